Background: an optimization exercise with open tools, aiming at small area and a short achievable clock period. Do not read the settings as production practice.
Where RTL was checked, it was by simulation tests only, not by an equivalence proof against the original.
Order is by start time. A run may have started before the one above it ended, and the first run may already hold edits.
Some runs may be left out. An edit can pass the tests and still lose a function that they never use.
The RTL of runs 1 to 3 was laid out without a check of its function.
No driver is modelled on the clock port, so clocking that relies on it looks cheaper here than on a real chip.
Power and IR drop assume default switching activity.

$ cat flow/run.sh
#!/bin/bash
# synth_recipe.tcl (not shown) runs the flow's synth.tcl, then flattens the netlist and writes it again
# the make line also repeats each setting of config.mk as NAME=value (left out here)
make -C /OpenROAD-flow-scripts/flow DESIGN_CONFIG=/design/flow/config.mk WORK_HOME=/design/flow/orfs CLKGATE_MAP_FILE= SYNTH_SCRIPT=/design/flow/synth_recipe.tcl finish
$ cat flow/config.mk
export PLATFORM = sky130hd
export DESIGN_NAME = hub75_soc
export DESIGN_NICKNAME = hub75_soc
export VERILOG_FILES = /design/flow/design.v
export SDC_FILE = /design/flow/constraint.sdc
export NUM_CORES = 4
export LEC_CHECK = 0
export CAP_MARGIN = 20
export CORE_MARGIN = 2
export CORE_UTILIZATION = 50
export CTS_CLUSTER_DIAMETER = 80
export CTS_CLUSTER_SIZE = 25
export SETUP_SLACK_MARGIN = 2.6
export SLEW_MARGIN = 20
export SYNTH_HIERARCHICAL = 1
export SYNTH_MEMORY_MAX_BITS = 16384
export SYNTH_MINIMUM_KEEP_SIZE = 0
$ cat flow/constraint.sdc
create_clock -name core_clock -period 5.0 [get_ports {core_clk}]
set_input_delay 1.0000 -clock core_clock [delete_from_list [all_inputs] [get_ports {core_clk}]]
set_output_delay 1.0000 -clock core_clock [all_outputs]
set_load 0.01 [all_outputs]
$ cat flow/design.v
`timescale 1ns/1ns
module hub75_soc (
    input  logic        core_clk,
    input  logic        arst_n,
    input  logic [31:0] host_addr,
    input  logic [31:0] host_wdata,
    input  logic [3:0]  host_wmask,
    input  logic        host_wen,
    input  logic        host_ren,
    output logic [31:0] host_rdata,
    output logic        host_done,
    output logic        panel_r0,
    output logic        panel_g0,
    output logic        panel_b0,
    output logic        panel_r1,
    output logic        panel_g1,
    output logic        panel_b1,
    output logic        panel_row_a,
    output logic        panel_row_b,
    output logic        panel_row_c,
    output logic        panel_row_d,
    output logic        panel_row_e,
    output logic        panel_clk,
    output logic        panel_stb,
    output logic        panel_oe,
    output logic        led
);
    localparam int WORDS = 128;
    logic       mem_hit;
    logic       pp_hit;
    logic [6:0] idx;
    assign mem_hit = ~|host_addr[31:9];
    assign pp_hit  = host_addr[31:2] == 30'h0004_0000;
    assign idx     = host_addr[8:2];
    logic [WORDS-1:0] sel;
    always_comb begin
        for (int w = 0; w < WORDS; w++) sel[w] = idx == 7'(w);
    end
    logic [3:0] lane_we;
    assign lane_we = host_wmask & {4{host_wen & mem_hit}};
    logic [31:0] word_q [WORDS];
    for (genvar w = 0; w < WORDS; w++) begin : g_word
        for (genvar l = 0; l < 4; l++) begin : g_lane
            always_ff @(posedge core_clk) begin
                if (sel[w] && lane_we[l]) word_q[w][l*8 +: 8] <= host_wdata[l*8 +: 8];
            end
        end
    end
    logic [31:1] pp_q;
    logic        pp0_n;
    logic [31:0] pp_val;
    assign pp_val = {pp_q, ~pp0_n};
    always_ff @(posedge core_clk or negedge arst_n) begin
        if (!arst_n) begin
            pp0_n <= 1'b1;
        end else if (host_wen && pp_hit && host_wmask[0]) begin
            pp0_n <= ~host_wdata[0];
        end
    end
    always_ff @(posedge core_clk or negedge arst_n) begin
        if (!arst_n) begin
            pp_q <= '0;
        end else if (host_wen && pp_hit) begin
            if (host_wmask[0]) pp_q[7:1]   <= host_wdata[7:1];
            if (host_wmask[1]) pp_q[15:8]  <= host_wdata[15:8];
            if (host_wmask[2]) pp_q[23:16] <= host_wdata[23:16];
            if (host_wmask[3]) pp_q[31:24] <= host_wdata[31:24];
        end
    end
    localparam int GROUPS = (WORDS + 2) / 3;
    logic [3*GROUPS-1:0] rd_sel;
    logic [31:0]         rd_in [3*GROUPS];
    logic [GROUPS-1:0]   rd_grp_n [32];
    logic [31:0]         mem_rd;
    logic [31:0]         rdata_d;
    logic [31:0]         rdata_q;
    always_comb begin
        rd_sel = '0;
        rd_sel[WORDS-1:0] = sel;
        for (int i = 0; i < 3*GROUPS; i++) rd_in[i] = '0;
        for (int w = 0; w < WORDS; w++) rd_in[w] = word_q[w];
    end
    for (genvar b = 0; b < 32; b++) begin : g_rbit
        for (genvar g = 0; g < GROUPS; g++) begin : g_grp
            ao222_n u_ao (
                .a0 (rd_in[3*g][b]),   .s0 (rd_sel[3*g]),
                .a1 (rd_in[3*g+1][b]), .s1 (rd_sel[3*g+1]),
                .a2 (rd_in[3*g+2][b]), .s2 (rd_sel[3*g+2]),
                .y  (rd_grp_n[b][g])
            );
        end
        assign mem_rd[b] = ~&rd_grp_n[b];
    end
    assign rdata_d = (mem_rd & {32{mem_hit}}) | (pp_val & {32{pp_hit}});
    always_ff @(posedge core_clk) begin
        rdata_q <= rdata_d;
    end
    logic done_q;
    always_ff @(posedge core_clk or negedge arst_n) begin
        if (!arst_n) done_q <= 1'b0;
        else         done_q <= host_ren | host_wen;
    end
    assign host_rdata  = rdata_q;
    assign host_done   = done_q;
    assign panel_r0    = pp_q[8];
    assign panel_r1    = pp_q[9];
    assign panel_g0    = pp_q[10];
    assign panel_g1    = pp_q[11];
    assign panel_b0    = pp_q[12];
    assign panel_b1    = pp_q[13];
    assign panel_row_a = pp_q[16];
    assign panel_row_b = pp_q[17];
    assign panel_row_c = pp_q[18];
    assign panel_row_d = pp_q[19];
    assign panel_row_e = pp_q[20];
    assign panel_stb   = pp_q[21];
    assign panel_oe    = pp_q[22];
    assign panel_clk   = pp_q[24];
    assign led         = pp0_n;
endmodule
module ao222_n (
    input  logic a0,
    input  logic s0,
    input  logic a1,
    input  logic s1,
    input  logic a2,
    input  logic s2,
    output logic y
);
    assign y = ~((a0 & s0) | (a1 & s1) | (a2 & s2));
endmodule
==> flow_metrics.py, run 1 <==
metrics = {
    "layout": {
        "fin_nets": 8760,
        "multi_input_comb_area_sq_um": 24960,
        "final_cells": 12680,
        "layout-drive-gt1-share_pct": 28.67,
        "fillerInstances": 20330,
        "seq_area_sq_um": 124600,
        "layout-area-overhead-vs-synth_pct": 22.19,
    },
    "grt": {
        "grt_pass1_vias": 81290,
        "grt_start_max_net_pins": 130,
        "grt_pass1_wl_microns": 614600,
        "grt_usage_pct": 29.50,
        "antenna_found_initial": 15,
        "grt.overflow.total": 0,
    },
    "logic_synthesis": {
        "syn-cell-area_sq_um": 145700,
        "avgSynthCellArea_sq_um": 20.86,
        "synthFlopType": "edfxtp_1",
        "synthCells": 6986,
        "synth-seq-cells": 4161,
        "post-synth-top-area-cell": "edfxtp_1",
        "synth_top_cell_area_share_pct": 84.39,
        "yosysSeqAreaShare_pct": 85.40,
        "synth_area_leaders": "edfxtp_1 84%, a222oi_1 9.5%, nand4_1 1.4%",
        "synth_edf_count": 4096,
        "synth_cell_types": 35,
        "yosys_warnings": 12,
        "async_flop_share_pct": 0.7931,
    },
    "setup_path": {
        "crit_slowest_cell": "nor4_4",
        "crit_path_end_kind": "register",
        "reg2regPathDepth": 6,
        "crit_path_start": "host_addr[5]",
        "crit_required_ns": 5.79,
        "worstPathMaxFanout": 5,
        "critical_path.max_stage_delay_ns": 0.49,
        "reg2reg_from": "word_q[63][13]",
        "critPathKind": "in2reg",
        "crit_chain": "buf_6, buf_8, buf_8, nand2b_4, nor2_4, nand2_4, buf_6, clkinvlp_4, buf_12, a222oi_1, buf_4, nand4_1, buf_4, nor4_4, and3_1, o2bb2ai_1",
        "arrival_ns": 4.09,
        "worstReg2RegEnd": "rdata_q[13]",
        "r2r_slack_ns": 2.43,
        "startpoint_type": "input pin",
    },
    "detailed_routing": {
        "drc": 0,
        "via_count": 85300,
        "vias_per_cell": 6.730,
        "ant_nets": 0,
        "drt_first_iter_violations": 17030,
        "dr.pass1.iters": 13,
        "wl_per_cell_microns": 35.57,
        "drt_wl_total_microns": 450800,
    },
    "sta": {
        "maxSlewViolCount": 0,
        "period_needed_ns": 3.304,
        "hold_viol_final": 0,
        "rsz0062_at_grt": "true",
        "maxSlewHeadroom_pct": 24.88,
        "fmax_mhz": 302.7,
        "worst_pin_slew_ns": 1.127,
        "final-setup-viol-count": 0,
        "fin_crit_sh_pct": 66.08,
        "finalClockSkew_ns": 0.05724,
        "tns_ns": 0,
    },
    "floorplanning": {
        "die_w_microns": 543.9,
        "start_util_pct": 50.15,
        "ios": 120,
        "die_h_microns": 543.9,
        "core_sq_um": 290600,
        "die_area_sq_um": 295800,
        "rows": 198,
    },
    "pwr": {
        "power_density_nw_per_um2": 326.3,
        "ir_drop_uv": 390.7,
        "power_leakage_nw": 56.34,
    },
    "clock_tree": {
        "cts_buffers": 193,
        "clk_pin_slew_worst_paths_ns": 0.10,
        "cts_hold_buf": 0,
        "clkLatencyLatePin_ns": 0.93,
        "clock_sinks": 4161,
        "clockBufferDepth": 4,
        "cts_root_buffer": "clkbuf_16",
        "cts_tree": "done",
        "cts.htree.levels": 4,
    },
    "placement": {
        "place_congestion": 0.9211,
        "numPortBuffers": 117,
        "dp_hpwl_microns": 283600,
        "placedCellCount": 11970,
    },
    "run_status": {
        "outcome": "complete, no violations",
    },
    "job": {
        "maxCapViolCount": 0,
    },
    "min_path": {
        "hp-class": "in2async",
    },
}
## through the flow
stage	setup slack (ns)	utilization, %	area, sq um	hold WS [ns]	power, mW
after floorplan	1.780	-	146800	0.4435	39.32
after global routing	1.712	61.28	178100	0.2061	59.41
after global placement	-0.3985	55.58	161500	0.4526	40.75
final	1.696	61.29	178100	0.1810	58.11
after detailed placement	-0.4125	55.58	161500	0.4580	40.80
after CTS	1.858	60.44	175600	0.1491	58.17
## layer usage
metal,global-route usage [%],vias to the layer above,routed length [microns]
met4,11.56,0,22560
li1,-,35130,-
met3,4.516,581,48430
met1,41.27,44460,167500
met5,0,-,0
met2,46.97,5130,212400
## placed cells by master, fill, tap and decap left out, types with 14 or more instances in the layout
cell type	synthesis	routed
a222oi_1	1376	1376
and3_1	35	15
and3_4	0	19
buf_12	0	245
buf_16	0	53
buf_2	14	15
buf_4	7	775
buf_6	40	355
buf_8	0	33
clkbuf_1	17	50
clkbuf_16	0	212
clkinvlp_4	0	63
conb_1	1	64
dfrtp_1	32	27
dfxtp_4	0	19
edfxtp_1	4096	4096
inv_1	129	55
inv_2	0	14
mux2_2	31	31
nand2_1	132	74
nand2_2	0	29
nand2_4	0	22
nand3_1	32	32
nand4_1	320	320
nor2_1	524	70
nor2_2	0	57
nor2_4	0	397
nor3_2	1	19
nor3_4	1	15
nor4_2	0	26
nor4_4	1	34
o2bb2ai_1	32	26
## kinds of logic after synthesis
| kind of cell | count (synthesis) | synth area share [%] |
|---|---|---|
| compound gates | 1408 | 9.642 |
| buf+inv | 208 | 0.7718 |
| flops | 4161 | 85.40 |
| mux | 32 | 0.2464 |
| other cells | 1 | 0.002573 |
| simple gates | 1176 | 3.939 |
## how the worst max path moves through the flow
stage	endpoint	slack (ns)	cells after the start
final	rdata_q[14]	1.70	16
after global routing	rdata_q[30]	1.71	16
after CTS	rdata_q[14]	1.86	16
after detailed placement	rdata_q[18]	-0.41	14
after global placement	rdata_q[14]	-0.40	13
after floorplan	word_q[33][0]	1.78	6
## registers in the layout, indices dropped and copies added, names as in the netlist
register	count
rdata_q	32
word_q	4096
pp0_n	1
done_q	1
pp_q	31
## cell type report
| type | count | area share (%) |
|---|---|---|
| Antenna cell | 7 | 0.009836 |
| Tap cell | 3900 | 2.740 |
| Clock inverter | 21 | 0.1110 |
| Multi-Input combinational cell | 2680 | 14.02 |
| Inverter | 129 | 0.4033 |
| Timing Repair Buffer | 1517 | 9.806 |
| Sequential cell | 4161 | 69.94 |
| Clock buffer | 254 | 2.949 |
| Timing Repair inverter | 6 | 0.02389 |
## cells in the mapped netlist, types with 2 or more instances
master / instances
nand2b_1: 4
o2bb2ai_1: 32
buf_4: 7
nand3_1: 32
edfxtp_1: 4096
nor3b_1: 2
nand2_1: 132
nand4_1: 320
nor4_1: 68
buf_2: 14
dfxtp_1: 32
buf_6: 40
nor2_1: 524
and2_1: 5
dfrtp_1: 32
clkbuf_1: 17
nand4_4: 4
and3_1: 35
a222oi_1: 1376
nor3_1: 38
nand4b_1: 4
inv_1: 129
mux2_2: 31
## modules after synthesis, one instance, submodules excluded
module / copies in the design / flops+latches / cell area [sq um]
ao222_n: 1376 / 0 / 10.01
hub75_soc: 1 / 4161 / 132000
## critical path, delay by kind of cell
| family | cells | cell delay (ns) |
|---|---|---|
| AO/OA/AOI/OAI | 2 | 0.40 |
| buffers and inverters | 8 | 1.20 |
| AND/OR/NAND/NOR | 6 | 1.46 |
## repair_timing
item,in CTS,in global routing
setup endpoints to repair,4192,3844
pin swaps,339,184
setup buffers,278,73
gates resized for setup,1483,331
gates cloned,56,14
## report_power, final
part | total, mW | switching [mW] | internal [mW]
clock | 17.9 | 10.4 | 7.50
combinational | 2.03 | 1.46 | 0.575
sequential | 38.2 | 0.0000720 | 38.2
total | 58.1 | 11.8 | 46.3
==> inputs of run 2 (changes only) <==
--- a/flow/design.v
+++ b/flow/design.v
@@ -26,5 +26,6 @@
     output logic        led
 );
-    localparam int WORDS = 128;
+    localparam int WORDS  = 128;
+    localparam int GROUPS = 43;    
     logic       mem_hit;
     logic       pp_hit;
@@ -33,7 +34,15 @@
     assign pp_hit  = host_addr[31:2] == 30'h0004_0000;
     assign idx     = host_addr[8:2];
+    logic [15:0] dec_lo;
+    logic [7:0]  dec_hi;
+    for (genvar j = 0; j < 16; j++) begin : g_dlo
+        dec4 #(.VAL(j)) u_dec (.a(idx[3:0]), .y(dec_lo[j]));
+    end
+    for (genvar i = 0; i < 8; i++) begin : g_dhi
+        dec3 #(.VAL(i)) u_dec (.a(idx[6:4]), .y(dec_hi[i]));
+    end
     logic [WORDS-1:0] sel;
-    always_comb begin
-        for (int w = 0; w < WORDS; w++) sel[w] = idx == 7'(w);
+    for (genvar w = 0; w < WORDS; w++) begin : g_sel
+        and2 u_sel (.a(dec_hi[w/16]), .b(dec_lo[w%16]), .y(sel[w]));
     end
     logic [3:0] lane_we;
@@ -42,6 +51,8 @@
     for (genvar w = 0; w < WORDS; w++) begin : g_word
         for (genvar l = 0; l < 4; l++) begin : g_lane
+            logic we;
+            and2 u_we (.a(sel[w]), .b(lane_we[l]), .y(we));
             always_ff @(posedge core_clk) begin
-                if (sel[w] && lane_we[l]) word_q[w][l*8 +: 8] <= host_wdata[l*8 +: 8];
+                if (we) word_q[w][l*8 +: 8] <= host_wdata[l*8 +: 8];
             end
         end
@@ -68,11 +79,11 @@
         end
     end
-    localparam int GROUPS = (WORDS + 2) / 3;
     logic [3*GROUPS-1:0] rd_sel;
     logic [31:0]         rd_in [3*GROUPS];
-    logic [GROUPS-1:0]   rd_grp_n [32];
-    logic [31:0]         mem_rd;
-    logic [31:0]         rdata_d;
-    logic [31:0]         rdata_q;
+    logic [31:0]         rd_a_d;
+    logic [31:0]         rd_b_d;
+    logic [31:0]         rd_a_q;
+    logic [31:0]         rd_b_q;
+    logic [31:0]         rdata;
     always_comb begin
         rd_sel = '0;
@@ -82,18 +93,39 @@
     end
     for (genvar b = 0; b < 32; b++) begin : g_rbit
-        for (genvar g = 0; g < GROUPS; g++) begin : g_grp
+        logic [43:0] l1_n;    
+        logic [10:0] l2;      
+        logic [5:0]  l3_n;    
+        logic [1:0]  l4;      
+        for (genvar g = 0; g < GROUPS - 1; g++) begin : g_l1
             ao222_n u_ao (
                 .a0 (rd_in[3*g][b]),   .s0 (rd_sel[3*g]),
                 .a1 (rd_in[3*g+1][b]), .s1 (rd_sel[3*g+1]),
                 .a2 (rd_in[3*g+2][b]), .s2 (rd_sel[3*g+2]),
-                .y  (rd_grp_n[b][g])
+                .y  (l1_n[g])
             );
         end
-        assign mem_rd[b] = ~&rd_grp_n[b];
-    end
-    assign rdata_d = (mem_rd & {32{mem_hit}}) | (pp_val & {32{pp_hit}});
+        ao22_n u_ao_last (
+            .a0 (rd_in[WORDS-2][b]), .s0 (rd_sel[WORDS-2]),
+            .a1 (rd_in[WORDS-1][b]), .s1 (rd_sel[WORDS-1]),
+            .y  (l1_n[GROUPS-1])
+        );
+        assign l1_n[43] = 1'b1;
+        for (genvar g = 0; g < 11; g++) begin : g_l2
+            nand4 u_n (.a(l1_n[4*g]), .b(l1_n[4*g+1]), .c(l1_n[4*g+2]), .d(l1_n[4*g+3]), .y(l2[g]));
+        end
+        for (genvar g = 0; g < 5; g++) begin : g_l3
+            nor2 u_n (.a(l2[2*g]), .b(l2[2*g+1]), .y(l3_n[g]));
+        end
+        assign l3_n[5] = ~l2[10];
+        nand3 u_l4a (.a(l3_n[0]), .b(l3_n[1]), .c(l3_n[2]), .y(l4[0]));
+        nand3 u_l4b (.a(l3_n[3]), .b(l3_n[4]), .c(l3_n[5]), .y(l4[1]));
+        assign rd_a_d[b] = (l4[0] & mem_hit) | (pp_val[b] & pp_hit);
+        assign rd_b_d[b] = l4[1] & mem_hit;
+    end
     always_ff @(posedge core_clk) begin
-        rdata_q <= rdata_d;
-    end
+        rd_a_q <= rd_a_d;
+        rd_b_q <= rd_b_d;
+    end
+    assign rdata = rd_a_q | rd_b_q;
     logic done_q;
     always_ff @(posedge core_clk or negedge arst_n) begin
@@ -101,5 +133,5 @@
         else         done_q <= host_ren | host_wen;
     end
-    assign host_rdata  = rdata_q;
+    assign host_rdata  = rdata;
     assign host_done   = done_q;
     assign panel_r0    = pp_q[8];
@@ -120,12 +152,53 @@
 endmodule
 module ao222_n (
-    input  logic a0,
-    input  logic s0,
-    input  logic a1,
-    input  logic s1,
-    input  logic a2,
-    input  logic s2,
+    input  logic a0, s0, a1, s1, a2, s2,
     output logic y
 );
     assign y = ~((a0 & s0) | (a1 & s1) | (a2 & s2));
 endmodule
+module ao22_n (
+    input  logic a0, s0, a1, s1,
+    output logic y
+);
+    assign y = ~((a0 & s0) | (a1 & s1));
+endmodule
+module nand4 (
+    input  logic a, b, c, d,
+    output logic y
+);
+    assign y = ~(a & b & c & d);
+endmodule
+module nand3 (
+    input  logic a, b, c,
+    output logic y
+);
+    assign y = ~(a & b & c);
+endmodule
+module nor2 (
+    input  logic a, b,
+    output logic y
+);
+    assign y = ~(a | b);
+endmodule
+module and2 (
+    input  logic a, b,
+    output logic y
+);
+    assign y = a & b;
+endmodule
+module dec4 #(
+    parameter int VAL = 0
+) (
+    input  logic [3:0] a,
+    output logic       y
+);
+    assign y = a == 4'(VAL);
+endmodule
+module dec3 #(
+    parameter int VAL = 0
+) (
+    input  logic [2:0] a,
+    output logic       y
+);
+    assign y = a == 3'(VAL);
+endmodule
==> flow/flow/run.sh (new file) <==
#!/bin/bash
# Standard ORFS layout, with the setup-slack margin applied only from clock
# tree synthesis on (with ideal clocks before CTS the margin would make the
# resizer upsize every input-to-register path for nothing), and explicit CTS
# clustering. Each step's full output goes to a log file in this folder.
set -euo pipefail
MARGIN=2.3
bash standard.sh synth > log_synth.txt 2>&1
bash standard.sh floorplan > log_floorplan.txt 2>&1
bash standard.sh place > log_place.txt 2>&1
SETUP_SLACK_MARGIN=$MARGIN \
CTS_ARGS="-sink_clustering_enable -repair_clock_nets -sink_clustering_size 25 -sink_clustering_max_diameter 80" \
  bash standard.sh cts > log_cts.txt 2>&1
SETUP_SLACK_MARGIN=$MARGIN bash standard.sh route > log_route.txt 2>&1
SETUP_SLACK_MARGIN=$MARGIN bash standard.sh finish > log_finish.txt 2>&1
test -f out/final.def
==> flow/standard.sh (new file) <==
#!/bin/bash
# synth_recipe.tcl (not shown) runs the flow's synth.tcl, then flattens the netlist and writes it again
# the make line also repeats each setting of config.mk as NAME=value (left out here)
make -C /OpenROAD-flow-scripts/flow DESIGN_CONFIG=/design/flow/config.mk WORK_HOME=/design/flow/orfs CLKGATE_MAP_FILE= SYNTH_SCRIPT=/design/flow/synth_recipe.tcl "${@:-finish}"
--- a/flow/config.mk
+++ b/flow/config.mk
@@ -8,8 +8,5 @@
 export CAP_MARGIN = 20
 export CORE_MARGIN = 2
-export CORE_UTILIZATION = 50
-export CTS_CLUSTER_DIAMETER = 80
-export CTS_CLUSTER_SIZE = 25
-export SETUP_SLACK_MARGIN = 2.6
+export CORE_UTILIZATION = 60
 export SLEW_MARGIN = 20
 export SYNTH_HIERARCHICAL = 1
removed: flow/run.sh
==> run 2 against run 1 <==
  * Hold slack improved by 0.047 ns
  * Total power decreased by 0.63%
  * Synthesized cell count increased by 1.3%
  * Sequential share of layout area increased by 2.4 points
  * Die area decreased by 15%
  * Critical endpoint is now rd_a_q[25]
  * Highest routed layer is now met5
  * Clock power about the same
  * Wire length decreased by 4.7%
  * Non-clock buffer count decreased by 374
  * Combinational power decreased by 18%
==> flow_metrics.py, run 2 <==
metrics = {
    "layout": {
        "layout-drive-gt1-share_pct": 22.55,
        "multi_input_comb_area_sq_um": 24350,
        "seq_area_sq_um": 125200,
        "fillerInstances": 15400,
        "layout-area-overhead-vs-synth_pct": 16.82,
        "largest_reg_flops": 4096,
        "fin_util_pct": 70.42,
        "final_common_cell": "edfxtp_1",
        "reg.largest.list": "word_q (4096), rd_a_q (32), rd_b_q (32)",
        "final_cell_mix": "4,096 x edfxtp_1, 1,344 x a222oi_1, 634 x buf_4",
        "fin_nets": 8505,
        "top_register": "word_q",
    },
    "setup_path": {
        "arrival_ns": 3.83,
        "crit_chain": "buf_8, buf_8, nor3b_4, buf_6, buf_6, buf_6, and2_4, buf_12, buf_12, a222oi_1, nand4_1, nor2_1, nand3_1, nor2b_1, a21oi_1, nor2_1",
        "crit_path_frequent_cell": "buf_6",
        "crit_slowest_cell": "a222oi_1",
        "crit_required_ns": 5.74,
        "critPathKind": "in2reg",
        "crit_path_end_kind": "register",
        "startpoint_type": "input pin",
        "critical_path.max_stage_delay_ns": 0.60,
        "reg2regPathDepth": 8,
        "critPathTopFamily": "simple AND/OR/NAND/NOR gates",
        "worstPathMaxFanout": 8,
        "cp.depth": 16,
        "cp_num_buf_inv": 7,
    },
    "logic_synthesis": {
        "synth_edf_count": 4096,
        "yosysSeqAreaShare_pct": 84.47,
        "synth_area_leaders": "edfxtp_1 83%, a222oi_1 9.1%, and2_1 2.8%",
        "synthFlopType": "edfxtp_1",
        "synth-seq-cells": 4193,
        "synth_cell_types": 34,
        "synth_top_cells_by_count": "4,096 x edfxtp_1, 1,344 x a222oi_1, 673 x and2_1, 352 x nand4_1, 193 x nor2_1",
        "avgSynthCellArea_sq_um": 20.93,
        "synth_most_common_cell": "edfxtp_1",
        "async_flop_share_pct": 0.7870,
        "post-synth-top-area-cell": "edfxtp_1",
        "yosys_warnings": 11,
        "synth_top_cell_area_share_pct": 83.05,
        "synthCells": 7076,
        "syn-cell-area_sq_um": 148100,
    },
    "pwr": {
        "p_clk_share_pct": 30.5,
        "power_density_nw_per_um2": 333.8,
        "power.internal_mw": 46.31,
        "totalPowerFinal_mw": 57.75,
        "ir_drop_uv": 405.0,
        "power_leakage_nw": 55.82,
        "power_frac_seq_pct": 66.6,
        "power_frac_comb_pct": 2.9,
        "swShare_pct": 19.80,
        "power_switching_mw": 11.43,
    },
    "sta": {
        "maxSlewViolCount": 0,
        "maxSlewHeadroom_pct": 21.15,
        "fin_ws_ns": 1.911,
        "fmax_mhz": 323.7,
        "finalClockSkew_ns": 0.03548,
        "fin_crit_sh_pct": 61.79,
        "rsz0062_at_grt": "true",
        "hold_viol_final": 0,
        "tns_ns": 0,
        "period_needed_ns": 3.089,
        "final-setup-viol-count": 0,
        "worst_pin_slew_ns": 1.183,
    },
    "clock_tree": {
        "clkLatencyLatePin_ns": 0.90,
        "clk_pin_slew_worst_paths_ns": 0.10,
        "cts_tree": "done",
        "cts_root_buffer": "clkbuf_16",
        "cts.htree.levels": 4,
        "cts_buffers": 189,
        "clockBufferDepth": 3,
        "clock_sinks": 4193,
    },
    "run_status": {
        "outcome": "complete, no violations",
    },
    "job": {
        "maxCapViolCount": 0,
    },
    "floorplanning": {
        "die_h_microns": 500.8,
        "die_w_microns": 500.8,
        "core_sq_um": 245700,
        "start_util_pct": 60.27,
        "die_area_sq_um": 250800,
        "rows": 182,
        "ios": 120,
    },
    "placement": {
        "numPortBuffers": 117,
        "dp_slack_ns": -0.004426,
        "place_congestion": 0.8737,
        "dp_hpwl_microns": 246100,
    },
    "detailed_routing": {
        "vias_per_cell": 7.147,
        "via_count": 83950,
        "dr.pass1.iters": 14,
        "ant_nets": 0,
        "drt_wl_total_microns": 429500,
        "drc": 0,
        "drt_first_iter_violations": 16940,
        "wl_per_cell_microns": 36.56,
    },
    "grt": {
        "grt_start_max_net_pins": 118,
        "antenna_found_initial": 20,
        "grt.overflow.total": 0,
        "grt_pass1_wl_microns": 576400,
        "grt_pass1_vias": 78370,
        "grt_usage_pct": 32.57,
    },
    "min_path": {
        "hp-class": "in2async",
    },
}
-- run 2: changes by cell type after synthesis, moves of 33 or more --
| cell | before | now |
|---|---|---|
| inv_1 | 129 | 37 |
| and2_1 | 5 | 673 |
| nor4_1 | 68 | 3 |
| nand2_1 | 132 | 1 |
| nor2_1 | 524 | 193 |
| buf_6 | 40 | 0 |
| or2_2 | 1 | 34 |
| nor3_1 | 38 | 0 |
-- run 2: logic make-up after synthesis --
| logic type | Yosys count | share of synthesized area, % |
|---|---|---|
| muxes | 32 | 0.2602 |
| DFF | 4193 | 84.47 |
| and+or+nand+nor | 1391 | 5.671 |
| AOI/OAI and AO/OA | 1408 | 9.462 |
| other | 1 | 0.002532 |
| buffers and inverters | 51 | 0.1293 |
-- run 2: worst paths after layout --
| kind | startpoint | endpoint | slack, ns |
|---|---|---|---|
| worst max-delay path | host_addr[7] | rd_a_q[25] | 1.91 |
| worst min-delay path | arst_n | pp_q[13] | 0.23 |
| min in group core_clock | host_wdata[20] | word_q[75][20] | 0.47 |
| worst max register to register | word_q[51][3] | rd_a_q[3] | 2.56 |
| max in group asynchronous | arst_n | pp_q[9] | 4.14 |
| worst min register to register | pp_q[26] | pp_q[26] | 0.50 |
-- run 2: worst register-to-register path, stage by stage, from the launching register on --
cell and delay, ns:
edfxtp_1 0.37, a222oi_1 0.75, nand4_1 0.40, nor2_1 0.22
buf_4 0.17, nand3_2 0.06, nor2b_1 0.13, a21oi_1 0.14
nor2_1 0.05
-- run 2: Yosys stat by module (local to each module, per instance), excerpt --
module / flops+latches / times used / area (sq um)
and2: 0 / 640 / 6.256
ao222_n: 0 / 1344 / 10.01
ao22_n: 0 / 32 / 12.51
hub75_soc: 4193 / 1 / 126800
nand3: 0 / 64 / 5.005
nand4: 0 / 352 / 6.256
nor2: 0 / 160 / 3.754
-- run 2: area by class of cell --
type / count / share of cell area (%)
tap: 3220 / 2.329
timing repair buffer: 1143 / 8.006
sequential: 4193 / 72.38
clock buffer: 252 / 2.944
antenna: 7 / 0.01012
inverter: 37 / 0.08027
multi-input combinational: 2869 / 14.07
clock inverter: 26 / 0.1765
-- run 2: power groups by stage --
stage	logic, mW	registers (mW)	clock network, mW
floorplan	0.284	39.3	0
global placement	1.35	39.3	0
detailed placement	1.40	39.3	0
CTS	1.54	38.5	17.8
global route	1.72	38.5	18.9
finish	1.66	38.5	17.6
-- run 2: through the flow --
step | hold slack, ns | cell area, sq um | instances
after floorplan | 0.4584 | 148200 | 7107
after global placement | 0.4696 | 159900 | 11080
after detailed placement | 0.4764 | 159900 | 11080
after CTS | 0.1850 | 170100 | 11590
after global routing | 0.2506 | 173000 | 11740
final | 0.2281 | 173000 | 11750
-- run 2: repair_timing --
action | in CTS | in global routing
hold buffers | 0 | 0
setup endpoints to repair | 4239 | 3855
setup buffers | 166 | 115
pin swaps | 236 | 263
gates cloned | 69 | 33
gates resized for setup | 822 | 390
-- run 2: layer usage --
layer | up-vias | wire (microns) | GRT usage, % | part of all wire [%]
li1 | 34720 | - | - | -
met5 | - | 13 | 0 | 0.0030
met1 | 43540 | 166500 | 49.38 | 39
met2 | 5190 | 200500 | 50.03 | 47
met4 | 2 | 13750 | 9.012 | 3.2
met3 | 497 | 48640 | 4.997 | 11
==> inputs of run 3 (changes only) <==
==> flow/design.v (replaced) <==
`timescale 1ns/1ns
module hub75_soc (
    input  logic        core_clk,
    input  logic        arst_n,
    input  logic [31:0] host_addr,
    input  logic [31:0] host_wdata,
    input  logic [3:0]  host_wmask,
    input  logic        host_wen,
    input  logic        host_ren,
    output logic [31:0] host_rdata,
    output logic        host_done,
    output logic        panel_r0,
    output logic        panel_g0,
    output logic        panel_b0,
    output logic        panel_r1,
    output logic        panel_g1,
    output logic        panel_b1,
    output logic        panel_row_a,
    output logic        panel_row_b,
    output logic        panel_row_c,
    output logic        panel_row_d,
    output logic        panel_row_e,
    output logic        panel_clk,
    output logic        panel_stb,
    output logic        panel_oe,
    output logic        led
);
    localparam int WORDS  = 128;
    localparam int GROUPS = 43;    
    logic       mem_hit;
    logic       pp_hit;
    logic [6:0] idx;
    assign mem_hit = ~|host_addr[31:9];
    logic hit_hi;
    logic hit_lo;
    assign hit_hi = ~|host_addr[31:20];
    assign hit_lo = ~|host_addr[19:9];
    assign pp_hit  = host_addr[31:2] == 30'h0004_0000;
    assign idx     = host_addr[8:2];
    logic [15:0] dec_lo;       
    logic [7:0]  dec_hi;       
    logic [15:0] dec_lo_w;     
    logic [7:0]  dec_hi_w;     
    logic [3:0]  lane_we;      
    for (genvar j = 0; j < 16; j++) begin : g_dlo
        dec4   #(.VAL(j)) u_dec   (.a(idx[3:0]), .y(dec_lo[j]));
        dec4w  #(.VAL(j)) u_dec_w (.a(idx[3:0]), .y(dec_lo_w[j]));
    end
    for (genvar i = 0; i < 8; i++) begin : g_dhi
        dec3   #(.VAL(i)) u_dec   (.a(idx[6:4]), .y(dec_hi[i]));
        dec3w  #(.VAL(i)) u_dec_w (.a(idx[6:4]), .en(hit_lo), .y(dec_hi_w[i]));
    end
    for (genvar l = 0; l < 4; l++) begin : g_lane
        and3 u_lane (.a(host_wmask[l]), .b(host_wen), .c(hit_hi), .y(lane_we[l]));
    end
    logic [31:0] word_q [WORDS];
    for (genvar w = 0; w < WORDS; w++) begin : g_word
        for (genvar l = 0; l < 4; l++) begin : g_lane
            logic we;
            and3 u_we (.a(dec_hi_w[w/16]), .b(dec_lo_w[w%16]), .c(lane_we[l]), .y(we));
            always_ff @(posedge core_clk) begin
                if (we) word_q[w][l*8 +: 8] <= host_wdata[l*8 +: 8];
            end
        end
    end
    logic [31:1] pp_q;
    logic        pp0_n;
    logic [31:0] pp_val;
    assign pp_val = {pp_q, ~pp0_n};
    always_ff @(posedge core_clk or negedge arst_n) begin
        if (!arst_n) begin
            pp0_n <= 1'b1;
        end else if (host_wen && pp_hit && host_wmask[0]) begin
            pp0_n <= ~host_wdata[0];
        end
    end
    always_ff @(posedge core_clk or negedge arst_n) begin
        if (!arst_n) begin
            pp_q <= '0;
        end else if (host_wen && pp_hit) begin
            if (host_wmask[0]) pp_q[7:1]   <= host_wdata[7:1];
            if (host_wmask[1]) pp_q[15:8]  <= host_wdata[15:8];
            if (host_wmask[2]) pp_q[23:16] <= host_wdata[23:16];
            if (host_wmask[3]) pp_q[31:24] <= host_wdata[31:24];
        end
    end
    logic [31:0] rdata;
    logic [31:0] rd_a_n_d;
    logic [31:0] rd_b_n_d;
    logic [31:0] rd_p_n_d;
    logic [31:0] rd_a_n_q;
    logic [31:0] rd_b_n_q;
    logic [31:0] rd_p_n_q;
    logic        mem_hit_n;
    assign mem_hit_n = ~mem_hit;
    assign rd_p_n_d  = ~(pp_val & {32{pp_hit}});
    for (genvar b = 0; b < 32; b++) begin : g_rbit
        logic [7:0] grp_n;    
        for (genvar i = 0; i < 8; i++) begin : g_grp
            logic [5:0] l1_n;   
            logic [1:0] l2;     
            for (genvar k = 0; k < 5; k++) begin : g_l1
                ao222_n u_ao (
                    .a0 (word_q[16*i+3*k][b]),   .s0 (dec_lo[3*k]),
                    .a1 (word_q[16*i+3*k+1][b]), .s1 (dec_lo[3*k+1]),
                    .a2 (word_q[16*i+3*k+2][b]), .s2 (dec_lo[3*k+2]),
                    .y  (l1_n[k])
                );
            end
            nand2 u_last (.a(word_q[16*i+15][b]), .b(dec_lo[15]), .y(l1_n[5]));
            nand3 u_l2a (.a(l1_n[0]), .b(l1_n[1]), .c(l1_n[2]), .y(l2[0]));
            nand3 u_l2b (.a(l1_n[3]), .b(l1_n[4]), .c(l1_n[5]), .y(l2[1]));
            oa21_n u_l3 (.a0(l2[0]), .a1(l2[1]), .b(dec_hi[i]), .y(grp_n[i]));
        end
        ao41 u_ra (.a(grp_n[0]), .b(grp_n[1]), .c(grp_n[2]), .d(grp_n[3]), .e(mem_hit_n), .y(rd_a_n_d[b]));
        ao41 u_rb (.a(grp_n[4]), .b(grp_n[5]), .c(grp_n[6]), .d(grp_n[7]), .e(mem_hit_n), .y(rd_b_n_d[b]));
    end
    always_ff @(posedge core_clk) begin
        rd_a_n_q <= rd_a_n_d;
        rd_b_n_q <= rd_b_n_d;
        rd_p_n_q <= rd_p_n_d;
    end
    assign rdata = ~(rd_a_n_q & rd_b_n_q & rd_p_n_q);
    logic done_q;
    always_ff @(posedge core_clk or negedge arst_n) begin
        if (!arst_n) done_q <= 1'b0;
        else         done_q <= host_ren | host_wen;
    end
    assign host_rdata  = rdata;
    assign host_done   = done_q;
    assign panel_r0    = pp_q[8];
    assign panel_r1    = pp_q[9];
    assign panel_g0    = pp_q[10];
    assign panel_g1    = pp_q[11];
    assign panel_b0    = pp_q[12];
    assign panel_b1    = pp_q[13];
    assign panel_row_a = pp_q[16];
    assign panel_row_b = pp_q[17];
    assign panel_row_c = pp_q[18];
    assign panel_row_d = pp_q[19];
    assign panel_row_e = pp_q[20];
    assign panel_stb   = pp_q[21];
    assign panel_oe    = pp_q[22];
    assign panel_clk   = pp_q[24];
    assign led         = pp0_n;
endmodule
module ao222_n (
    input  logic a0, s0, a1, s1, a2, s2,
    output logic y
);
    assign y = ~((a0 & s0) | (a1 & s1) | (a2 & s2));
endmodule
module ao41 (
    input  logic a, b, c, d, e,
    output logic y
);
    assign y = (a & b & c & d) | e;
endmodule
module nand3 (
    input  logic a, b, c,
    output logic y
);
    assign y = ~(a & b & c);
endmodule
module nand2 (
    input  logic a, b,
    output logic y
);
    assign y = ~(a & b);
endmodule
module and3 (
    input  logic a, b, c,
    output logic y
);
    assign y = a & b & c;
endmodule
module and2 (
    input  logic a, b,
    output logic y
);
    assign y = a & b;
endmodule
module oa21_n (
    input  logic a0, a1, b,
    output logic y
);
    assign y = ~((a0 | a1) & b);
endmodule
module dec4 #(
    parameter int VAL = 0
) (
    input  logic [3:0] a,
    output logic       y
);
    assign y = a == 4'(VAL);
endmodule
module dec4w #(
    parameter int VAL = 0
) (
    input  logic [3:0] a,
    output logic       y
);
    assign y = a == 4'(VAL);
endmodule
module dec3 #(
    parameter int VAL = 0
) (
    input  logic [2:0] a,
    output logic       y
);
    assign y = a == 3'(VAL);
endmodule
module dec3w #(
    parameter int VAL = 0
) (
    input  logic [2:0] a,
    input  logic       en,
    output logic       y
);
    assign y = en & (a == 3'(VAL));
endmodule
==> flow/flow/run.sh (replaced) <==
#!/bin/bash
# Standard ORFS layout, with three changes:
# - the setup-slack margin is applied only from clock tree synthesis on
#   (with ideal clocks before CTS the margin would make the resizer upsize
#   every input-to-register path for nothing);
# - explicit CTS clustering;
# - after placement, port buffers that came out as delay cells are made
#   plain buffers (flow/swap_ports.tcl).
# Each step's full output goes to a log file in this folder.
set -euo pipefail
MARGIN=2.5
RES=orfs/results/sky130hd/hub75_soc/base
bash standard.sh synth > log_synth.txt 2>&1
bash standard.sh floorplan > log_floorplan.txt 2>&1
bash standard.sh place > log_place.txt 2>&1
ODB_FILE=$RES/3_place.odb openroad -no_init -exit flow/swap_ports.tcl > log_swap_ports.txt 2>&1
SETUP_SLACK_MARGIN=$MARGIN \
CTS_ARGS="-sink_clustering_enable -repair_clock_nets -sink_clustering_size 25 -sink_clustering_max_diameter 80" \
  bash standard.sh cts > log_cts.txt 2>&1
SETUP_SLACK_MARGIN=$MARGIN bash standard.sh route > log_route.txt 2>&1
SETUP_SLACK_MARGIN=$MARGIN bash standard.sh finish > log_finish.txt 2>&1
test -f out/final.def
==> flow/flow/swap_ports.tcl (new file) <==
# Give each port a plain buffer: port buffering picks a delay cell
# (clkdlybuf4s50), which the footprint-matched resizer can only swap for
# other delay cells. Replaces those port buffers with buf_4 in place.
read_liberty $::env(FLOW_HOME)/platforms/sky130hd/lib/sky130_fd_sc_hd__tt_025C_1v80.lib
read_db $::env(ODB_FILE)
set block [ord::get_db_block]
set n 0
foreach bt [$block getBTerms] {
  set net [$bt getNet]
  if {$net eq "NULL"} continue
  foreach it [$net getITerms] {
    set inst [$it getInst]
    set m [[$inst getMaster] getName]
    if {[string match "*clkdlybuf*" $m] || [string match "*dlygate*" $m]} {
      replace_cell [$inst getName] sky130_fd_sc_hd__buf_4
      incr n
    }
  }
}
puts "replaced $n port buffers"
write_db $::env(ODB_FILE)
==> run 3 against run 2 <==
  * Still clean
  * Wire length down 3.3%
  * Sequential power about the same
  * Via count down 0.41%
  * Clock-buffer cell count up 56
  * Synthesized cell count up 2.9%
  * Total power up 2.2%
  * Critical path depth down 15
  * Non-clock buffer count down 711
  * Sequential cell count up 32
  * Maximum frequency up 19%
  * First-iteration DRC count up 2.7%
  * Critical path type is now reg2out
  * Largest power group unchanged
==> flow_metrics.py, run 3 <==
metrics = {
    "run_status": {
        "outcome": "complete, no violations",
    },
    "logic_synthesis": {
        "yosysSeqAreaShare_pct": 84.52,
        "synth_top_cell_area_share_pct": 82.68,
        "synth_top_cells_by_count": "4,096 x edfxtp_1, 1,280 x a222oi_1, 545 x nand3_1, 517 x and3_1, 293 x nand2_1",
        "syn-cell-area_sq_um": 148800,
        "yosys_warnings": 9,
        "synth_edf_count": 4096,
        "post-synth-top-area-cell": "edfxtp_1",
        "synthCells": 7283,
        "synthFlopType": "edfxtp_1",
        "synth_area_leaders": "edfxtp_1 83%, a222oi_1 8.6%, and3_1 2.2%",
        "synth_cell_types": 31,
        "async_flop_share_pct": 0.7811,
        "synth-seq-cells": 4225,
        "avgSynthCellArea_sq_um": 20.43,
        "synth_most_common_cell": "edfxtp_1",
    },
    "floorplanning": {
        "die_area_sq_um": 251900,
        "ios": 120,
        "core_sq_um": 246200,
        "die_w_microns": 501.9,
        "die_h_microns": 501.9,
        "rows": 182,
        "start_util_pct": 60.44,
    },
    "layout": {
        "top_register": "word_q",
        "layout-area-overhead-vs-synth_pct": 11.44,
        "layout-drive-gt1-share_pct": 17.34,
        "fin_nets": 7983,
        "fin_util_pct": 67.35,
        "final_common_cell": "edfxtp_1",
        "largest_reg_flops": 4096,
        "final_cells": 11440,
        "final_cell_mix": "4,096 x edfxtp_1, 1,280 x a222oi_1, 512 x nand3_1",
    },
    "sta": {
        "worst_pin_slew_ns": 1.201,
        "fmax_mhz": 385.9,
        "final-setup-viol-count": 0,
        "tns_ns": 0,
        "maxSlewHeadroom_pct": 19.65,
        "rsz0062_at_grt": "true",
        "maxSlewViolCount": 0,
        "period_needed_ns": 2.592,
        "hold_viol_final": 0,
        "fin_crit_sh_pct": 51.83,
        "finalClockSkew_ns": 0.02531,
    },
    "placement": {
        "place_congestion": 0.8186,
        "placedCellCount": 10940,
        "numPortBuffers": 117,
        "dp_hpwl_microns": 229600,
    },
    "job": {
        "maxCapViolCount": 0,
    },
    "setup_path": {
        "critPathKind": "reg2out",
        "r2r_slack_ns": 3.16,
        "crit_path_end_kind": "output pin",
        "crit_slowest_cell": "dfstp_2",
        "worstReg2RegEnd": "rd_a_n_q[15]",
        "arrival_ns": 1.59,
        "cp_num_buf_inv": 1,
        "startpoint_type": "register",
        "reg2regPathDepth": 4,
        "worstPathMaxFanout": 2,
        "crit_chain": "buf_6",
        "critPathTopFamily": "flip-flops",
        "reg2reg_from": "word_q[22][15]",
        "crit_required_ns": 4.00,
        "critical_path.max_stage_delay_ns": 0.60,
    },
    "clock_tree": {
        "clk_pin_slew_worst_paths_ns": 0.10,
        "cts_hold_buf": 0,
        "cts_buffers": 189,
        "cts_root_buffer": "clkbuf_16",
        "cts_tree": "done",
        "clockBufferDepth": 3,
        "clkLatencyLatePin_ns": 0.88,
        "clock_sinks": 4225,
        "cts.htree.levels": 4,
    },
    "grt": {
        "grt_pass1_vias": 79150,
        "grt_start_max_net_pins": 129,
        "antenna_found_initial": 43,
        "grt_pass1_wl_microns": 576700,
        "grt.overflow.total": 0,
        "grt_usage_pct": 32.16,
    },
    "detailed_routing": {
        "vias_per_cell": 7.311,
        "ant_nets": 0,
        "via_count": 83600,
        "wl_per_cell_microns": 36.33,
        "drt_wl_total_microns": 415500,
        "dr.pass1.iters": 13,
        "drt_first_iter_violations": 17400,
        "drc": 0,
    },
    "min_path": {
        "hp-class": "in2async",
    },
    "pwr": {
        "power_density_nw_per_um2": 356.1,
        "ir_drop_uv": 352.2,
        "power_leakage_nw": 52.42,
    },
}
[run 3: how the worst max path moves through the flow]
stage                        startpoint  slack (ns)  cells past startpoint              to
final                             pp0_n        2.41                      1             led
after global routing              pp0_n        2.36                      1             led
after CTS                         pp0_n        2.35                      1             led
after detailed placement  host_addr[21]        0.67                      7   word_q[9][27]
after global placement    host_addr[21]        0.68                      7  word_q[78][27]
after floorplan            host_addr[2]       -2.79                      5     rd_a_n_q[0]
[run 3: per-module statistics from Yosys, one instance, submodules excluded, a selection]
module	flops+latches	cells inside	area, sq um
and3	0	1	6.256
ao222_n	0	1	10.01
ao41	0	1	10.01
hub75_soc	4225	4351	126700
nand2	0	1	3.754
nand3	0	1	5.005
oa21_n	0	1	5.005
[run 3: kinds of logic after synthesis]
| family | synth area share, % |
|---|---|
| and+or+nand+nor | 5.303 |
| AOI/OAI and AO/OA | 9.904 |
| muxes | 0.2590 |
| DFF | 84.52 |
| buffers and inverters | 0.01009 |
[run 3: power breakdown]
group | internal, mW | switching, mW | total (mW) | leakage (nW)
logic | 0.555 | 1.70 | 2.25 | 11.7
registers | 38.7 | 0.000123 | 38.7 | 38.0
clock network | 7.70 | 10.3 | 18.0 | 2.72
total | 47.0 | 12.0 | 59.0 | 52.4
[run 3: per-layer routing]
layer	wire, microns	up-vias	global-route usage [%]	part of all wire, %
met4	12040	20	9.493	2.9
met5	126	-	0	0.030
met2	199600	5263	50.92	48
met1	156600	43320	46.81	38
met3	47100	531	5.218	11
li1	-	34470	-	-
[run 3: cell type report]
type	instances	area [sq um]
Timing Repair Buffer	432	5157
Sequential cell	4225	125900
Antenna cell	76	190.2
Inverter	1	3.754
Clock buffer	308	5444
Tap cell	3312	4144
Multi-Input combinational cell	3062	24770
Clock inverter	19	206.4
Fill cell	16120	80380
[run 3: timing repair]
action                      CTS  global route
pin swaps                    56            51
resized for setup           676           158
cloned                       15            13
hold endpoints to repair      0             0
setup buffers                56             8
setup endpoints to repair  4195          1931
[run 3: through the flow]
step | hold slack (ns) | instance area (sq um) | worst slack, ns | power (mW)
3_3_place_gp | 0.4177 | 157000 | 0.6837 | 41.62
6_report | 0.2762 | 165800 | 2.408 | 59.03
2_1_floorplan | 0.4073 | 148800 | -2.787 | 40.33
5_1_grt | 0.2331 | 165600 | 2.362 | 60.43
4_1_cts | 0.2083 | 164900 | 2.347 | 59.14
3_5_place_dp | 0.4227 | 157000 | 0.6692 | 41.67
==> inputs of run 4 (changes only) <==
--- a/flow/design.v
+++ b/flow/design.v
@@ -64,20 +64,12 @@
         end
     end
-    logic [31:1] pp_q;
-    logic        pp0_n;
+    logic [31:0] pp_q;
     logic [31:0] pp_val;
-    assign pp_val = {pp_q, ~pp0_n};
-    always_ff @(posedge core_clk or negedge arst_n) begin
-        if (!arst_n) begin
-            pp0_n <= 1'b1;
-        end else if (host_wen && pp_hit && host_wmask[0]) begin
-            pp0_n <= ~host_wdata[0];
-        end
-    end
+    assign pp_val = pp_q;
     always_ff @(posedge core_clk or negedge arst_n) begin
         if (!arst_n) begin
             pp_q <= '0;
         end else if (host_wen && pp_hit) begin
-            if (host_wmask[0]) pp_q[7:1]   <= host_wdata[7:1];
+            if (host_wmask[0]) pp_q[7:0]   <= host_wdata[7:0];
             if (host_wmask[1]) pp_q[15:8]  <= host_wdata[15:8];
             if (host_wmask[2]) pp_q[23:16] <= host_wdata[23:16];
@@ -143,5 +135,5 @@
     assign panel_oe    = pp_q[22];
     assign panel_clk   = pp_q[24];
-    assign led         = pp0_n;
+    assign led         = ~pp_q[0];
 endmodule
 module ao222_n (
==> run 4 against run 3 <==
  * Non-clock buffer count shrank 34
  * First-iteration DRC count shrank 1.3%
  * Register-to-register slack lost 0.07 ns
  * Sequential power is essentially flat
  * Clock skew grew 0.0070 ns
  * Now fails the layout checks on antenna violations
  * Largest cell class unchanged
  * Die area is essentially flat
==> flow_metrics.py, run 4 <==
metrics = {
    "run_status": {
        "outcome": "complete, but fails checks",
        "so.violations": "antenna violations",
    },
    "layout": {
        "top_register": "word_q",
        "final_cells": 11430,
        "final_common_cell": "edfxtp_1",
        "largest_reg_flops": 4096,
        "fin_nets": 7955,
        "final_area_sq_um": 165700,
        "layout-area-overhead-vs-synth_pct": 11.27,
        "final_cell_mix": "4,096 x edfxtp_1, 1,280 x a222oi_1, 513 x nand3_1",
        "layout-drive-gt1-share_pct": 16.66,
    },
    "floorplanning": {
        "ios": 120,
        "die_h_microns": 502.1,
        "start_util_pct": 60.43,
        "core_sq_um": 246400,
        "die_w_microns": 502.1,
        "rows": 182,
        "die_area_sq_um": 252100,
    },
    "logic_synthesis": {
        "synth_cell_types": 28,
        "async_flop_share_pct": 0.7811,
        "synthCells": 7283,
        "synth_top_cells_by_count": "4,096 x edfxtp_1, 1,280 x a222oi_1, 545 x nand3_1, 517 x and3_1, 293 x nand2_1",
        "synth_most_common_cell": "edfxtp_1",
        "yosys_warnings": 9,
        "synthFlopType": "edfxtp_1",
        "synth_edf_count": 4096,
        "synth_top_cell_area_share_pct": 82.61,
        "avgSynthCellArea_sq_um": 20.44,
        "synth-seq-cells": 4225,
        "syn-cell-area_sq_um": 148900,
        "synth_area_leaders": "edfxtp_1 83%, a222oi_1 8.6%, and3_1 2.2%",
        "yosysSeqAreaShare_pct": 84.46,
        "post-synth-top-area-cell": "edfxtp_1",
    },
    "sta": {
        "worst_pin_slew_ns": 1.144,
        "holdWs_ns": 0.2463,
        "rsz0062_at_grt": "true",
        "maxSlewViolCount": 0,
        "fin_crit_sh_pct": 52.67,
        "period_needed_ns": 2.633,
        "hold_viol_final": 0,
        "finalClockSkew_ns": 0.03227,
        "fmax_mhz": 379.7,
        "maxSlewHeadroom_pct": 23.73,
        "final-setup-viol-count": 0,
    },
    "pwr": {
        "power_leakage_nw": 52.37,
        "power_density_nw_per_um2": 356.3,
        "ir_drop_uv": 363.6,
        "totalPowerFinal_mw": 59.03,
    },
    "clock_tree": {
        "cts_tree": "done",
        "clkLatencyLatePin_ns": 0.89,
        "clock_sinks": 4225,
        "cts_buffers": 190,
        "clockBufferDepth": 3,
        "cts_root_buffer": "clkbuf_16",
        "cts.htree.levels": 4,
        "clk_pin_slew_worst_paths_ns": 0.10,
    },
    "grt": {
        "grt_pass1_wl_microns": 575500,
        "antenna_found_initial": 44,
        "grt.overflow.total": 0,
        "grt_pass1_vias": 78500,
        "grt_start_max_net_pins": 113,
        "grt_usage_pct": 32.13,
    },
    "detailed_routing": {
        "drc": 0,
        "drt_wl_total_microns": 415500,
        "highest_layer": "met5",
        "via_count": 83380,
        "route.met2.wl_microns": 199400,
        "wl_met1_microns": 155500,
        "wl_met3_microns": 48410,
        "ant_nets": 2,
        "dr.pass1.iters": 13,
        "drt_first_iter_violations": 17180,
        "wl_per_cell_microns": 36.36,
        "vias_per_cell": 7.296,
    },
    "setup_path": {
        "worstPathMaxFanout": 66,
        "startpoint_type": "input pin",
        "crit_required_ns": 5.82,
        "r2r_slack_ns": 3.09,
        "crit_path_end_kind": "register",
        "arrival_ns": 3.45,
        "critPathKind": "in2reg",
    },
    "placement": {
        "dp_hpwl_microns": 227600,
        "numPortBuffers": 117,
        "dpl-instance-area_sq_um": 157000,
        "place_congestion": 0.8156,
        "placedCellCount": 10910,
    },
    "min_path": {
        "hp-class": "in2async",
    },
    "job": {
        "maxCapViolCount": 0,
    },
}
==> run 4: changes by cell type after synthesis <==
cell     delta
mux2i_1     -1
dfstp_2     -1
nor4b_4     +1
nor4_2      -1
mux2_2     -24
nor4b_2     -1
nor4_4      +1
nor3_1      -1
nor3_2      +1
dfrtp_1     +1
mux2_4     +25
==> run 4: final cells by class <==
cell class	count	area (sq um)
sequential	4225	125900
timing repair buffer	398	4959
inverter	1	3.754
antenna	89	222.7
fill	16160	80720
clock inverter	23	230.2
tap	3312	4144
clock buffer	313	5420
multi-input combinational	3067	24800
==> run 4: what timing repair did <==
action	4_1_cts	5_1_grt
setup buffers	37	21
resized for setup	720	88
hold buffers	0	0
pin swaps	60	37
endpoints found under the setup margin	3879	3201
gates cloned	19	10
==> run 4: cell families (layout without fill, tap and decap cells) <==
group	after synthesis	count (layout)	synth area share, %
flops	4225	4225	84.46
compound gates	1600	1600	9.896
simple gates	1422	1435	5.314
mux	32	32	0.3227
buf+inv	4	735	0.01008
other cells	0	89	0
==> run 4: metal layers <==
layer	global-route usage, %	vias to the layer above
met3	4.935	512
met4	10.66	10
met5	0	-
met1	46.97	42970
li1	-	34460
met2	50.35	5418
==> run 4: per-module statistics from Yosys, one instance, submodules excluded, excerpt <==
module / cells inside / flip-flops and latches / copies in the design / cell area (sq um)
nand3: 1 / 0 / 512 / 5.005
hub75_soc: 4351 / 4225 / 1 / 126800
ao222_n: 1 / 0 / 1280 / 10.01
oa21_n: 1 / 0 / 256 / 5.005
and3: 1 / 0 / 516 / 6.256
ao41: 1 / 0 / 64 / 10.01
nand2: 1 / 0 / 256 / 3.754
==> run 4: metrics by stage <==
step	utilization (%)	setup TNS, ns	setup WS (ns)
6_report	67.24	0	2.367
5_1_grt	67.16	0	2.423
4_1_cts	66.85	0	2.424
3_5_place_dp	63.70	0	0.8443
3_3_place_gp	63.70	0	0.8768
2_1_floorplan	-	-177.84	-2.787
==> run 4: worst paths after layout <==
path | startpoint | endpoint | cells past startpoint
worst max-delay path | host_addr[3] | rd_b_n_q[15] | 9
worst min register to register | pp_q[29] | rd_p_n_q[29] | 1
min in group core_clock | host_ren | done_q | 2
worst max register to register | word_q[60][20] | rd_a_n_q[20] | 4
max in group asynchronous | arst_n | pp_q[24] | 2
worst min-delay path | arst_n | pp_q[21] | 1
==> run 4: worst max-delay path, cell delays in order <==
cell and delay (ns):
buf_12 0.18, buf_16 0.19, and4bb_4 0.23, buf_12 0.18, buf_12 0.25, a222oi_1 0.54
nand3_1 0.13, o21ai_1 0.38, a41o_1 0.22
==> run 4: power breakdown <==
part | total (mW) | leakage [nW] | switching [mW] | internal, mW
registers | 38.7 | 38.0 | 0.000112 | 38.7
logic | 2.25 | 11.6 | 1.70 | 0.554
clock network | 18.1 | 2.72 | 10.4 | 7.65
==> inputs of run 5 (changes only) <==
--- a/flow/design.v
+++ b/flow/design.v
@@ -31,5 +31,14 @@
     logic       pp_hit;
     logic [6:0] idx;
-    assign mem_hit = ~|host_addr[31:9];
+    logic [5:0] hit_part;
+    logic [1:0] hit_half_n;
+    for (genvar k = 0; k < 5; k++) begin : g_hitp
+        nor4 u_hp (.a(host_addr[9+4*k]), .b(host_addr[10+4*k]), .c(host_addr[11+4*k]),
+                   .d(host_addr[12+4*k]), .y(hit_part[k]));
+    end
+    nor3  u_hp5 (.a(host_addr[29]), .b(host_addr[30]), .c(host_addr[31]), .y(hit_part[5]));
+    nand3 u_hh0 (.a(hit_part[0]), .b(hit_part[1]), .c(hit_part[2]), .y(hit_half_n[0]));
+    nand3 u_hh1 (.a(hit_part[3]), .b(hit_part[4]), .c(hit_part[5]), .y(hit_half_n[1]));
+    nor2  u_hit (.a(hit_half_n[0]), .b(hit_half_n[1]), .y(mem_hit));
     logic hit_hi;
     logic hit_lo;
@@ -48,5 +57,5 @@
     end
     for (genvar i = 0; i < 8; i++) begin : g_dhi
-        dec3   #(.VAL(i)) u_dec   (.a(idx[6:4]), .y(dec_hi[i]));
+        dec3w  #(.VAL(i)) u_dec   (.a(idx[6:4]), .en(mem_hit), .y(dec_hi[i]));
         dec3w  #(.VAL(i)) u_dec_w (.a(idx[6:4]), .en(hit_lo), .y(dec_hi_w[i]));
     end
@@ -84,6 +93,4 @@
     logic [31:0] rd_b_n_q;
     logic [31:0] rd_p_n_q;
-    logic        mem_hit_n;
-    assign mem_hit_n = ~mem_hit;
     assign rd_p_n_d  = ~(pp_val & {32{pp_hit}});
     for (genvar b = 0; b < 32; b++) begin : g_rbit
@@ -105,6 +112,6 @@
             oa21_n u_l3 (.a0(l2[0]), .a1(l2[1]), .b(dec_hi[i]), .y(grp_n[i]));
         end
-        ao41 u_ra (.a(grp_n[0]), .b(grp_n[1]), .c(grp_n[2]), .d(grp_n[3]), .e(mem_hit_n), .y(rd_a_n_d[b]));
-        ao41 u_rb (.a(grp_n[4]), .b(grp_n[5]), .c(grp_n[6]), .d(grp_n[7]), .e(mem_hit_n), .y(rd_b_n_d[b]));
+        and4 u_ra (.a(grp_n[0]), .b(grp_n[1]), .c(grp_n[2]), .d(grp_n[3]), .y(rd_a_n_d[b]));
+        and4 u_rb (.a(grp_n[4]), .b(grp_n[5]), .c(grp_n[6]), .d(grp_n[7]), .y(rd_b_n_d[b]));
     end
     always_ff @(posedge core_clk) begin
@@ -143,9 +150,27 @@
     assign y = ~((a0 & s0) | (a1 & s1) | (a2 & s2));
 endmodule
-module ao41 (
-    input  logic a, b, c, d, e,
-    output logic y
-);
-    assign y = (a & b & c & d) | e;
+module and4 (
+    input  logic a, b, c, d,
+    output logic y
+);
+    assign y = a & b & c & d;
+endmodule
+module nor4 (
+    input  logic a, b, c, d,
+    output logic y
+);
+    assign y = ~(a | b | c | d);
+endmodule
+module nor3 (
+    input  logic a, b, c,
+    output logic y
+);
+    assign y = ~(a | b | c);
+endmodule
+module nor2 (
+    input  logic a, b,
+    output logic y
+);
+    assign y = ~(a | b);
 endmodule
 module nand3 (
@@ -194,12 +219,4 @@
 );
     assign y = a == 4'(VAL);
-endmodule
-module dec3 #(
-    parameter int VAL = 0
-) (
-    input  logic [2:0] a,
-    output logic       y
-);
-    assign y = a == 3'(VAL);
 endmodule
 module dec3w #(
==> run 5 against run 4 <==
  * Now clean on timing, DRC and antenna
  * Synthesized area barely moved
  * Total power fell by 0.67%
  * First-iteration DRC count fell by 3.2%
  * Core utilization rose by 0.075 points
  * Combinational power fell by 8%
  * Die area barely moved
  * Maximum frequency rose by 0.97%
  * Synthesized cell count rose by 0.15%
==> flow_metrics.py, run 5 <==
metrics = {
    "logic_synthesis": {
        "synth_cell_types": 28,
        "synth_top_cells_by_count": "4,096 x edfxtp_1, 1,280 x a222oi_1, 547 x nand3_1, 516 x and3_1, 294 x nand2_1",
        "synthFlopType": "edfxtp_1",
        "synth-xor-area-share_pct": 0,
        "async_flop_share_pct": 0.7811,
        "avgSynthCellArea_sq_um": 20.41,
        "post-synth-top-area-cell": "edfxtp_1",
        "synth_comb_area_leader": "compound AO/OA/AOI/OAI gates",
        "synthCells": 7294,
        "synth_edf_count": 4096,
        "synth-seq-cells": 4225,
        "synth_most_common_cell": "edfxtp_1",
        "synth_compound_area_share_pct": 9.467,
        "syn-cell-area_sq_um": 148900,
        "muxShareOfSynthArea_pct": 0.3227,
        "yosysSeqAreaShare_pct": 84.47,
        "synth_top_cell_area_share_pct": 82.62,
        "synth_area_leaders": "edfxtp_1 83%, a222oi_1 8.6%, and3_1 2.2%",
        "synth_adder_area_share_pct": 0,
        "synth_simple_gate_area_share_pct": 5.734,
        "yosys_warnings": 9,
    },
    "pwr": {
        "power_density_nw_per_um2": 353.5,
        "power_switching_mw": 11.86,
        "power_leakage_nw": 51.80,
        "swShare_pct": 20.23,
        "p_clk_share_pct": 30.4,
        "power_frac_seq_pct": 66.0,
        "power.internal_mw": 46.78,
        "ir_drop_uv": 391.3,
        "power_frac_comb_pct": 3.5,
        "totalPowerFinal_mw": 58.64,
    },
    "setup_path": {
        "reg2reg_from": "word_q[32][5]",
        "arrival_ns": 3.39,
        "critPathKind": "in2reg",
        "crit_required_ns": 5.78,
        "crit_path_start": "host_addr[3]",
        "crit_path_end_kind": "register",
        "startpoint_type": "input pin",
        "worstPathMaxFanout": 39,
    },
    "floorplanning": {
        "die_area_sq_um": 252100,
        "core_sq_um": 246400,
        "die_w_microns": 502.1,
        "ios": 120,
        "die_h_microns": 502.1,
        "start_util_pct": 60.42,
        "rows": 182,
    },
    "detailed_routing": {
        "wl_met3_microns": 47080,
        "via_count": 83290,
        "dr.pass1.iters": 15,
        "vias_per_cell": 7.343,
        "highest_layer": "met5",
        "route.met2.wl_microns": 190200,
        "wl_per_cell_microns": 35.81,
        "wl_met1_microns": 160000,
        "drc": 0,
        "ant_nets": 0,
        "drt_first_iter_violations": 16620,
        "drt_wl_total_microns": 406200,
    },
    "sta": {
        "fin_crit_sh_pct": 52.16,
        "rsz0062_at_grt": "true",
        "maxSlewViolCount": 0,
        "fmax_mhz": 383.4,
        "holdWs_ns": 0.3152,
        "maxSlewHeadroom_pct": 22.79,
        "period_needed_ns": 2.608,
        "worst_pin_slew_ns": 1.158,
        "finalClockSkew_ns": 0.02702,
        "final-setup-viol-count": 0,
        "hold_viol_final": 0,
    },
    "layout": {
        "layout-drive-gt1-share_pct": 17.06,
        "final_common_cell": "edfxtp_1",
        "fin_nets": 7953,
        "layout-area-overhead-vs-synth_pct": 11.41,
        "top_register": "word_q",
        "largest_reg_flops": 4096,
        "final_cell_mix": "4,096 x edfxtp_1, 1,280 x a222oi_1, 513 x nand3_1",
    },
    "run_status": {
        "outcome": "complete, no violations",
    },
    "grt": {
        "grt_start_max_net_pins": 108,
        "grt_usage_pct": 31.53,
        "grt_pass1_vias": 78610,
        "grt.overflow.total": 0,
        "grt_pass1_wl_microns": 568500,
        "antenna_found_initial": 35,
    },
    "placement": {
        "numPortBuffers": 117,
        "place_congestion": 0.8289,
        "dp_hpwl_microns": 232200,
    },
    "clock_tree": {
        "cts_tree": "done",
        "clockBufferDepth": 3,
        "cts.htree.levels": 4,
        "cts_buffers": 190,
        "clk_pin_slew_worst_paths_ns": 0.09,
        "clock_sinks": 4225,
        "cts_root_buffer": "clkbuf_16",
        "clkLatencyLatePin_ns": 0.87,
    },
    "min_path": {
        "hp-start": "host_ren",
        "hp-class": "in2reg",
    },
    "job": {
        "maxCapViolCount": 0,
    },
}
-- run 5: critical path, cell delays in order --
cell      delay (ns)
buf_12          0.22
and4bb_4        0.27
buf_12          0.17
buf_16          0.25
a222oi_1        0.49
nand3_1         0.17
o21ai_1         0.34
and4_1          0.33
-- run 5: cells by family after synthesis --
| family | count (synthesis) |
|---|---|
| AO/OA/AOI/OAI | 1536 |
| buffers and inverters | 4 |
| flip-flops | 4225 |
| multiplexers | 32 |
| AND/OR/NAND/NOR | 1497 |
-- run 5: final cells by class --
| cell class | count | area [sq um] |
|---|---|---|
| sequential | 4225 | 125900 |
| fill | 16160 | 80530 |
| multi-input combinational | 3069 | 25570 |
| clock buffer | 297 | 5346 |
| timing repair buffer | 394 | 4614 |
| tap | 3312 | 4144 |
| clock inverter | 23 | 224.0 |
| antenna | 22 | 55.05 |
| inverter | 1 | 3.754 |
-- run 5: layer usage --
| layer | global-route usage [%] | vias up |
|---|---|---|
| met5 | 0 | - |
| met4 | 7.403 | 8 |
| met3 | 5.251 | 426 |
| met2 | 48.09 | 5363 |
| met1 | 48.41 | 43210 |
| li1 | - | 34280 |
-- run 5: per-stage QoR --
stage	setup slack [ns]	utilization [%]	instance area (sq um)	instances	TNS [ns]
final	2.392	67.31	165900	11340	0
after CTS	2.408	66.65	164200	11300	0
after floorplan	-2.733	-	148900	7294	-174.51
after detailed placement	0.6105	63.77	157100	10950	0
after global placement	0.6897	63.76	157100	10950	0
after global routing	2.415	67.30	165800	11330	0
-- run 5: power by group through the flow --
stage               logic, mW  registers [mW]  clock network [mW]
floorplan               0.726            39.6                   0
finish                   2.07            38.7                17.9
global placement         1.93            39.6                   0
global route             2.17            38.7                19.3
CTS                      2.02            38.7                18.1
detailed placement       1.98            39.6                   0
-- run 5: Yosys stat by module (local to each module, per instance), excerpt --
module | times used | cells | flip-flops and latches | area [sq um]
nand3 | 514 | 1 | 0 | 5.005
hub75_soc | 1 | 4353 | 4225 | 126800
ao222_n | 1280 | 1 | 0 | 10.01
nor2 | 1 | 1 | 0 | 3.754
nor4 | 5 | 1 | 0 | 12.51
and4 | 64 | 1 | 0 | 8.758
nand2 | 256 | 1 | 0 | 3.754
and3 | 516 | 1 | 0 | 6.256
oa21_n | 256 | 1 | 0 | 5.005
nor3 | 1 | 1 | 0 | 10.01
-- run 5: worst paths after layout --
kind | endpoint | slack [ns] | depth (start not counted)
min in group asynchronous | pp_q[24] | 0.37 | 2
min | done_q | 0.32 | 2
max reg2reg | rd_a_n_q[5] | 3.12 | 4
max | rd_a_n_q[16] | 2.39 | 8
min reg2reg | rd_p_n_q[27] | 0.43 | 1
max in group asynchronous | pp_q[4] | 3.90 | 2
-- run 5: timing repair --
item                                    in CTS  in global routing
pin swaps                                   18                 32
endpoints found under the setup margin    4193               3403
resized for setup                          685                366
gates cloned                                 5                  8
setup buffers                               21                 13
hold buffers                                 0                  0
==> inputs of run 6 (changes only) <==
--- a/flow/design.v
+++ b/flow/design.v
@@ -47,5 +47,5 @@
     assign pp_hit  = host_addr[31:2] == 30'h0004_0000;
     assign idx     = host_addr[8:2];
-    logic [15:0] dec_lo;       
+    logic [15:0] dec_lo [2];   
     logic [7:0]  dec_hi;       
     logic [15:0] dec_lo_w;     
@@ -53,5 +53,6 @@
     logic [3:0]  lane_we;      
     for (genvar j = 0; j < 16; j++) begin : g_dlo
-        dec4   #(.VAL(j)) u_dec   (.a(idx[3:0]), .y(dec_lo[j]));
+        dec4   #(.VAL(j)) u_dec0  (.a(idx[3:0]), .y(dec_lo[0][j]));
+        dec4   #(.VAL(j)) u_dec1  (.a(idx[3:0]), .y(dec_lo[1][j]));
         dec4w  #(.VAL(j)) u_dec_w (.a(idx[3:0]), .y(dec_lo_w[j]));
     end
@@ -101,11 +102,11 @@
             for (genvar k = 0; k < 5; k++) begin : g_l1
                 ao222_n u_ao (
-                    .a0 (word_q[16*i+3*k][b]),   .s0 (dec_lo[3*k]),
-                    .a1 (word_q[16*i+3*k+1][b]), .s1 (dec_lo[3*k+1]),
-                    .a2 (word_q[16*i+3*k+2][b]), .s2 (dec_lo[3*k+2]),
+                    .a0 (word_q[16*i+3*k][b]),   .s0 (dec_lo[b/16][3*k]),
+                    .a1 (word_q[16*i+3*k+1][b]), .s1 (dec_lo[b/16][3*k+1]),
+                    .a2 (word_q[16*i+3*k+2][b]), .s2 (dec_lo[b/16][3*k+2]),
                     .y  (l1_n[k])
                 );
             end
-            nand2 u_last (.a(word_q[16*i+15][b]), .b(dec_lo[15]), .y(l1_n[5]));
+            nand2 u_last (.a(word_q[16*i+15][b]), .b(dec_lo[b/16][15]), .y(l1_n[5]));
             nand3 u_l2a (.a(l1_n[0]), .b(l1_n[1]), .c(l1_n[2]), .y(l2[0]));
             nand3 u_l2b (.a(l1_n[3]), .b(l1_n[4]), .c(l1_n[5]), .y(l2[1]));
--- a/flow/flow/run.sh
+++ b/flow/flow/run.sh
@@ -6,5 +6,6 @@
 # - explicit CTS clustering;
 # - after placement, port buffers that came out as delay cells are made
-#   plain buffers (flow/swap_ports.tcl).
+#   plain buffers (flow/swap_ports.tcl);
+# - more antenna repair rounds after routing, so no antenna violation is left.
 # Each step's full output goes to a log file in this folder.
 set -euo pipefail
@@ -18,5 +19,6 @@
 CTS_ARGS="-sink_clustering_enable -repair_clock_nets -sink_clustering_size 25 -sink_clustering_max_diameter 80" \
   bash standard.sh cts > log_cts.txt 2>&1
-SETUP_SLACK_MARGIN=$MARGIN bash standard.sh route > log_route.txt 2>&1
+SETUP_SLACK_MARGIN=$MARGIN MAX_REPAIR_ANTENNAS_ITER_GRT=10 MAX_REPAIR_ANTENNAS_ITER_DRT=20 \
+  bash standard.sh route > log_route.txt 2>&1
 SETUP_SLACK_MARGIN=$MARGIN bash standard.sh finish > log_finish.txt 2>&1
 test -f out/final.def
==> run 6 against run 5 <==
  * Via count rose by 1.1%
  * Largest power group unchanged
  * Core utilization is 0.38 points higher
  * Synthesized cell count increased by 0.22%
  * Register-to-register slack is essentially flat
  * Clock skew grew 0.0023 ns
  * Worst setup slack better by 0.050 ns
  * Sequential cell count did not move
  * Hold slack got worse by 0.074 ns
==> flow_metrics.py, run 6 <==
metrics = {
    "detailed_routing": {
        "via_count": 84190,
        "drt_first_iter_violations": 17320,
        "vias_per_cell": 7.356,
        "wl_per_cell_microns": 36.72,
        "ant_nets": 0,
        "drc": 0,
        "dr.pass1.iters": 14,
        "drt_wl_total_microns": 420300,
    },
    "setup_path": {
        "critical_path.max_stage_delay_ns": 0.39,
        "crit_required_ns": 4.00,
        "critPathTopFamily": "flip-flops",
        "crit_slowest_cell": "dfxtp_2",
        "worstPathMaxFanout": 1,
        "arrival_ns": 1.56,
        "critPathKind": "reg2out",
        "cp_num_buf_inv": 1,
        "crit_path_end_kind": "output pin",
        "startpoint_type": "register",
        "crit_chain": "nand3_4, buf_6",
    },
    "layout": {
        "fin_util_pct": 67.70,
        "fin_nets": 8005,
        "final_cells": 11450,
        "top_register": "word_q",
        "layout-area-overhead-vs-synth_pct": 11.90,
        "largest_reg_flops": 4096,
        "layout-drive-gt1-share_pct": 17.62,
        "final_common_cell": "edfxtp_1",
        "final_cell_mix": "4,096 x edfxtp_1, 1,280 x a222oi_1, 512 x nand3_1",
    },
    "placement": {
        "dp_hpwl_microns": 229600,
        "place_congestion": 0.8167,
        "placedCellCount": 10950,
        "numPortBuffers": 117,
    },
    "grt": {
        "antenna_found_initial": 35,
        "grt_use_met3_pct": 5.436,
        "grt_start_max_net_pins": 129,
        "grt_usage_pct": 31.73,
        "grt_pass1_vias": 78190,
        "grt.overflow.total": 0,
        "grt_most_used_layer": "met2",
        "grt_pass1_wl_microns": 570200,
        "met1_usage_pct": 47.58,
        "use_met2_pct": 48.64,
    },
    "floorplanning": {
        "rows": 182,
        "core_sq_um": 246400,
        "ios": 120,
        "die_w_microns": 502.4,
        "die_area_sq_um": 252500,
        "die_h_microns": 502.4,
        "start_util_pct": 60.50,
    },
    "logic_synthesis": {
        "synth_top_cell_area_share_pct": 82.51,
        "synth_edf_count": 4096,
        "synthCells": 7310,
        "avgSynthCellArea_sq_um": 20.39,
        "synth_most_common_cell": "edfxtp_1",
        "yosys_warnings": 10,
        "synthFlopType": "edfxtp_1",
        "syn-cell-area_sq_um": 149100,
        "synth_cell_types": 28,
        "async_flop_share_pct": 0.7811,
        "synth_area_leaders": "edfxtp_1 83%, a222oi_1 8.6%, and3_1 2.2%",
        "synth-seq-cells": 4225,
        "post-synth-top-area-cell": "edfxtp_1",
        "yosysSeqAreaShare_pct": 84.35,
        "synth_top_cells_by_count": "4,096 x edfxtp_1, 1,280 x a222oi_1, 547 x nand3_1, 516 x and3_1, 294 x nand2_1",
    },
    "sta": {
        "maxSlewHeadroom_pct": 24.60,
        "period_needed_ns": 2.558,
        "finalClockSkew_ns": 0.02937,
        "maxSlewViolCount": 0,
        "worst_pin_slew_ns": 1.131,
        "hold_viol_final": 0,
        "final-setup-viol-count": 0,
        "tns_ns": 0,
        "fin_crit_sh_pct": 51.17,
        "rsz0062_at_grt": "true",
        "fmax_mhz": 390.9,
    },
    "clock_tree": {
        "cts_hold_buf": 0,
        "cts_buffers": 190,
        "clkLatencyLatePin_ns": 0.90,
        "cts_root_buffer": "clkbuf_16",
        "cts_tree": "done",
        "clock_sinks": 4225,
        "cts.htree.levels": 4,
        "clockBufferDepth": 3,
        "clk_pin_slew_worst_paths_ns": 0.10,
    },
    "min_path": {
        "hp-class": "in2async",
    },
    "job": {
        "maxCapViolCount": 0,
    },
    "run_status": {
        "outcome": "complete, no violations",
    },
    "pwr": {
        "power_density_nw_per_um2": 353.4,
        "ir_drop_uv": 375.0,
        "power_leakage_nw": 52.02,
    },
}
==> run 6: final cells by class <==
cell class	instances	area (sq um)
Fill cell	16170	79590
Timing Repair Buffer	409	4756
Multi-Input combinational cell	3106	26210
Inverter	1	3.754
Antenna cell	44	110.1
Clock buffer	330	5448
Sequential cell	4225	125900
Clock inverter	18	221.5
Tap cell	3312	4144
==> run 6: path summary, 6_finish.rpt <==
kind	start	end	slack (ns)	cells after the start
worst max-delay path	rd_b_n_q[31]	host_rdata[31]	2.44	2
min in group core_clock	host_ren	done_q	0.31	2
worst min-delay path	arst_n	pp_q[10]	0.24	1
worst max register to register	word_q[16][11]	rd_a_n_q[11]	3.11	4
worst min register to register	pp_q[5]	rd_p_n_q[5]	0.44	1
max in group asynchronous	arst_n	done_q	4.05	1
==> run 6: routing by layer <==
| metal | part of all wire, % | vias to the layer above |
|---|---|---|
| met5 | 0 | - |
| met4 | 2.6 | 0 |
| met3 | 12 | 473 |
| met2 | 47 | 5395 |
| met1 | 38 | 43760 |
| li1 | - | 34560 |
==> run 6: repair_timing <==
item                        CTS  global route
pin swaps                    33            33
setup buffers                37            21
setup endpoints to repair  4216          3942
resized for setup           682           429
gates cloned                  7            28
==> run 6: power by group <==
group / switching (mW) / leakage [nW] / internal, mW / total [mW]
registers: 0.000108 / 38.0 / 38.7 / 38.7
logic: 1.63 / 11.3 / 0.519 / 2.15
clock network: 10.4 / 2.70 / 7.63 / 18.1
total: 12.1 / 52.0 / 46.9 / 59.0
==> run 6: logic make-up (layout without fill, tap and decap cells) <==
group	Yosys count	count (layout)	synth area share, %
other	0	44	0
AND/OR/NAND/NOR	1513	1538	5.859
multiplexers	32	32	0.3223
buffers and inverters	4	758	0.01007
AO/OA/AOI/OAI	1536	1536	9.454
flip-flops	4225	4225	84.35
==> run 6: metrics by stage <==
stage / area (sq um) / hold slack [ns] / setup WS (ns) / total power [mW]
2_1_floorplan: 149200 / 0.4113 / 0.1618 / 40.24
3_3_place_gp: 157100 / 0.4230 / 0.7731 / 41.50
3_5_place_dp: 157100 / 0.4286 / 0.7821 / 41.55
4_1_cts: 164400 / 0.2194 / 2.262 / 58.96
5_1_grt: 166700 / 0.2395 / 2.396 / 60.34
6_report: 166800 / 0.2411 / 2.442 / 58.96
==> run 6: Yosys stat by module, one instance, submodules excluded, excerpt <==
module / area (sq um) / flip-flops and latches / times used / cells inside
and3: 6.256 / 0 / 516 / 1
nor4: 12.51 / 0 / 5 / 1
ao222_n: 10.01 / 0 / 1280 / 1
and4: 8.758 / 0 / 64 / 1
hub75_soc: 126800 / 4225 / 1 / 4353
nor2: 3.754 / 0 / 1 / 1
oa21_n: 5.005 / 0 / 256 / 1
nor3: 10.01 / 0 / 1 / 1
nand2: 3.754 / 0 / 256 / 1
nand3: 5.005 / 0 / 514 / 1

## what the ideal ports hide
The flow's constraints put no driver on any port. The routed layouts listed below were extracted and timed again, unchanged, in two steps. Step 1 sets driving cells, clkbuf_16 on the clock port and buf_2 on the other inputs (assumed; they add their load-dependent delay and slew). Step 2, shift: input delay + t, output delay - t, t = (earliest + latest rising clock arrival at the registers) / 2. This alone moves slack from input paths to output paths. Slacks: ideal / step 1 / step 2; pairs: ideal / step 1.
run | t, ns | slack for setup (ns) | hold WS [ns] | latest minus earliest clock arrival (ns) | worst slew at a driven data input, ns
run 1 | 1.006 | 1.696 / 1.688 / 0.682 | 0.181 / 0.110 / 0.492 | 0.074 / 0.073 | 0.17
run 2 | 0.978 | 1.911 / 1.953 / 0.974 | 0.228 / 0.154 / 0.495 | 0.045 / 0.045 | 0.23
run 3 | 0.964 | 2.408 / 2.313 / 1.446 | 0.276 / 0.208 / 0.435 | 0.040 / 0.040 | 0.24
run 4 | 0.976 | 2.367 / 2.314 / 1.338 | 0.246 / 0.166 / 0.438 | 0.045 / 0.045 | 0.21
run 5 | 0.956 | 2.392 / 2.296 / 1.340 | 0.315 / 0.248 / 0.432 | 0.035 / 0.035 | 0.24
run 6 | 0.977 | 2.442 / 2.221 / 1.244 | 0.241 / 0.174 / 0.444 | 0.040 / 0.040 | 0.40
The setup slack of run 6, which loses most, moves by -0.221 ns with the drivers and by -1.198 ns with both steps.
